Background: an optimization exercise with open tools, aiming at small area, a short achievable clock period and few clock cycles per item. Do not read the settings as production practice.
At most, simulation tests tie the RTL to the original design; equivalence was not proved.
Order is by start time. A run may have started before the one above it ended, and the first run may already hold edits.
The series may have gaps, and a smaller design here may also do less where the tests do not look.
Only the layout flow was run in run 2; the RTL was not checked for function there.

[flow/run.sh]
#!/bin/bash
# synth_recipe.tcl (not shown) runs the flow's synth.tcl, then flattens the netlist and writes it again
# the make line also repeats each setting of config.mk as NAME=value (left out here)
make -C /OpenROAD-flow-scripts/flow DESIGN_CONFIG=/design/flow/config.mk WORK_HOME=/design/flow/orfs CLKGATE_MAP_FILE= SYNTH_SCRIPT=/design/flow/synth_recipe.tcl finish
[flow/config.mk]
export PLATFORM = sky130hd
export DESIGN_NAME = zs_conv_top
export DESIGN_NICKNAME = zs_conv_top
export VERILOG_FILES = /design/flow/design.v
export SDC_FILE = /design/flow/constraint.sdc
export NUM_CORES = 4
export LEC_CHECK = 0
export CAP_MARGIN = 20
export CORE_MARGIN = 2
export CORE_UTILIZATION = 40
export SLEW_MARGIN = 20
[flow/constraint.sdc]
create_clock -name core_clock -period 10.0 [get_ports {clk}]
set_input_delay 2.0000 -clock core_clock [delete_from_list [all_inputs] [get_ports {clk}]]
set_output_delay 2.0000 -clock core_clock [all_outputs]
set_load 0.01 [all_outputs]
[flow/design.v]
package zs_pkg;
    parameter int DATA_W    = 32;
    parameter int WEIGHT_W  = 4;
    parameter int NUM_MAPS  = 8;    
    parameter int CHANNEL_W = 4;
    parameter int PIXEL_W   = 3;
    parameter int LANES     = 2;
    parameter int PASSES    = NUM_MAPS / LANES;
    parameter logic [DATA_W-1:0] STOP_WORD = '1;
endpackage
`timescale 1ns/1ns
import zs_pkg::*;
module zs_pointwise_accum (
    input  logic [DATA_W-1:0]   base,
    input  logic [DATA_W-1:0]   value,
    input  logic [WEIGHT_W-1:0] weight,
    output logic [DATA_W-1:0]   sum,
    output logic                positive
);
    logic [DATA_W-1:0] w_ext;
    logic [DATA_W-1:0] prod;
    assign w_ext    = {{(DATA_W-WEIGHT_W){weight[WEIGHT_W-1]}}, weight};
    assign prod     = value * w_ext;   
    assign sum      = base + prod;
    assign positive = !sum[DATA_W-1] && (sum != '0);
endmodule
`timescale 1ns/1ns
module zs_relu_writer (
    input  logic [15:0] pend,
    output logic [3:0]  idx
);
    always_comb begin
        idx = '0;
        for (int i = 15; i >= 0; i--) begin
            if (pend[i]) idx = 4'(i);
        end
    end
endmodule
`timescale 1ns/1ns
import zs_pkg::*;
module zs_conv_top #(
    parameter int NUM_PIXELS = 8,
    parameter int IN_ADDR_W  = 12
) (
    input  logic                         clk,
    input  logic                         reset,
    input  logic                         ps_loading,
    output logic [IN_ADDR_W-1:0]         in_addr,
    input  logic [zs_pkg::DATA_W-1:0]    in_rd_value,
    input  logic [zs_pkg::DATA_W-1:0]    in_rd_position,
    output logic [zs_pkg::CHANNEL_W-1:0] weight_addr,
    input  logic [zs_pkg::DATA_W-1:0]    weight_rddata,
    output logic                         out_wr_en,
    output logic [zs_pkg::DATA_W-1:0]    out_wr_addr,
    output logic [zs_pkg::DATA_W-1:0]    out_wr_value,
    output logic [zs_pkg::DATA_W-1:0]    out_wr_position,
    output logic                         pl_need_weights,
    output logic                         pl_need_data
);
    localparam int PASS_W = $clog2(PASSES);
    localparam int LANE_W = $clog2(LANES);
    localparam int CELLS  = LANES * NUM_PIXELS;
    localparam int OADDR_W = $clog2(NUM_MAPS * NUM_PIXELS + 1);
    logic                  need;       
    logic                  loading;    
    logic                  first;      
    logic                  issuing;    
    logic [PASS_W-1:0]     ipass;      
    logic [PASS_W-1:0]     wpass;      
    logic [IN_ADDR_W-1:0]  lenm1;      
    logic                  empty;      
    logic                  rd_pend;    
    logic                  rd_last;    
    logic                  s1_v, s2_v, s3_v;    
    logic                  s1_e, s2_e, s3_e;    
    logic [DATA_W-1:0]     v1, v2, v3;
    logic [PIXEL_W-1:0]    p1, p2, p3;
    logic [LANES*WEIGHT_W-1:0] w3;
    logic [LANES-1:0][NUM_PIXELS-1:0][DATA_W-1:0] acc;
    logic [NUM_PIXELS-1:0]             touched;   
    logic [CELLS-1:0]                  pend;      
    logic                              wr_phase;
    logic                  stop_now;
    logic                  start0, startn, more, last_iss;
    logic [4:0]            pcnt;
    logic [3:0]            widx;
    logic [PIXEL_W-1:0]    rsel;
    logic [LANES-1:0][DATA_W-1:0] rd, base, sum;
    logic [LANES-1:0]      positive;
    assign pl_need_weights = need;
    assign pl_need_data    = need;
    assign stop_now = rd_pend && first && (in_rd_position == STOP_WORD);
    assign start0   = loading && !ps_loading;
    assign more     = (wpass != PASS_W'(PASSES - 1)) && !empty;
    always_comb begin
        pcnt = '0;
        for (int i = 0; i < CELLS; i++) pcnt = pcnt + 5'(pend[i]);
    end
    assign startn   = wr_phase && (ipass == wpass) && more && (pcnt <= 5'd4);
    assign last_iss = (in_addr == lenm1);
    always_ff @(posedge clk) begin
        if (reset) begin
            need    <= 1'b1;
            loading <= 1'b0;
            first   <= 1'b0;
            issuing <= 1'b0;
            ipass   <= '0;
            in_addr <= '0;
            rd_pend <= 1'b0;
            rd_last <= 1'b0;
            lenm1   <= '0;
            empty   <= 1'b0;
        end else begin
            rd_pend <= 1'b0;
            rd_last <= 1'b0;
            if (need && ps_loading) begin
                need    <= 1'b0;
                loading <= 1'b1;
                ipass   <= '0;
            end
            if (start0) begin
                loading <= 1'b0;
                first   <= 1'b1;
                in_addr <= IN_ADDR_W'(1);
                rd_pend <= 1'b1;
            end
            if (first) begin
                if (stop_now) begin
                    first   <= 1'b0;
                    in_addr <= '0;
                    lenm1   <= in_addr - IN_ADDR_W'(2);
                    empty   <= (in_addr == IN_ADDR_W'(1));
                end else begin
                    in_addr <= in_addr + 1'b1;
                    rd_pend <= 1'b1;
                end
            end
            if (startn || issuing) begin
                rd_pend <= 1'b1;
                rd_last <= last_iss;
                issuing <= !last_iss;
                in_addr <= last_iss ? '0 : in_addr + 1'b1;
            end
            if (startn) begin
                ipass <= ipass + 1'b1;
            end
            if (wr_phase && pend == '0 && !more) begin
                need <= 1'b1;   
            end
        end
    end
    always_ff @(posedge clk) begin
        v1          <= in_rd_value;
        p1          <= in_rd_position[PIXEL_W-1:0];
        weight_addr <= in_rd_position[8 +: CHANNEL_W];
        v2          <= v1;
        p2          <= p1;
        v3          <= v2;
        p3          <= p2;
        w3          <= weight_rddata[ipass*LANES*WEIGHT_W +: LANES*WEIGHT_W];
        if (reset) begin
            s1_v <= 1'b0;
            s2_v <= 1'b0;
            s3_v <= 1'b0;
            s1_e <= 1'b0;
            s2_e <= 1'b0;
            s3_e <= 1'b0;
        end else begin
            s1_v <= rd_pend && !stop_now;
            s1_e <= stop_now || (rd_pend && rd_last);
            s2_v <= s1_v;
            s2_e <= s1_e;
            s3_v <= s2_v;
            s3_e <= s2_e;
        end
    end
    zs_relu_writer u_pick (
        .pend (pend),
        .idx  (widx)
    );
    assign rsel = s3_v ? p3 : widx[PIXEL_W-1:0];
    for (genvar l = 0; l < LANES; l++) begin : g_lane
        assign rd[l]   = acc[l][rsel];
        assign base[l] = touched[p3] ? rd[l] : '0;
        zs_pointwise_accum u_mac (
            .base     (base[l]),
            .value    (v3),
            .weight   (w3[l*WEIGHT_W +: WEIGHT_W]),
            .sum      (sum[l]),
            .positive (positive[l])
        );
    end
    always_ff @(posedge clk) begin
        if (s3_v) begin
            for (int l = 0; l < LANES; l++) begin
                for (int p = 0; p < NUM_PIXELS; p++) begin
                    if (p3 == PIXEL_W'(p)) acc[l][p] <= sum[l];
                end
            end
        end
    end
    logic                 o_stop;
    logic [PASS_W-1:0]    o_pass;
    logic [LANE_W-1:0]    o_lane;
    logic [PIXEL_W-1:0]   o_pix;
    logic [OADDR_W-1:0]   o_addr;
    always_ff @(posedge clk) begin
        if (reset) begin
            touched  <= '0;
            pend     <= '0;
            wr_phase <= 1'b0;
            wpass    <= '0;
            out_wr_en <= 1'b0;
            o_addr   <= '0;
        end else begin
            out_wr_en <= 1'b0;
            if (need) o_addr <= '0;
            else      o_addr <= o_addr + OADDR_W'(out_wr_en);
            if (s3_v) begin
                touched[p3] <= 1'b1;
                for (int l = 0; l < LANES; l++) pend[l*NUM_PIXELS + p3] <= positive[l];
            end
            if (s3_e) begin
                touched  <= '0;
                wr_phase <= 1'b1;
                wpass    <= ipass;
            end
            if (wr_phase) begin
                if (pend != '0) begin
                    out_wr_en  <= 1'b1;
                    pend[widx] <= 1'b0;
                end else begin
                    wr_phase <= 1'b0;
                    if (!more) out_wr_en <= 1'b1;
                end
            end
        end
    end
    always_ff @(posedge clk) begin
        o_stop       <= !(wr_phase && pend != '0);
        o_pass       <= wpass;
        o_lane       <= widx[PIXEL_W +: LANE_W];
        o_pix        <= widx[PIXEL_W-1:0];
        out_wr_value <= (wr_phase && pend != '0) ? rd[widx[PIXEL_W +: LANE_W]] : STOP_WORD;
    end
    assign out_wr_addr     = DATA_W'(o_addr);
    assign out_wr_position = o_stop ? STOP_WORD
                           : (DATA_W'({o_pass, o_lane}) << 8) | DATA_W'(o_pix);
endmodule
==> results of run 1 <==
==> kinds of logic after synthesis <==
| family | Yosys count | share of synthesized area |
|---|---|---|
| AO/OA/AOI/OAI | 497 | 0.0905 |
| buffers and inverters | 505 | 0.0542 |
| other | 1 | 0.0000956 |
| AND/OR/NAND/NOR | 1356 | 0.161 |
| multiplexers | 61 | 0.0198 |
| adder cells (fa/ha/maj) | 335 | 0.142 |
| flip-flops | 742 | 0.509 |
| XOR/XNOR | 100 | 0.0227 |
==> cell type report <==
| type | instances | area, µm² |
|---|---|---|
| Multi-Input combinational cell | 2374 | 17300 |
| Sequential cell | 742 | 20000 |
| Inverter | 270 | 1010 |
| Fill cell | 9047 | 52000 |
| Clock buffer | 100 | 2190 |
| Clock inverter | 46 | 415 |
| Tap cell | 1276 | 1600 |
| Timing Repair Buffer | 254 | 2470 |
==> through the flow <==
step | area [µm²] | hold WS, ns | instances | utilization
6_report | 45000 | 0.303 | 5062 | 0.464
5_1_grt | 45000 | 0.320 | 5062 | 0.464
4_1_cts | 45000 | 0.314 | 5062 | 0.463
3_5_place_dp | 42300 | 0.312 | 4916 | 0.437
3_3_place_gp | 42300 | 0.311 | 4916 | 0.437
2_1_floorplan | 39300 | 0.310 | 3621 | -
==> placed cells by master, fill, tap and decap left out, types with 151 or more instances in the layout <==
cell type / count
inv_1: 267
dfxtp_1: 230
nand3_1: 159
edfxtp_1: 512
nand2_1: 616
nor2_1: 178
fa_1: 184
ha_1: 151
clkdlybuf4s50_1: 187
==> per-layer routing <==
| layer | routed length [µm] | track usage | share of wire | up-vias |
|---|---|---|---|---|
| met4 | 3210 | 0.0716 | 0.030 | 0 |
| met1 | 46200 | 0.292 | 0.44 | 13319 |
| met3 | 7340 | 0.0369 | 0.070 | 149 |
| li1 | - | - | - | 12699 |
| met2 | 48800 | 0.340 | 0.46 | 969 |
| met5 | 0 | 0 | 0 | - |
==> critical path, stage by stage, from the launching register on <==
cell and delay [ns]:
dfxtp_1 0.74, inv_1 0.32, nand2_1 0.36, o21ai_0 0.23
a21oi_4 0.26, buf_12 0.27, buf_4 0.39, nor2b_1 0.08
a211oi_1 0.18, a311oi_1 0.08, a31oi_1 0.57, nor2_1 0.10
ha_1 0.31, inv_1 0.05, fa_1 0.53, inv_1 0.05
fa_1 0.47, ha_1 0.30, or3_4 0.43, a221oi_2 0.29
o21ai_1 0.17, xor2_1 0.26, or3_1 0.43, nor4_1 0.56
nand4_1 0.24, or4_1 0.86, a32oi_1 0.32, a211oi_1 0.07
==> state kept, by name, indices dropped and copies added, names as in the netlist, 4 cells and up <==
register / count
acc: 512
pend: 16
v3: 32
lenm1: 12
out_wr_value: 32
touched: 8
w3: 8
weight_addr: 4
o_addr: 7
v1: 32
in_addr: 12
v2: 32
==> worst max path at each step <==
stage	end
2_1_floorplan	pend[7]
3_3_place_gp	pend[15]
3_5_place_dp	pend[15]
4_1_cts	pend[15]
5_1_grt	pend[15]
6_report	pend[15]
==> impl_metrics.ini, run 1 <==
[outcome]
status = finished clean

[job]
drv_cap = 0

[synthesis]
yosys.cell_count.top_type = nand2_1
synth_warnings = 2
synth.avg_cell_area_um2 = 10.9
ys.flop_type = edfxtp_1
synth-seq-area-share = 0.509
synth_common_cells = nand2_1 (617), edfxtp_1 (512), inv_1 (267), dfxtp_1 (230), fa_1 (184)
synth_top_area_frac = 0.392
ys_ff_latch = 742
synth_edf_count = 512
yosysTopAreaCell = edfxtp_1
yosysUniqueCellTypes = 88
syn_inst = 3597
synthArstFlopShare = 0
syn_area_um2 = 39200
synthTopCellsByArea = edfxtp_1 (39%), dfxtp_1 (12%), fa_1 (9.4%), nand2_1 (5.9%), ha_1 (4.8%)

[clock_tree]
cts_buffers = 80
clock_latency_ns = 0.66
cts_root_buf = clkbuf_16
ctsHoldBuffers = 0
clock_path_buffers = 3
cts.sinks = 742
h-tree-depth = 3
clkSlewWorstSetupHoldPaths_ns = 0.06
cts-resized-gates = 0
cts_tree = done
cts_setup_buffers = 0

[min_path]
min_to = v2[7]
hold_path_depth = 0
min-delay-start = v1[7]
min_path_type = register to register

[placement]
place_ws_ns = 0.985
gp_congestion = 0.902
hpwl_um = 71700
io_buffers = 188

[critical_path]
r2r-start = p3[0]
reg2reg_slack_ns = 0.85
cp.required_ns = 10.53
worstPathMaxFanout = 39
arrival_ns = 9.68
worst-r2r-cell-count = 27
crit_type = register to register
startpoint = p3[0]
regToRegEndpoint = pend[15]
cp-start-kind = register
crit_path_end_kind = register

[detailed_routing]
ant_nets = 0
drc = 0
drtIter0Drc = 2203
vias_per_cell = 5.36
via_count = 27136
finalWirelength_um = 106000
first_pass_iters = 7
wire_per_inst_um = 20.9

[grt]
grt_pass1_vias = 26751
grt_max_degree = 93
overflow = 0
grt_first_pass_wirelength_um = 162000
grt_usage = 0.212
antenna_found_initial = 1

[final_layout]
area_growth_pct = 14.6
diodes = 0
drive_above_1_share = 0.0734
layout.nets = 4156

[die]
core_um2 = 97000
die_w_um = 317
die-area_um2 = 101000
die_h_um = 317
initial_utilization = 0.404
io_pins = 214
rows = 114

[timing]
hold_viol_final = 0
slew_headroom = 0.190
rsz0062_at_grt = false
setup_violations = 0
setup_ws_ns = 0.851
fin_skew_ns = 0.0360
fin_crit_sh = 0.915
maxSlewViolCount = 0
post-route-min-period_ns = 9.15
worstMarginPinSlew_ns = 1.21
max_freq_mhz = 109
tns_ns = 0
Testbench counts, summed over its fixed seeds: cycles 48,852, layers 256.
Power of run 1 is not shown: the default activity estimate is doubtful for this run.
==> run 2: changes to the inputs <==
==> flow/design.v (replaced) <==
package zs_pkg;
    parameter int DATA_W    = 32;
    parameter int WEIGHT_W  = 4;
    parameter int NUM_MAPS  = 8;    
    parameter int CHANNEL_W = 4;
    parameter int PIXEL_W   = 3;
    parameter int LANES     = 2;
    parameter int PASSES    = NUM_MAPS / LANES;
    parameter logic [DATA_W-1:0] STOP_WORD = '1;
endpackage
`timescale 1ns/1ns
import zs_pkg::*;
module zs_pointwise_accum (
    input  logic [DATA_W-1:0]   value,
    input  logic [WEIGHT_W-1:0] weight,
    output logic [DATA_W-1:0]   prod
);
    logic one0, two0, neg0, one1, two1, neg1;
    logic [DATA_W-1:0] v2, pp0, pp1, x;
    assign one0 = weight[0];
    assign two0 = weight[1] & ~weight[0];
    assign neg0 = weight[1];
    assign one1 = weight[2] ^ weight[1];
    assign two1 = (weight[3] & ~weight[2] & ~weight[1]) | (~weight[3] & weight[2] & weight[1]);
    assign neg1 = weight[3];
    assign v2  = {value[DATA_W-2:0], 1'b0};
    assign pp0 = ({DATA_W{one0}} & value | {DATA_W{two0}} & v2) ^ {DATA_W{neg0}};
    assign pp1 = ({DATA_W{one1}} & value | {DATA_W{two1}} & v2) ^ {DATA_W{neg1}};
    assign x   = {pp1[DATA_W-3:0], neg1, neg1};
    assign prod = pp0 + x + DATA_W'({neg0 & neg1, neg0 ^ neg1});
endmodule
`timescale 1ns/1ns
module zs_relu_writer #(
    parameter int N = 16,
    parameter int W = 4,
    parameter int K = 4
) (
    input  logic [N-1:0] pend,
    output logic [W-1:0] idx,
    output logic         few
);
    localparam int G  = 4;            
    localparam int NG = (N + G - 1) / G;
    localparam int CW = $clog2(N + 1);
    logic [NG-1:0][2:0] gcnt;
    logic [CW-1:0]      cnt;
    always_comb begin
        idx = '0;
        for (int i = N - 1; i >= 0; i--) begin
            if (pend[i]) idx = W'(i);
        end
    end
    always_comb begin
        for (int g = 0; g < NG; g++) begin
            gcnt[g] = '0;
            for (int b = 0; b < G; b++) begin
                if (g * G + b < N) gcnt[g] = gcnt[g] + 3'(pend[g * G + b]);
            end
        end
        cnt = '0;
        for (int g = 0; g < NG; g++) cnt = cnt + CW'(gcnt[g]);
    end
    assign few = (cnt <= CW'(K));
endmodule
`timescale 1ns/1ns
import zs_pkg::*;
module zs_conv_top #(
    parameter int NUM_PIXELS = 8,
    parameter int IN_ADDR_W  = 12
) (
    input  logic                         clk,
    input  logic                         reset,
    input  logic                         ps_loading,
    output logic [IN_ADDR_W-1:0]         in_addr,
    input  logic [zs_pkg::DATA_W-1:0]    in_rd_value,
    input  logic [zs_pkg::DATA_W-1:0]    in_rd_position,
    output logic [zs_pkg::CHANNEL_W-1:0] weight_addr,
    input  logic [zs_pkg::DATA_W-1:0]    weight_rddata,
    output logic                         out_wr_en,
    output logic [zs_pkg::DATA_W-1:0]    out_wr_addr,
    output logic [zs_pkg::DATA_W-1:0]    out_wr_value,
    output logic [zs_pkg::DATA_W-1:0]    out_wr_position,
    output logic                         pl_need_weights,
    output logic                         pl_need_data
);
    localparam int PASS_W  = $clog2(PASSES);
    localparam int LANE_W  = $clog2(LANES);
    localparam int CELLS   = LANES * NUM_PIXELS;
    localparam int CELL_W  = LANE_W + PIXEL_W;
    localparam int OADDR_W = $clog2(NUM_MAPS * NUM_PIXELS + 1);
    localparam int AHEAD   = 5;
    logic                  need;       
    logic                  loading;    
    logic                  first;      
    logic                  issuing;    
    logic [PASS_W-1:0]     ipass;      
    logic [PASS_W-1:0]     wpass;      
    logic [IN_ADDR_W-1:0]  lenm1;      
    logic                  empty;      
    logic                  rd_pend;    
    logic                  rd_last;    
    logic                  s1_v, s2_v, s3_v, s4_v;    
    logic                  s1_e, s2_e, s3_e, s4_e;    
    logic                  s1_stop;                   
    logic [DATA_W-1:0]     v1, v2, v3;
    logic [PIXEL_W-1:0]    p1, p2, p3;
    logic [LANES*WEIGHT_W-1:0] w3;
    logic [LANES-1:0][DATA_W-1:0] prod, prod4;
    logic                  t4;         
    logic [LANES-1:0][NUM_PIXELS-1:0][DATA_W-1:0] acc;
    logic [NUM_PIXELS-1:0] touched;    
    logic [CELLS-1:0]      pend;       
    logic [CELLS-1:0]      pend_n;
    logic [PIXEL_W-1:0]    rsel;       
    logic [LANE_W-1:0]     wlane;      
    logic                  wrd;        
    logic                  wr_phase;
    logic                  wdone;
    logic                  few;        
    logic                  is_stop;
    logic                  start0, startn, more, last_iss;
    logic [CELL_W-1:0]     widx;
    logic [LANES-1:0][DATA_W-1:0] rd, sum;
    logic [DATA_W-1:0]     wval;
    assign pl_need_weights = need;
    assign pl_need_data    = need;
    assign is_stop  = rd_pend && first && !s1_stop && (in_rd_position == STOP_WORD);
    assign start0   = loading && !ps_loading;
    assign more     = (wpass != PASS_W'(PASSES - 1)) && !empty;
    assign wdone    = wr_phase && !wrd && (pend == '0);
    assign startn   = wr_phase && (few || wdone) && (ipass == wpass) && more;
    assign last_iss = (in_addr == lenm1);
    always_ff @(posedge clk) begin
        if (reset) begin
            need    <= 1'b1;
            loading <= 1'b0;
            first   <= 1'b0;
            issuing <= 1'b0;
            ipass   <= '0;
            in_addr <= '0;
            rd_pend <= 1'b0;
            rd_last <= 1'b0;
            lenm1   <= '0;
            empty   <= 1'b0;
        end else begin
            rd_pend <= 1'b0;
            rd_last <= 1'b0;
            if (need && ps_loading) begin
                need    <= 1'b0;
                loading <= 1'b1;
                ipass   <= '0;
            end
            if (start0) begin
                loading <= 1'b0;
                first   <= 1'b1;
                in_addr <= IN_ADDR_W'(1);
                rd_pend <= 1'b1;
            end
            if (first) begin
                if (s1_stop) begin
                    first   <= 1'b0;
                    in_addr <= '0;
                    lenm1   <= in_addr - IN_ADDR_W'(3);
                    empty   <= (in_addr == IN_ADDR_W'(2));
                end else begin
                    in_addr <= in_addr + 1'b1;
                    rd_pend <= 1'b1;
                end
            end
            if (startn || issuing) begin
                rd_pend <= 1'b1;
                rd_last <= last_iss;
                issuing <= !last_iss;
                in_addr <= last_iss ? '0 : in_addr + 1'b1;
            end
            if (startn) begin
                ipass <= ipass + 1'b1;
            end
            if (wdone && !more) begin
                need <= 1'b1;   
            end
        end
    end
    for (genvar l = 0; l < LANES; l++) begin : g_mul
        zs_pointwise_accum u_mul (
            .value  (v3),
            .weight (w3[l*WEIGHT_W +: WEIGHT_W]),
            .prod   (prod[l])
        );
    end
    always_ff @(posedge clk) begin
        v1          <= in_rd_value;
        p1          <= in_rd_position[PIXEL_W-1:0];
        weight_addr <= in_rd_position[8 +: CHANNEL_W];
        v2          <= v1;
        p2          <= p1;
        v3          <= v2;
        p3          <= p2;
        w3          <= weight_rddata[ipass*LANES*WEIGHT_W +: LANES*WEIGHT_W];
        prod4       <= prod;
        t4          <= !s4_e && (touched[p3] || (s4_v && rsel == p3));
        if (reset) begin
            s1_v    <= 1'b0;
            s2_v    <= 1'b0;
            s3_v    <= 1'b0;
            s4_v    <= 1'b0;
            s1_e    <= 1'b0;
            s2_e    <= 1'b0;
            s3_e    <= 1'b0;
            s4_e    <= 1'b0;
            s1_stop <= 1'b0;
        end else begin
            s1_v    <= rd_pend && !is_stop && !(first && s1_stop);
            s1_e    <= is_stop || (rd_pend && rd_last);
            s1_stop <= is_stop;
            s2_v    <= s1_v;
            s2_e    <= s1_e;
            s3_v    <= s2_v;
            s3_e    <= s2_e;
            s4_v    <= s3_v;
            s4_e    <= s3_e;
        end
    end
    for (genvar l = 0; l < LANES; l++) begin : g_lane
        assign rd[l]  = acc[l][rsel];
        assign sum[l] = (t4 ? rd[l] : '0) + prod4[l];
    end
    always_ff @(posedge clk) begin
        if (s4_v) begin
            for (int l = 0; l < LANES; l++) begin
                for (int p = 0; p < NUM_PIXELS; p++) begin
                    if (rsel == PIXEL_W'(p)) acc[l][p] <= sum[l];
                end
            end
        end
    end
    always_comb begin
        pend_n = pend;
        if (wrd) pend_n[{wlane, rsel}] = 1'b0;
    end
    zs_relu_writer #(.N(CELLS), .W(CELL_W), .K(AHEAD)) u_pick (
        .pend (pend_n),
        .idx  (widx),
        .few  (few_n)
    );
    logic                 few_n;
    assign wval = rd[wlane];
    logic                 o_stop;
    logic [PASS_W-1:0]    o_pass;
    logic [LANE_W-1:0]    o_lane;
    logic [PIXEL_W-1:0]   o_pix;
    logic [OADDR_W-1:0]   o_addr;
    always_ff @(posedge clk) begin
        if (s3_v) rsel <= p3;
        else      rsel <= widx[PIXEL_W-1:0];
        wlane <= widx[PIXEL_W +: LANE_W];
        if (reset) begin
            touched   <= '0;
            pend      <= '0;
            wr_phase  <= 1'b0;
            wrd       <= 1'b0;
            few       <= 1'b0;
            wpass     <= '0;
            out_wr_en <= 1'b0;
            o_addr    <= '0;
        end else begin
            if (need) o_addr <= '0;
            else      o_addr <= o_addr + OADDR_W'(out_wr_en);
            wrd       <= wr_phase && (pend_n != '0);
            few       <= few_n && !s4_e;
            out_wr_en <= (wrd && wval != '0) || (wdone && !more);
            if (s4_v) begin
                touched[rsel] <= 1'b1;
                for (int l = 0; l < LANES; l++) pend[l*NUM_PIXELS + rsel] <= !sum[l][DATA_W-1];
            end
            if (s4_e) begin
                touched  <= '0;
                wr_phase <= 1'b1;
                wpass    <= ipass;
            end
            if (wrd)   pend     <= pend_n;
            if (wdone) wr_phase <= 1'b0;
        end
    end
    always_ff @(posedge clk) begin
        o_stop       <= !wrd;
        o_pass       <= wpass;
        o_lane       <= wlane;
        o_pix        <= rsel;
        out_wr_value <= wrd ? wval : STOP_WORD;
    end
    assign out_wr_addr     = DATA_W'(o_addr);
    assign out_wr_position = o_stop ? STOP_WORD
                           : (DATA_W'({o_pass, o_lane}) << 8) | DATA_W'(o_pix);
endmodule
--- a/flow/config.mk
+++ b/flow/config.mk
@@ -10,2 +10,3 @@
 export CORE_UTILIZATION = 40
+export SETUP_SLACK_MARGIN = 5
 export SLEW_MARGIN = 20
==> run 2 against run 1 <==
  * Still clean
  * Design area increased by 4.0%
  * Global-route usage decreased by 2.1 points
  * Core utilization increased by 0.35 points
  * Sequential share of layout area increased by 1.5 points
  * Flip-flop and latch count increased by 74
  * Fmax increased by 83%
  * Setup slack improved by 4.2 ns
  * First-iteration DRC count increased by 8.1%
  * Clock skew decreased by 0.015 ns
  * Synthesized cell count decreased by 6.7%
  * Highest routed layer unchanged
==> impl_metrics.ini, run 2 <==
[synthesis]
synthArstFlopShare = 0
synth-seq-area-share = 0.531
ys.flop_type = edfxtp_1
yosys.cell_count.top_type = edfxtp_1
yosysUniqueCellTypes = 87
synth_warnings = 2
synthTopCellsByArea = edfxtp_1 (38%), dfxtp_1 (15%), mux4_2 (7.7%), ha_1 (6.6%), xnor2_1 (3.2%)
syn_inst = 3355
ys_ff_latch = 816
syn_area_um2 = 40400
synth_common_cells = edfxtp_1 (512), dfxtp_1 (304), nor2_1 (264), a21oi_1 (230), ha_1 (212)
yosysTopAreaCell = edfxtp_1
synth.avg_cell_area_um2 = 12.0
synth_top_area_frac = 0.381
synth_edf_count = 512

[final_layout]
fill_cells = 9028
area_growth_pct = 15.8
seq_area_um2 = 21500
diodes = 0
multi_input_area_um2 = 17700
reg_top3 = acc (512), prod4 (64)
final_cell_mix = edfxtp_1 (512), dfxtp_1 (293), nor2_1 (256)
final_area_um2 = 46800
largest_reg_flops = 512
layout_commonest_cell = edfxtp_1
drive_above_1_share = 0.131
top_register = acc
layout.nets = 3783
finish.utilization = 0.467

[clock_tree]
cts.sinks = 816
ctsHoldBuffers = 0
clkSlewWorstSetupHoldPaths_ns = 0.06
h-tree-depth = 3
cts_tree = done
cts_buffers = 87
clock_path_buffers = 3
clock_latency_ns = 0.65
cts_root_buf = clkbuf_16

[critical_path]
worst-r2r-cell-count = 17
cp-start-kind = register
crit_type = register to register
worstPathMaxFanout = 29
regToRegEndpoint = few
arrival_ns = 5.53
cp.required_ns = 10.54
crit_path_end_kind = register
reg2reg_slack_ns = 5.01
r2r-start = rsel[2]

[timing]
post-route-min-period_ns = 4.99
maxSlewViolCount = 0
max_freq_mhz = 200
hold_viol_final = 0
rsz0062_at_grt = true
fin_crit_sh = 0.499
tns_ns = 0
worstMarginPinSlew_ns = 1.14
slew_headroom = 0.239
setup_violations = 0
fin_skew_ns = 0.0209
setup_ws_ns = 5.01

[detailed_routing]
via_count = 26685
first_pass_iters = 8
wire_per_inst_um = 21.1
ant_nets = 0
vias_per_cell = 5.53
drtIter0Drc = 2382
finalWirelength_um = 102000
drc = 0

[min_path]
min_to = v3[30]
hold_path_depth = 0
min_path_type = register to register
min-delay-start = v2[30]

[grt]
overflow = 0
grt_usage = 0.191
grt_max_degree = 65
grt_first_pass_wirelength_um = 152000
grt_pass1_vias = 25213
antenna_found_initial = 1

[die]
rows = 116
core_um2 = 100000
die_h_um = 322
io_pins = 214
die_w_um = 322
die-area_um2 = 104000
initial_utilization = 0.403

[placement]
place_ws_ns = 4.05
io_buffers = 188
place_area_um2 = 43200
hpwl_um = 66100
gp_congestion = 0.892

[outcome]
status = finished clean

[job]
drv_cap = 0
-- run 2: worst max-delay path by stage --
stage / startpoint / endpoint / slack, ns / cells after the start
after global placement: rsel[1] / few / 4.12 / 20
after global routing: rsel[1] / few / 4.80 / 20
after floorplan: rsel[0] / few / 5.01 / 21
after detailed placement: rsel[1] / few / 4.05 / 20
after CTS: rsel[1] / few / 4.90 / 18
final: rsel[2] / few / 5.01 / 17
-- run 2: worst max-delay path, cell delays in order (launching register included) --
cell and delay, ns:
dfxtp_4 0.41, inv_4 0.32, ha_4 0.35, or3_4 0.46
o31a_1 0.31, inv_2 0.10, ha_4 0.20, fa_2 0.46
ha_4 0.19, fa_2 0.39, xnor2_2 0.15, fa_1 0.53
inv_1 0.07, ha_1 0.30, a21oi_1 0.13, nand3_1 0.09
o21a_1 0.11, a2111oi_2 0.31
-- run 2: layout make-up --
type	instances	area share
clock buffers	122	0.0526
clock inverters	39	0.0103
inverters	121	0.00977
multi-input cells	2189	0.379
flip-flops and latches	816	0.459
well taps	1298	0.0347
repair buffers	242	0.0545
-- run 2: metrics by stage --
step / hold slack, ns / instances
global route: 0.326 / 4827
floorplan: 0.310 / 3379
CTS: 0.322 / 4820
finish: 0.322 / 4827
detailed placement: 0.312 / 4647
global placement: 0.311 / 4646
-- run 2: what timing repair did --
item / 4_1_cts / 5_1_grt
endpoints found under the setup margin: 265 / 172
setup buffers: 10 / 5
resized for setup: 26 / 36
gates cloned: 2 / 2
pin swaps: 0 / 2
-- run 2: routing by layer --
metal,share of wire,GRT usage,vias up
li1,-,-,12686
met1,0.46,0.278,13071
met2,0.45,0.296,780
met3,0.056,0.0268,148
met4,0.027,0.0552,0
met5,0,0,-
-- run 2: logic make-up after synthesis --
family / synth area share
buffers and inverters: 0.0414
adders and majority gates: 0.0731
muxes: 0.103
xor gates and xnor gates: 0.0410
DFF: 0.531
and+or+nand+nor: 0.0918
other: 0.0000928
AOI/OAI and AO/OA: 0.118
Power of run 2 is not shown: the default activity estimate is doubtful for this run.
==> run 3: changes to the inputs <==
--- a/flow/design.v
+++ b/flow/design.v
@@ -11,10 +11,30 @@
 `timescale 1ns/1ns
+module zs_fetch #(
+    parameter int N = 16,
+    parameter int W = 5
+) (
+    input  logic [N-1:0] bits,
+    output logic [W-1:0] cnt
+);
+    if (N == 1) begin : g_leaf
+        assign cnt = W'(bits);
+    end else begin : g_node
+        localparam int H = N / 2;
+        logic [W-1:0] lo, hi;
+        zs_fetch #(.N(H),     .W(W)) u_lo (.bits(bits[H-1:0]), .cnt(lo));
+        zs_fetch #(.N(N - H), .W(W)) u_hi (.bits(bits[N-1:H]), .cnt(hi));
+        assign cnt = lo + hi;
+    end
+endmodule
+`timescale 1ns/1ns
 import zs_pkg::*;
 module zs_pointwise_accum (
+    input  logic [DATA_W-1:0]   base,
     input  logic [DATA_W-1:0]   value,
     input  logic [WEIGHT_W-1:0] weight,
-    output logic [DATA_W-1:0]   prod
+    output logic [DATA_W-1:0]   sum
 );
     logic one0, two0, neg0, one1, two1, neg1;
-    logic [DATA_W-1:0] v2, pp0, pp1, x;
+    logic [DATA_W-1:0] v2, pp0, pp1, x, s, c;
+    logic [DATA_W:0]   t;
     assign one0 = weight[0];
@@ -29,3 +49,6 @@
     assign x   = {pp1[DATA_W-3:0], neg1, neg1};
-    assign prod = pp0 + x + DATA_W'({neg0 & neg1, neg0 ^ neg1});
+    assign s = base ^ pp0 ^ x;
+    assign c = (base & pp0) | (base & x) | (pp0 & x);
+    assign t   = {s, 1'b1} + {c[DATA_W-2:0], neg0, neg1};
+    assign sum = t[DATA_W:1];
 endmodule
@@ -34,14 +57,7 @@
     parameter int N = 16,
-    parameter int W = 4,
-    parameter int K = 4
+    parameter int W = 4
 ) (
     input  logic [N-1:0] pend,
-    output logic [W-1:0] idx,
-    output logic         few
+    output logic [W-1:0] idx
 );
-    localparam int G  = 4;            
-    localparam int NG = (N + G - 1) / G;
-    localparam int CW = $clog2(N + 1);
-    logic [NG-1:0][2:0] gcnt;
-    logic [CW-1:0]      cnt;
     always_comb begin
@@ -52,13 +68,2 @@
     end
-    always_comb begin
-        for (int g = 0; g < NG; g++) begin
-            gcnt[g] = '0;
-            for (int b = 0; b < G; b++) begin
-                if (g * G + b < N) gcnt[g] = gcnt[g] + 3'(pend[g * G + b]);
-            end
-        end
-        cnt = '0;
-        for (int g = 0; g < NG; g++) cnt = cnt + CW'(gcnt[g]);
-    end
-    assign few = (cnt <= CW'(K));
 endmodule
@@ -90,3 +95,4 @@
     localparam int OADDR_W = $clog2(NUM_MAPS * NUM_PIXELS + 1);
-    localparam int AHEAD   = 5;
+    localparam int CNT_W   = $clog2(CELLS + 1);
+    localparam int AHEAD   = 4;
     logic                  need;       
@@ -101,10 +107,9 @@
     logic                  rd_last;    
-    logic                  s1_v, s2_v, s3_v, s4_v;    
-    logic                  s1_e, s2_e, s3_e, s4_e;    
+    logic                  s1_v, s2_v, s3_v;    
+    logic                  s1_e, s2_e, s3_e;    
     logic                  s1_stop;                   
     logic [DATA_W-1:0]     v1, v2, v3;
-    logic [PIXEL_W-1:0]    p1, p2, p3;
+    logic [PIXEL_W-1:0]    p1, p2;
     logic [LANES*WEIGHT_W-1:0] w3;
-    logic [LANES-1:0][DATA_W-1:0] prod, prod4;
-    logic                  t4;         
+    logic                  t3;         
     logic [LANES-1:0][NUM_PIXELS-1:0][DATA_W-1:0] acc;
@@ -114,2 +119,3 @@
     logic [PIXEL_W-1:0]    rsel;       
+    logic [NUM_PIXELS-1:0] rsel_oh;    
     logic [LANE_W-1:0]     wlane;      
@@ -118,3 +124,5 @@
     logic                  wdone;
-    logic                  few;        
+    logic                  wfirst;     
+    logic [CNT_W-1:0]      wcnt;       
+    logic [CNT_W-1:0]      pcnt;
     logic                  is_stop;
@@ -122,3 +130,4 @@
     logic [CELL_W-1:0]     widx;
-    logic [LANES-1:0][DATA_W-1:0] rd, sum;
+    logic [LANES-1:0][DATA_W-1:0] rd, base, sum;
+    logic [PIXEL_W-1:0]    rsel_n;
     logic [DATA_W-1:0]     wval;
@@ -130,3 +139,4 @@
     assign wdone    = wr_phase && !wrd && (pend == '0);
-    assign startn   = wr_phase && (few || wdone) && (ipass == wpass) && more;
+    assign startn   = wr_phase && ((!wfirst && wcnt <= CNT_W'(AHEAD)) || wdone)
+                   && (ipass == wpass) && more;
     assign last_iss = (in_addr == lenm1);
@@ -183,9 +193,2 @@
     end
-    for (genvar l = 0; l < LANES; l++) begin : g_mul
-        zs_pointwise_accum u_mul (
-            .value  (v3),
-            .weight (w3[l*WEIGHT_W +: WEIGHT_W]),
-            .prod   (prod[l])
-        );
-    end
     always_ff @(posedge clk) begin
@@ -197,6 +200,4 @@
         v3          <= v2;
-        p3          <= p2;
         w3          <= weight_rddata[ipass*LANES*WEIGHT_W +: LANES*WEIGHT_W];
-        prod4       <= prod;
-        t4          <= !s4_e && (touched[p3] || (s4_v && rsel == p3));
+        t3          <= !s3_e && (touched[p2] || (s3_v && rsel == p2));
         if (reset) begin
@@ -205,3 +206,2 @@
             s3_v    <= 1'b0;
-            s4_v    <= 1'b0;
             s1_e    <= 1'b0;
@@ -209,3 +209,2 @@
             s3_e    <= 1'b0;
-            s4_e    <= 1'b0;
             s1_stop <= 1'b0;
@@ -219,4 +218,10 @@
             s3_e    <= s2_e;
-            s4_v    <= s3_v;
-            s4_e    <= s3_e;
+        end
+    end
+    always_comb begin
+        for (int l = 0; l < LANES; l++) begin
+            rd[l] = '0;
+            for (int p = 0; p < NUM_PIXELS; p++) begin
+                rd[l] = rd[l] | (acc[l][p] & {DATA_W{rsel_oh[p]}});
+            end
         end
@@ -224,11 +229,14 @@
     for (genvar l = 0; l < LANES; l++) begin : g_lane
-        assign rd[l]  = acc[l][rsel];
-        assign sum[l] = (t4 ? rd[l] : '0) + prod4[l];
+        assign base[l] = t3 ? rd[l] : '0;
+        zs_pointwise_accum u_mac (
+            .base   (base[l]),
+            .value  (v3),
+            .weight (w3[l*WEIGHT_W +: WEIGHT_W]),
+            .sum    (sum[l])
+        );
     end
     always_ff @(posedge clk) begin
-        if (s4_v) begin
-            for (int l = 0; l < LANES; l++) begin
-                for (int p = 0; p < NUM_PIXELS; p++) begin
-                    if (rsel == PIXEL_W'(p)) acc[l][p] <= sum[l];
-                end
+        for (int l = 0; l < LANES; l++) begin
+            for (int p = 0; p < NUM_PIXELS; p++) begin
+                if (s3_v && rsel_oh[p]) acc[l][p] <= sum[l];
             end
@@ -240,9 +248,12 @@
     end
-    zs_relu_writer #(.N(CELLS), .W(CELL_W), .K(AHEAD)) u_pick (
+    zs_relu_writer #(.N(CELLS), .W(CELL_W)) u_pick (
         .pend (pend_n),
-        .idx  (widx),
-        .few  (few_n)
+        .idx  (widx)
+    );
+    zs_fetch #(.N(CELLS), .W(CNT_W)) u_count (
+        .bits (pend),
+        .cnt  (pcnt)
     );
-    logic                 few_n;
-    assign wval = rd[wlane];
+    assign wval   = rd[wlane];
+    assign rsel_n = s2_v ? p2 : widx[PIXEL_W-1:0];
     logic                 o_stop;
@@ -253,4 +264,4 @@
     always_ff @(posedge clk) begin
-        if (s3_v) rsel <= p3;
-        else      rsel <= widx[PIXEL_W-1:0];
+        rsel    <= rsel_n;
+        rsel_oh <= NUM_PIXELS'(1) << rsel_n;
         wlane <= widx[PIXEL_W +: LANE_W];
@@ -261,3 +272,4 @@
             wrd       <= 1'b0;
-            few       <= 1'b0;
+            wfirst    <= 1'b0;
+            wcnt      <= '0;
             wpass     <= '0;
@@ -269,5 +281,7 @@
             wrd       <= wr_phase && (pend_n != '0);
-            few       <= few_n && !s4_e;
+            wfirst    <= s3_e;
+            if (wfirst)   wcnt <= pcnt;
+            else if (wrd) wcnt <= wcnt - 1'b1;
             out_wr_en <= (wrd && wval != '0) || (wdone && !more);
-            if (s4_v) begin
+            if (s3_v) begin
                 touched[rsel] <= 1'b1;
@@ -275,3 +289,3 @@
             end
-            if (s4_e) begin
+            if (s3_e) begin
                 touched  <= '0;
==> flow/flow/run.sh (new file) <==
#!/bin/bash
# The standard layout, with repair_timing aiming for more setup slack than config.mk
# may ask for. Each tool's full output stays in orfs/logs; make's own output in standard.log.
set -euo pipefail
bash standard.sh SETUP_SLACK_MARGIN=6.5 finish > standard.log 2>&1
==> flow/standard.sh (new file) <==
#!/bin/bash
# synth_recipe.tcl (not shown) runs the flow's synth.tcl, then flattens the netlist and writes it again
# the make line also repeats each setting of config.mk as NAME=value (left out here)
make -C /OpenROAD-flow-scripts/flow DESIGN_CONFIG=/design/flow/config.mk WORK_HOME=/design/flow/orfs CLKGATE_MAP_FILE= SYNTH_SCRIPT=/design/flow/synth_recipe.tcl "${@:-finish}"
--- a/flow/config.mk
+++ b/flow/config.mk
@@ -10,3 +10,2 @@
 export CORE_UTILIZATION = 40
-export SETUP_SLACK_MARGIN = 5
 export SLEW_MARGIN = 20
removed: flow/run.sh
==> run 3 against run 2 <==
  * Register-to-register slack better by 0.53 ns
  * Critical endpoint is now pend[14]
  * Global-route usage is 4.7 points higher
  * Die area is 11% lower
  * Via count is 4.6% higher
  * Worst hold slack hardly changed
  * First-iteration DRC count is 11% higher
  * Still clean
  * Sequential share of layout area is 3.8 points lower
  * Non-clock buffer count is 301 higher
  * Core utilization is 7.5 points higher
  * Design area is 3.9% higher
  * Synthesized cell count is 7.4% lower
==> impl_metrics.ini, run 3 <==
[outcome]
status = finished clean

[critical_path]
r2r-start = rsel_oh[5]
cp-start-kind = register
cp.buffers_inverters = 4
crit_type = register to register
startpoint = rsel_oh[5]
crit_path_end_kind = register
cpPeakStageDelay_ns = 0.54
cp_slowest_cell = or4_4
worstPathMaxFanout = 35
path_cells = buf_12, bufbuf_16, a22oi_1, nand4_1, and2_4, fa_1, ha_4, nand4_1, nor2_2, o21ai_4, nand3_4, a211oi_4, or4_4, o211ai_4, buf_6, buf_6, a21oi_2, a211oi_1
cp.required_ns = 10.53
arrival_ns = 5.00
critPathTopFamily = simple AND/OR/NAND/NOR gates

[die]
die_h_um = 304
core_um2 = 89600
io_pins = 214
initial_utilization = 0.402
die-area_um2 = 92500
rows = 110
die_w_um = 304

[synthesis]
synth_edf_count = 512
yosys.cell_count.top_type = edfxtp_1
synthArstFlopShare = 0
yosysTopAreaCell = edfxtp_1
ys_ff_latch = 760
syn_area_um2 = 36000
syn_inst = 3106
yosysUniqueCellTypes = 80
synth_top_area_frac = 0.427
synth-seq-area-share = 0.564
synth.avg_cell_area_um2 = 11.6
synth_warnings = 2
ys.flop_type = edfxtp_1
synthTopCellsByArea = edfxtp_1 (43%), dfxtp_1 (14%), a22oi_1 (5.5%), fa_1 (4.0%), a21oi_1 (3.5%)
synth_common_cells = edfxtp_1 (512), a22oi_1 (264), a21oi_1 (250), dfxtp_1 (248), nand2_1 (187)

[grt]
grt_max_degree = 65
antenna_found_initial = 5
grt_usage = 0.237
overflow = 0
grt_first_pass_wirelength_um = 167000
grt_pass1_vias = 26640

[final_layout]
layout.nets = 3760
final_cell_mix = edfxtp_1 (512), a22oi_1 (222), a21oi_1 (201)
layout_commonest_cell = edfxtp_1
drive_above_1_share = 0.289
area_growth_pct = 34.8
largest_reg_flops = 512
top_register = acc

[timing]
rsz0062_at_grt = true
fin_crit_sh = 0.447
setup_violations = 0
worstMarginPinSlew_ns = 1.07
post-route-min-period_ns = 4.47
fin_skew_ns = 0.0296
slew_headroom = 0.265
max_freq_mhz = 224
hold_viol_final = 0
maxSlewViolCount = 0
tns_ns = 0

[min_path]
min-delay-start = v2[7]
min_path_type = register to register

[clock_tree]
ctsHoldBuffers = 0
clock_latency_ns = 0.66
clkSlewWorstSetupHoldPaths_ns = 0.06
h-tree-depth = 3
cts.sinks = 760
cts_buffers = 81
clock_path_buffers = 3
cts_tree = done
cts_root_buf = clkbuf_16

[placement]
io_buffers = 188
gp_congestion = 0.878
hpwl_um = 65800

[detailed_routing]
vias_per_cell = 5.89
via_count = 27922
wire_per_inst_um = 24.8
drc = 0
finalWirelength_um = 118000
ant_nets = 0
first_pass_iters = 7
drtIter0Drc = 2639

[job]
drv_cap = 0
-- run 3: cells by family (layout without fill, tap and decap cells) --
family          Yosys count  after routing  share of synthesized area
simple gates            695            702                     0.0944
fa+ha+maj               167            167                     0.0729
buf+inv                 380            807                     0.0458
other cells               1             26                   0.000104
compound gates          882            882                      0.163
flops                   760            760                      0.564
xor+xnor                170            170                     0.0418
mux                      51             51                     0.0178
-- run 3: worst paths after layout --
check	end	slack [ns]	depth (start not counted)
max	pend[14]	5.53	18
min	v3[7]	0.32	0
min reg2reg	v3[7]	0.32	0
max reg2reg	pend[14]	5.53	18
-- run 3: layer usage --
layer  vias to the layer above  track usage  part of all wire
met1                     13903        0.304              0.39
met2                      1424        0.400              0.48
met5                         -            0                 0
li1                      12280            -                 -
met4                         0       0.0864             0.041
met3                       315       0.0463             0.086
-- run 3: repair_timing --
item	4_1_cts	5_1_grt
resized for setup	565	236
pin swaps	150	134
endpoints found under the setup margin	604	503
gates cloned	25	12
setup buffers	181	105
-- run 3: stage by stage --
stage / cell area [µm²] / util / setup WS, ns / std cells / hold slack, ns
after floorplan: 37700 / - / 5.93 / 3130 / 0.310
after global placement: 39500 / 0.441 / 4.06 / 4265 / 0.310
after detailed placement: 39500 / 0.441 / 4.01 / 4265 / 0.312
after CTS: 46500 / 0.519 / 5.61 / 4623 / 0.312
after global routing: 48600 / 0.542 / 5.43 / 4740 / 0.328
final: 48600 / 0.542 / 5.53 / 4741 / 0.323
-- run 3: cell type report --
class | count | area (µm²)
inverters | 110 | 453
fillers | 7407 | 41000
multi-input cells | 1997 | 17400
diodes | 1 | 2.50
clock inverters | 34 | 393
clock buffers | 118 | 2400
repair inverters | 2 | 17.5
well taps | 1176 | 1470
flip-flops and latches | 760 | 20500
repair buffers | 543 | 5960
Testbench counts for the RTL of run 3, summed over its fixed seeds: cycles 50,026, layers 256.
Power of run 3 is not shown: the default activity estimate is doubtful for this run.
==> run 4: changes to the inputs <==
--- a/flow/design.v
+++ b/flow/design.v
@@ -11,2 +11,14 @@
 `timescale 1ns/1ns
+module zs_layer_ctrl (
+    input  logic [3:0] w,
+    output logic [5:0] booth
+);
+    assign booth[0] = w[0];
+    assign booth[1] = w[1] & ~w[0];
+    assign booth[2] = w[1];
+    assign booth[3] = w[2] ^ w[1];
+    assign booth[4] = (w[3] & ~w[2] & ~w[1]) | (~w[3] & w[2] & w[1]);
+    assign booth[5] = w[3];
+endmodule
+`timescale 1ns/1ns
 module zs_fetch #(
@@ -28,30 +40,3 @@
 endmodule
-`timescale 1ns/1ns
-import zs_pkg::*;
-module zs_pointwise_accum (
-    input  logic [DATA_W-1:0]   base,
-    input  logic [DATA_W-1:0]   value,
-    input  logic [WEIGHT_W-1:0] weight,
-    output logic [DATA_W-1:0]   sum
-);
-    logic one0, two0, neg0, one1, two1, neg1;
-    logic [DATA_W-1:0] v2, pp0, pp1, x, s, c;
-    logic [DATA_W:0]   t;
-    assign one0 = weight[0];
-    assign two0 = weight[1] & ~weight[0];
-    assign neg0 = weight[1];
-    assign one1 = weight[2] ^ weight[1];
-    assign two1 = (weight[3] & ~weight[2] & ~weight[1]) | (~weight[3] & weight[2] & weight[1]);
-    assign neg1 = weight[3];
-    assign v2  = {value[DATA_W-2:0], 1'b0};
-    assign pp0 = ({DATA_W{one0}} & value | {DATA_W{two0}} & v2) ^ {DATA_W{neg0}};
-    assign pp1 = ({DATA_W{one1}} & value | {DATA_W{two1}} & v2) ^ {DATA_W{neg1}};
-    assign x   = {pp1[DATA_W-3:0], neg1, neg1};
-    assign s = base ^ pp0 ^ x;
-    assign c = (base & pp0) | (base & x) | (pp0 & x);
-    assign t   = {s, 1'b1} + {c[DATA_W-2:0], neg0, neg1};
-    assign sum = t[DATA_W:1];
-endmodule
-`timescale 1ns/1ns
-module zs_relu_writer #(
+module zs_first_set #(
     parameter int N = 16,
@@ -70,2 +55,38 @@
 `timescale 1ns/1ns
+module zs_pointwise_accum (
+    input  logic [15:0] a,
+    input  logic [15:0] b,
+    input  logic [15:0] c,
+    input  logic        ci0,
+    input  logic        ci1,
+    output logic [15:0] s,
+    output logic        co0,
+    output logic        co1
+);
+    logic [15:0] x, y;
+    logic [17:0] t;
+    assign x   = a ^ b ^ c;
+    assign y   = (a & b) | (a & c) | (b & c);
+    assign t   = {1'b0, x, 1'b1} + {1'b0, y[14:0], ci0, ci1};
+    assign s   = t[16:1];
+    assign co0 = y[15];
+    assign co1 = t[17];
+endmodule
+`timescale 1ns/1ns
+import zs_pkg::*;
+module zs_relu_writer (
+    input  logic [DATA_W-1:0] value,
+    input  logic [5:0]        booth,    
+    output logic [DATA_W-1:0] pp0,
+    output logic [DATA_W-1:0] ppx
+);
+    logic one0, two0, neg0, one1, two1, neg1;
+    logic [DATA_W-1:0] v2, pp1;
+    assign {neg1, two1, one1, neg0, two0, one0} = booth;
+    assign v2  = {value[DATA_W-2:0], 1'b0};
+    assign pp0 = ({DATA_W{one0}} & value | {DATA_W{two0}} & v2) ^ {DATA_W{neg0}};
+    assign pp1 = ({DATA_W{one1}} & value | {DATA_W{two1}} & v2) ^ {DATA_W{neg1}};
+    assign ppx = {pp1[DATA_W-3:0], neg1, neg1};
+endmodule
+`timescale 1ns/1ns
 import zs_pkg::*;
@@ -107,4 +128,4 @@
     logic                  rd_last;    
-    logic                  s1_v, s2_v, s3_v;    
-    logic                  s1_e, s2_e, s3_e;    
+    logic                  s1_v, s2_v, s3_v, s4_v;    
+    logic                  s1_e, s2_e, s3_e, s4_e;    
     logic                  s1_stop;                   
@@ -112,4 +133,7 @@
     logic [PIXEL_W-1:0]    p1, p2;
-    logic [LANES*WEIGHT_W-1:0] w3;
-    logic                  t3;         
+    logic [LANES-1:0][5:0] w3, w4;      
+    logic [DATA_W-1:13]    v4;          
+    logic [PIXEL_W-1:0]    rsel4;       
+    logic [LANES-1:0][1:0] cy4;         
+    logic [LANES-1:0][5:0] booth;
     logic [LANES-1:0][NUM_PIXELS-1:0][DATA_W-1:0] acc;
@@ -119,3 +143,4 @@
     logic [PIXEL_W-1:0]    rsel;       
-    logic [NUM_PIXELS-1:0] rsel_oh;    
+    logic [NUM_PIXELS-1:0] rd_oh;      
+    logic [NUM_PIXELS-1:0] rdh_oh;     
     logic [LANE_W-1:0]     wlane;      
@@ -130,3 +155,6 @@
     logic [CELL_W-1:0]     widx;
-    logic [LANES-1:0][DATA_W-1:0] rd, base, sum;
+    logic [LANES-1:0][DATA_W-1:0] rd;
+    logic [LANES-1:0][15:0] sum_lo, sum_hi;
+    logic [LANES-1:0][1:0]  cy;
+    logic [LANES-1:0][DATA_W-1:0] pp0, ppx, pp0h, ppxh;
     logic [PIXEL_W-1:0]    rsel_n;
@@ -200,4 +228,7 @@
         v3          <= v2;
-        w3          <= weight_rddata[ipass*LANES*WEIGHT_W +: LANES*WEIGHT_W];
-        t3          <= !s3_e && (touched[p2] || (s3_v && rsel == p2));
+        w3          <= booth;
+        v4          <= v3[DATA_W-1:13];
+        w4          <= w3;
+        rsel4       <= rsel;
+        cy4         <= cy;
         if (reset) begin
@@ -206,2 +237,3 @@
             s3_v    <= 1'b0;
+            s4_v    <= 1'b0;
             s1_e    <= 1'b0;
@@ -209,2 +241,3 @@
             s3_e    <= 1'b0;
+            s4_e    <= 1'b0;
             s1_stop <= 1'b0;
@@ -218,4 +251,12 @@
             s3_e    <= s2_e;
+            s4_v    <= s3_v;
+            s4_e    <= s3_e;
         end
     end
+    for (genvar l = 0; l < LANES; l++) begin : g_booth
+        zs_layer_ctrl u_rec (
+            .w     (weight_rddata[(ipass*LANES + l)*WEIGHT_W +: WEIGHT_W]),
+            .booth (booth[l])
+        );
+    end
     always_comb begin
@@ -224,3 +265,4 @@
             for (int p = 0; p < NUM_PIXELS; p++) begin
-                rd[l] = rd[l] | (acc[l][p] & {DATA_W{rsel_oh[p]}});
+                rd[l][15:0]  = rd[l][15:0]  | (acc[l][p][15:0]  & {16{rd_oh[p]}});
+                rd[l][31:16] = rd[l][31:16] | (acc[l][p][31:16] & {16{rdh_oh[p]}});
             end
@@ -229,8 +271,33 @@
     for (genvar l = 0; l < LANES; l++) begin : g_lane
-        assign base[l] = t3 ? rd[l] : '0;
-        zs_pointwise_accum u_mac (
-            .base   (base[l]),
-            .value  (v3),
-            .weight (w3[l*WEIGHT_W +: WEIGHT_W]),
-            .sum    (sum[l])
+        zs_relu_writer u_pp (
+            .value (v3),
+            .booth (w3[l]),
+            .pp0   (pp0[l]),
+            .ppx   (ppx[l])
+        );
+        zs_relu_writer u_pph (
+            .value ({v4, 13'b0}),
+            .booth (w4[l]),
+            .pp0   (pp0h[l]),
+            .ppx   (ppxh[l])
+        );
+        zs_pointwise_accum u_lo (
+            .a   (rd[l][15:0]),
+            .b   (pp0[l][15:0]),
+            .c   (ppx[l][15:0]),
+            .ci0 (w3[l][2]),
+            .ci1 (w3[l][5]),
+            .s   (sum_lo[l]),
+            .co0 (cy[l][0]),
+            .co1 (cy[l][1])
+        );
+        zs_pointwise_accum u_hi (
+            .a   (rd[l][31:16]),
+            .b   (pp0h[l][31:16]),
+            .c   (ppxh[l][31:16]),
+            .ci0 (cy4[l][0]),
+            .ci1 (cy4[l][1]),
+            .s   (sum_hi[l]),
+            .co0 (),
+            .co1 ()
         );
@@ -240,3 +307,4 @@
             for (int p = 0; p < NUM_PIXELS; p++) begin
-                if (s3_v && rsel_oh[p]) acc[l][p] <= sum[l];
+                if (s3_v && rsel  == PIXEL_W'(p)) acc[l][p][15:0]  <= sum_lo[l];
+                if (s4_v && rsel4 == PIXEL_W'(p)) acc[l][p][31:16] <= sum_hi[l];
             end
@@ -248,3 +316,3 @@
     end
-    zs_relu_writer #(.N(CELLS), .W(CELL_W)) u_pick (
+    zs_first_set #(.N(CELLS), .W(CELL_W)) u_pick (
         .pend (pend_n),
@@ -265,3 +333,6 @@
         rsel    <= rsel_n;
-        rsel_oh <= NUM_PIXELS'(1) << rsel_n;
+        if (s2_v && !(!s3_e && (touched[p2] || (s3_v && rsel == p2)))) rd_oh <= '0;
+        else rd_oh <= NUM_PIXELS'(1) << rsel_n;
+        if (s3_v) rdh_oh <= rd_oh;
+        else      rdh_oh <= NUM_PIXELS'(1) << rsel_n;
         wlane <= widx[PIXEL_W +: LANE_W];
@@ -281,3 +352,3 @@
             wrd       <= wr_phase && (pend_n != '0);
-            wfirst    <= s3_e;
+            wfirst    <= s4_e;
             if (wfirst)   wcnt <= pcnt;
@@ -285,8 +356,8 @@
             out_wr_en <= (wrd && wval != '0) || (wdone && !more);
-            if (s3_v) begin
-                touched[rsel] <= 1'b1;
-                for (int l = 0; l < LANES; l++) pend[l*NUM_PIXELS + rsel] <= !sum[l][DATA_W-1];
+            if (s3_v) touched[rsel] <= 1'b1;
+            if (s3_e) touched <= '0;
+            if (s4_v) begin
+                for (int l = 0; l < LANES; l++) pend[l*NUM_PIXELS + rsel4] <= !sum_hi[l][15];
             end
-            if (s3_e) begin
-                touched  <= '0;
+            if (s4_e) begin
                 wr_phase <= 1'b1;
==> run 4 against run 3 <==
  * Still clean on timing, DRC and antenna
  * Global-route usage down 1.5 points
  * Setup slack improved by 0.52 ns
  * Cell count down 7.7%
  * Non-clock buffer count is 144 lower
  * Clock skew increased by 0.0040 ns
  * Critical endpoint is now pend[6]
  * Largest cell class unchanged
==> impl_metrics.ini, run 4 <==
[final_layout]
largest_reg_flops = 512
final_cell_mix = edfxtp_1 (512), a22oi_1 (349), dfxtp_1 (220)
area_growth_pct = 25.6
top_register = acc
fill_cells = 7490
drive_above_1_share = 0.226
layout.nets = 3399
layout_commonest_cell = edfxtp_1

[grt]
grt_max_degree = 53
overflow = 0
grt_usage = 0.223
grt_first_pass_wirelength_um = 157000
antenna_found_initial = 2
grt_pass1_vias = 25131

[die]
die_w_um = 304
initial_utilization = 0.402
die_h_um = 304
rows = 110
die-area_um2 = 92500
core_um2 = 89600
io_pins = 214

[synthesis]
yosys.area_share.simple = 0.0762
syn_inst = 2837
synth_edf_count = 512
ys_ff_latch = 808
synthArstFlopShare = 0
synth-compound-area-share = 0.134
synth-seq-area-share = 0.591
syn_area_um2 = 36000
synth_comb_area_leader = compound AO/OA/AOI/OAI gates
synth_xor_area_frac = 0.0563
yosys.cell_count.top_type = edfxtp_1
synth.avg_cell_area_um2 = 12.7
synth.mux.area_fraction = 0.0178
synth_top_area_frac = 0.427
synth_warnings = 2
yosys.area_share.adder = 0.0762
yosysUniqueCellTypes = 97
yosysTopAreaCell = edfxtp_1
synth_common_cells = edfxtp_1 (512), a22oi_1 (378), dfxtp_1 (296), inv_1 (171), clkbuf_1 (130)
synthTopCellsByArea = edfxtp_1 (43%), dfxtp_1 (16%), a22oi_1 (7.9%), fa_1 (4.1%), ha_1 (3.5%)
ys.flop_type = edfxtp_1

[timing]
post-route-min-period_ns = 3.95
worstMarginPinSlew_ns = 1.14
max_freq_mhz = 253
hold_viol_final = 0
maxSlewViolCount = 0
fin_skew_ns = 0.0336
setup_violations = 0
fin_crit_sh = 0.395
slew_headroom = 0.241
rsz0062_at_grt = true
tns_ns = 0

[critical_path]
worstPathMaxFanout = 7
cp.buffers_inverters = 4
arrival_ns = 4.47
cp.required_ns = 10.52
crit_path_end_kind = register
cpPeakStageDelay_ns = 0.55
reg2reg_slack_ns = 6.05
crit_type = register to register
path_cells = buf_12, buf_4, a22oi_1, nand4_1, buf_4, fa_1, ha_2, a21oi_2, o21ai_0, a21oi_1, o41ai_4, a221o_2, buf_6, and4b_1, o311ai_1, nand3_1
cp_slowest_cell = fa_1
path_common_cell = buf_4
critPathTopFamily = compound AO/OA/AOI/OAI gates
cp-start-kind = register

[detailed_routing]
drc = 0
drtIter0Drc = 2181
finalWirelength_um = 104000
ant_nets = 0
via_count = 24655
vias_per_cell = 5.64
wire_per_inst_um = 23.9
first_pass_iters = 6

[clock_tree]
clkSlewWorstSetupHoldPaths_ns = 0.06
ctsHoldBuffers = 0
clock_latency_ns = 0.66
cts_tree = done
h-tree-depth = 3
cts_buffers = 87
clock_path_buffers = 3
cts_root_buf = clkbuf_16
cts.sinks = 808

[outcome]
status = finished clean

[min_path]
min_path_type = register to register

[job]
drv_cap = 0

[placement]
hpwl_um = 61900
gp_congestion = 0.876
io_buffers = 188
## run 4: cell families (layout without fill, tap and decap cells)
family                     after synthesis  in the layout
DFF                                    808            808
AOI/OAI and AO/OA                      658            658
muxes                                   49             49
xor gates and xnor gates               230            230
other                                    1             27
buffers and inverters                  396            731
adders and majority gates              175            175
and+or+nand+nor                        520            520
## run 4: worst paths after layout
kind,from,endpoint,cells past startpoint
worst max-delay path,rdh_oh[6],pend[6],16
worst min-delay path,p1[1],p2[1],0
worst max register to register,rdh_oh[6],pend[6],16
worst min register to register,p1[1],p2[1],0
## run 4: through the flow
stage                     cells  hold slack [ns]  setup WS [ns]   util  cell area [µm²]
after global routing       4372            0.332           5.92  0.505            45200
after detailed placement   4039            0.312           5.42  0.434            38900
after global placement     4039            0.311           5.53  0.434            38900
after CTS                  4342            0.321           6.05  0.495            44300
final                      4374            0.317           6.05  0.505            45200
after floorplan            2861            0.310           6.28      -            36500
## run 4: cell type report
| cell class | count | area, µm² | share of cell area |
|---|---|---|---|
| antenna | 2 | 5.00 | 0.000111 |
| clock inverter | 46 | 477 | 0.0105 |
| inverter | 172 | 646 | 0.0143 |
| clock buffer | 114 | 2390 | 0.0528 |
| tap | 1176 | 1470 | 0.0325 |
| timing repair buffer | 399 | 4190 | 0.0925 |
| sequential | 808 | 21500 | 0.475 |
| multi-input combinational | 1657 | 14500 | 0.322 |
## run 4: timing repair
item,4_1_cts,5_1_grt
pin swaps,88,84
gates cloned,16,1
setup buffers,127,29
resized for setup,436,117
endpoints found under the setup margin,501,337
## run 4: per-layer routing
metal  wire (µm)  GRT usage  up-vias
met5           0          0        -
met4        3290     0.0771        0
met2       50500      0.373     1025
met1       43100      0.293    12412
li1            -          -    11011
met3        7530     0.0370      207
Testbench counts for the RTL of run 4, summed over its fixed seeds: cycles 51,050, layers 256.
Power of run 4 is not shown: the default activity estimate is doubtful for this run.
==> run 5: changes to the inputs <==
--- a/flow/config.mk
+++ b/flow/config.mk
@@ -10,2 +10,5 @@
 export CORE_UTILIZATION = 40
+export CTS_CLUSTER_DIAMETER = 80
+export CTS_CLUSTER_SIZE = 25
 export SLEW_MARGIN = 20
+export TNS_END_PERCENT = 5
==> run 5 against run 4 <==
  * Still clean
  * Clock skew increased by 0.015 ns
  * Register-to-register slack got worse by 0.05 ns
  * First-iteration DRC count decreased by 6.4%
  * Design area shrank 5.5%
  * Worst hold slack improved by 0.0030 ns
  * Via count down 2.7%
  * Critical endpoint is now pend[0]
==> impl_metrics.ini, run 5 <==
[outcome]
status = finished clean

[synthesis]
synth_top_area_frac = 0.427
synthTopCellsByArea = edfxtp_1 (43%), dfxtp_1 (16%), a22oi_1 (7.9%), fa_1 (4.1%), ha_1 (3.5%)
yosysUniqueCellTypes = 97
syn_area_um2 = 36000
synth-seq-area-share = 0.591
yosys.cell_count.top_type = edfxtp_1
synth_warnings = 2
synth_common_cells = edfxtp_1 (512), a22oi_1 (378), dfxtp_1 (296), inv_1 (171), clkbuf_1 (130)
yosysTopAreaCell = edfxtp_1
ys_ff_latch = 808
synthArstFlopShare = 0
synth_edf_count = 512
ys.flop_type = edfxtp_1
synth.avg_cell_area_um2 = 12.7
syn_inst = 2837

[critical_path]
r2r-start = rdh_oh[1]
cp_slowest_cell = fa_1
crit_path_end_kind = register
cpPeakStageDelay_ns = 0.64
regToRegEndpoint = pend[0]
reg2reg_slack_ns = 6.01
cp.required_ns = 10.51
path_common_cell = o41ai_4
worst-r2r-cell-count = 13
path_cells = buf_4, a22oi_1, nand4_1, fa_1, ha_4, a211oi_2, nor2_2, o41ai_4, o41ai_4, a221o_2, xnor2_4, o311a_1, a2111oi_4
crit_type = register to register
worstPathMaxFanout = 8
cp-start-kind = register
arrival_ns = 4.50

[detailed_routing]
finalWirelength_um = 99500
drc = 0
first_pass_iters = 6
vias_per_cell = 5.64
via_count = 23992
drtIter0Drc = 2041
wire_per_inst_um = 23.4
ant_nets = 0

[min_path]
hold_path_depth = 0
min-delay-start = v3[26]
min_to = v4[26]
min_path_type = register to register

[clock_tree]
h-tree-depth = 2
ctsHoldBuffers = 0
cts_root_buf = clkbuf_16
cts_buffers = 44
cts.sinks = 808
clock_path_buffers = 3
clock_latency_ns = 0.63
clkSlewWorstSetupHoldPaths_ns = 0.10
cts_tree = done

[placement]
hpwl_um = 61300
gp_congestion = 0.875
io_buffers = 188

[die]
rows = 110
die-area_um2 = 92500
io_pins = 214
die_h_um = 304
core_um2 = 89600
initial_utilization = 0.402
die_w_um = 304

[grt]
antenna_found_initial = 0
grt_first_pass_wirelength_um = 147000
overflow = 0
grt_max_degree = 47
grt_pass1_vias = 24156
grt_usage = 0.208

[timing]
rsz0062_at_grt = true
worstMarginPinSlew_ns = 1.17
post-route-min-period_ns = 3.99
slew_headroom = 0.223
fin_crit_sh = 0.399
hold_viol_final = 0
maxSlewViolCount = 0
fin_skew_ns = 0.0482
max_freq_mhz = 250
tns_ns = 0
setup_violations = 0

[final_layout]
top_register = acc
fill_cells = 7788
layout_commonest_cell = edfxtp_1
area_growth_pct = 18.7
largest_reg_flops = 512
layout.nets = 3315
final_cell_mix = edfxtp_1 (512), a22oi_1 (346), dfxtp_1 (253)
drive_above_1_share = 0.161

[job]
drv_cap = 0
run 5: worst max-delay path, delay by kind of cell (launching register included):
| family | cells | cell delay (ns) |
|---|---|---|
| xor gates and xnor gates | 1 | 0.17 |
| AOI/OAI and AO/OA | 7 | 1.90 |
| DFF | 1 | 0.41 |
| buffers and inverters | 1 | 0.15 |
| adders and majority gates | 2 | 0.87 |
| and+or+nand+nor | 2 | 0.37 |
run 5: layout make-up:
type,count,area (µm²),area share
diodes,2,5.00,0.000117
clock buffers,58,1160,0.0272
clock inverters,22,246,0.00577
inverters,172,646,0.0151
multi-input cells,1657,13900,0.326
flip-flops and latches,808,21400,0.501
well taps,1176,1470,0.0344
repair buffers,358,3850,0.0902
run 5: through the flow:
stage	area, µm²	instances	setup slack [ns]	hold WS, ns	utilization
6_report	42700	4253	6.01	0.320	0.477
4_1_cts	42100	4217	6.11	0.325	0.469
3_3_place_gp	38900	4044	5.08	0.310	0.434
5_1_grt	42700	4251	5.88	0.334	0.477
3_5_place_dp	38900	4044	4.92	0.312	0.434
2_1_floorplan	36400	2861	6.28	0.310	-
run 5: layer usage:
metal | GRT usage | vias up | share of wire
met1 | 0.276 | 12009 | 0.42
met5 | 0 | - | 0
met2 | 0.336 | 1006 | 0.47
met4 | 0.0737 | 0 | 0.034
li1 | - | 10796 | -
met3 | 0.0466 | 181 | 0.085
run 5: cells by family after synthesis:
| logic type | count (synthesis) | synth area share |
|---|---|---|
| other | 1 | 0.000104 |
| AND/OR/NAND/NOR | 520 | 0.0762 |
| multiplexers | 49 | 0.0178 |
| buffers and inverters | 396 | 0.0478 |
| adder cells (fa/ha/maj) | 175 | 0.0762 |
| XOR/XNOR | 230 | 0.0563 |
| flip-flops | 808 | 0.591 |
| AO/OA/AOI/OAI | 658 | 0.134 |
run 5: how the worst max path moves through the flow:
stage | startpoint | endpoint | slack, ns | cells past startpoint
6_report | rdh_oh[1] | pend[0] | 6.01 | 13
4_1_cts | rdh_oh[6] | pend[3] | 6.11 | 13
2_1_floorplan | rdh_oh[0] | pend[0] | 6.28 | 14
3_3_place_gp | rd_oh[4] | acc[271] | 5.08 | 14
5_1_grt | rdh_oh[1] | pend[0] | 5.88 | 14
3_5_place_dp | rd_oh[4] | acc[335] | 4.92 | 12
run 5: what timing repair did:
| action | 4_1_cts | 5_1_grt |
|---|---|---|
| gates resized for setup | 164 | 100 |
| endpoints found under the setup margin | 544 | 479 |
| pin swaps | 49 | 49 |
| gates cloned | 11 | 0 |
| setup buffers | 82 | 34 |
Power of run 5 is not shown: the default activity estimate is doubtful for this run.
==> run 6: changes to the inputs <==
--- a/flow/design.v
+++ b/flow/design.v
@@ -140,2 +140,3 @@
     logic [NUM_PIXELS-1:0] touched;    
+    logic [CELLS-1:0]      todo;       
     logic [CELLS-1:0]      pend;       
@@ -313,2 +314,9 @@
     always_comb begin
+        for (int l = 0; l < LANES; l++) begin
+            for (int p = 0; p < NUM_PIXELS; p++) begin
+                pend[l*NUM_PIXELS + p] = todo[l*NUM_PIXELS + p] && !acc[l][p][DATA_W-1];
+            end
+        end
+    end
+    always_comb begin
         pend_n = pend;
@@ -340,3 +348,3 @@
             touched   <= '0;
-            pend      <= '0;
+            todo      <= '0;
             wr_phase  <= 1'b0;
@@ -359,3 +367,3 @@
             if (s4_v) begin
-                for (int l = 0; l < LANES; l++) pend[l*NUM_PIXELS + rsel4] <= !sum_hi[l][15];
+                for (int l = 0; l < LANES; l++) todo[l*NUM_PIXELS + rsel4] <= 1'b1;
             end
@@ -365,3 +373,4 @@
             end
-            if (wrd)   pend     <= pend_n;
+            if (wrd)   todo     <= todo & pend_n;
+            if (wdone) todo     <= '0;
             if (wdone) wr_phase <= 1'b0;
==> run 6 against run 5 <==
  * Area after synthesis is 0.74% lower
  * Register-to-register slack better by 0.21 ns
  * Critical path depth is 1 higher
  * Setup slack better by 0.21 ns
  * Still clean on timing, DRC and antenna
  * Die area is 0.73% lower
  * Design area is 1.5% lower
  * First-iteration DRC count is 3.8% higher
  * Non-clock buffer count is 40 lower
  * Core utilization is 0.12 points lower
==> impl_metrics.ini, run 6 <==
[critical_path]
cp.buffers_inverters = 3
crit_type = register to register
worstPathMaxFanout = 16
cp_slowest_cell = fa_1
crit_path_end_kind = register
path_cells = buf_12, a22oi_2, nand4_1, inv_1, fa_1, inv_1, ha_4, o21ai_1, nor2_2, o41a_1, a221oi_4, a21oi_2, a221oi_2, xnor2_2
arrival_ns = 4.13
critPathTopFamily = compound AO/OA/AOI/OAI gates
cpPeakStageDelay_ns = 0.43
path_common_cell = inv_1
cp.required_ns = 10.35
cp-start-kind = register

[detailed_routing]
ant_nets = 0
drc = 0
wire_per_inst_um = 23.8
finalWirelength_um = 99300
first_pass_iters = 23
drtIter0Drc = 2118
via_count = 23410
vias_per_cell = 5.61

[synthesis]
syn_inst = 2811
synthArstFlopShare = 0
syn_area_um2 = 35800
synth.avg_cell_area_um2 = 12.7
yosys.cell_count.top_type = edfxtp_1
synth_edf_count = 512
yosysTopAreaCell = edfxtp_1
synthTopCellsByArea = edfxtp_1 (43%), dfxtp_1 (17%), a22oi_1 (8.0%), fa_1 (4.1%), xor2_1 (3.5%)
ys.flop_type = edfxtp_1
synth_warnings = 2
yosysUniqueCellTypes = 77
ys_ff_latch = 808
synth_top_area_frac = 0.430
synth-seq-area-share = 0.596
synth_common_cells = edfxtp_1 (512), a22oi_1 (381), dfxtp_1 (296), inv_1 (178), xor2_1 (141)

[timing]
worstMarginPinSlew_ns = 1.11
hold_slack_ns = 0.326
rsz0062_at_grt = true
fin_skew_ns = 0.0268
hold_viol_final = 0
fin_crit_sh = 0.378
setup_violations = 0
slew_headroom = 0.258
tns_ns = 0
maxSlewViolCount = 0
post-route-min-period_ns = 3.78
max_freq_mhz = 264

[die]
die_h_um = 303
die-area_um2 = 91800
core_um2 = 88500
rows = 109
io_pins = 214
die_w_um = 303
initial_utilization = 0.404

[final_layout]
finish.utilization = 0.476
layout.nets = 3246
diodes = 0
layout_commonest_cell = edfxtp_1
multi_input_area_um2 = 13700
top_register = acc
largest_reg_flops = 512
final_cell_mix = edfxtp_1 (512), a22oi_1 (366), dfxtp_1 (233)
drive_above_1_share = 0.156
fill_cells = 7671
seq_area_um2 = 21500
area_growth_pct = 17.8
fin_cells = 4173

[placement]
placedCellCount = 3985
io_buffers = 188
gp_congestion = 0.859
hpwl_um = 59200

[outcome]
status = finished clean

[clock_tree]
cts_root_buf = clkbuf_16
cts_tree = done
h-tree-depth = 2
clock_path_buffers = 3
cts.sinks = 808
clkSlewWorstSetupHoldPaths_ns = 0.10
cts_buffers = 44
clock_latency_ns = 0.63

[grt]
overflow = 0
grt_first_pass_wirelength_um = 147000
grt_max_degree = 61
grt_pass1_vias = 23391
antenna_found_initial = 1
grt_usage = 0.213

[job]
drv_cap = 0

[min_path]
min_path_type = register to register
## run 6: cell types whose count changed after synthesis, moves of 16 or more
cell	delta
nand2_1	-17
xor2_1	+20
xnor2_1	-16
nand2b_1	+18
nand4_1	-25
and4_1	+24
## run 6: final timing paths
kind / from / slack, ns / cells after the start / end
max: rd_oh[5] / 6.22 / 14 / acc[271]
min: v1[13] / 0.33 / 0 / v2[13]
max reg2reg: rd_oh[5] / 6.22 / 14 / acc[271]
min reg2reg: v1[13] / 0.33 / 0 / v2[13]
## run 6: kinds of logic after synthesis
logic type,after synthesis,synth area share
AND/OR/NAND/NOR,517,0.0775
XOR/XNOR,232,0.0568
adder cells (fa/ha/maj),172,0.0757
buffers and inverters,402,0.0489
AO/OA/AOI/OAI,630,0.127
multiplexers,49,0.0183
other,1,0.000105
flip-flops,808,0.596
## run 6: per-layer routing
metal,share of wire,GRT usage,up-vias,wire [µm]
met5,0,0,-,0
met4,0.032,0.0699,0,3180
met3,0.065,0.0329,164,6420
met2,0.49,0.362,827,48400
met1,0.42,0.280,11847,41300
li1,-,-,10572,-
## run 6: what timing repair did
action | in CTS | in global routing
hold buffers | 0 | 0
gates cloned | 8 | 0
setup endpoints to repair | 479 | 445
setup buffers | 85 | 16
endpoints found under the hold margin | 0 | 0
pin swaps | 43 | 35
gates resized for setup | 237 | 62
## run 6: layout make-up
type | instances | area share
clock buffer | 63 | 0.0283
clock inverter | 16 | 0.00520
inverter | 178 | 0.0159
multi-input combinational | 1625 | 0.324
sequential | 808 | 0.510
tap | 1165 | 0.0346
timing repair buffer | 318 | 0.0817
## run 6: through the flow
stage	setup slack [ns]	instance area, µm²
after global routing	6.12	42100
after global placement	5.42	38400
after detailed placement	5.41	38400
final	6.22	42100
after floorplan	6.46	36100
after CTS	6.24	41700
Testbench counts for the RTL of run 6, summed over its fixed seeds: cycles 51,050, layers 256.
Power of run 6 is not shown: the default activity estimate is doubtful for this run.
==> run 7: changes to the inputs <==
--- a/flow/design.v
+++ b/flow/design.v
@@ -334,5 +334,5 @@
     assign rsel_n = s2_v ? p2 : widx[PIXEL_W-1:0];
-    logic                 o_stop;
-    logic [PASS_W-1:0]    o_pass;
-    logic [LANE_W-1:0]    o_lane;
+    logic                 o_stop_hi;    
+    logic                 o_stop_lo;    
+    logic [2:0]           o_map;
     logic [PIXEL_W-1:0]   o_pix;
@@ -379,6 +379,6 @@
     always_ff @(posedge clk) begin
-        o_stop       <= !wrd;
-        o_pass       <= wpass;
-        o_lane       <= wlane;
-        o_pix        <= rsel;
+        o_stop_hi    <= !wrd;
+        o_stop_lo    <= wdone && !more;
+        o_map        <= wrd ? 3'({wpass, wlane}) : 3'b111;
+        o_pix        <= wrd ? rsel : '1;
         out_wr_value <= wrd ? wval : STOP_WORD;
@@ -386,4 +386,3 @@
     assign out_wr_addr     = DATA_W'(o_addr);
-    assign out_wr_position = o_stop ? STOP_WORD
-                           : (DATA_W'({o_pass, o_lane}) << 8) | DATA_W'(o_pix);
+    assign out_wr_position = {{16{o_stop_hi}}, {5{o_stop_lo}}, o_map, {5{o_stop_lo}}, o_pix};
 endmodule
==> run 7 against run 6 <==
  * Critical endpoint is now in_addr[0]
  * Die area up 1.3%
  * Fmax up 3.9%
  * Non-clock buffer count down 2
  * First-iteration DRC count down 5.0%
  * Critical path type is now register to output pin
  * Register-to-register slack better by 0.15 ns
  * Clock skew up 0.013 ns
  * Core utilization about the same
==> impl_metrics.ini, run 7 <==
[outcome]
status = finished clean

[synthesis]
syn_inst = 2860
synth_comb_area_leader = compound AO/OA/AOI/OAI gates
syn_area_um2 = 36200
synthTopCellsByArea = edfxtp_1 (42%), dfxtp_1 (17%), a22oi_1 (7.9%), fa_1 (4.1%), xor2_1 (3.7%)
synth_warnings = 2
yosysTopAreaCell = edfxtp_1
yosys.area_share.adder = 0.0748
synth.avg_cell_area_um2 = 12.7
synthArstFlopShare = 0
yosysUniqueCellTypes = 84
synth.mux.area_fraction = 0.0181
ys_ff_latch = 812
synth_xor_area_frac = 0.0539
yosys.cell_count.top_type = edfxtp_1
synth_edf_count = 512
synth-compound-area-share = 0.129
synth_top_area_frac = 0.425
synth-seq-area-share = 0.590
yosys.area_share.simple = 0.0856
synth_common_cells = edfxtp_1 (512), a22oi_1 (382), dfxtp_1 (300), inv_1 (175), xor2_1 (155)
ys.flop_type = edfxtp_1

[grt]
grt_usage = 0.216
grt_pass1_vias = 24133
grt_max_degree = 73
overflow = 0
grt_first_pass_wirelength_um = 153000
antenna_found_initial = 2

[placement]
gp_congestion = 0.881
hpwl_um = 61800
io_buffers = 188

[clock_tree]
clkSlewWorstSetupHoldPaths_ns = 0.10
clock_latency_ns = 0.64
ctsHoldBuffers = 0
h-tree-depth = 2
cts_buffers = 44
cts_tree = done
cts_root_buf = clkbuf_16
clock_path_buffers = 3
cts.sinks = 812

[timing]
setup_violations = 0
tns_ns = 0
fin_crit_sh = 0.364
worstMarginPinSlew_ns = 1.14
maxSlewViolCount = 0
rsz0062_at_grt = true
slew_headroom = 0.243
hold_viol_final = 0
fin_skew_ns = 0.0398
post-route-min-period_ns = 3.64
max_freq_mhz = 275

[die]
io_pins = 214
die_h_um = 305
die_w_um = 305
rows = 110
core_um2 = 89900
initial_utilization = 0.403
die-area_um2 = 93000

[final_layout]
area_growth_pct = 18.2
seq_area_um2 = 21600
diodes = 0
largest_reg_flops = 512
multi_input_area_um2 = 14100
drive_above_1_share = 0.160
top_register = acc
layout_commonest_cell = edfxtp_1
layout.nets = 3294
final_cell_mix = edfxtp_1 (512), a22oi_1 (360), dfxtp_1 (233)
fill_cells = 7865

[critical_path]
worstPathMaxFanout = 7
arrival_ns = 1.64
critPathTopFamily = buffers and inverters
cp_slowest_cell = clkdlybuf4s50_1
cpPeakStageDelay_ns = 0.59
cp-start-kind = register
path_cells = clkdlybuf4s50_1
cp.required_ns = 8.00
cp.buffers_inverters = 1
crit_path_end_kind = output pin
crit_type = register to output pin

[detailed_routing]
wire_per_inst_um = 24.6
ant_nets = 0
finalWirelength_um = 104000
via_count = 24165
drc = 0
vias_per_cell = 5.71
drtIter0Drc = 2012
first_pass_iters = 6

[job]
drv_cap = 0

[min_path]
min_path_type = register to register
run 7: final cells by class:
class                           count  area share
Sequential cell                   812       0.504
Multi-Input combinational cell   1671       0.329
Timing Repair Buffer              316      0.0837
Tap cell                         1176      0.0344
Clock buffer                       57      0.0274
Inverter                          178      0.0156
Clock inverter                     19     0.00631
run 7: metal layers:
layer | wire length [µm] | global-route usage | part of all wire
met1 | 42700 | 0.284 | 0.41
met4 | 3040 | 0.0647 | 0.029
met5 | 24 | 0 | 0.00023
met2 | 50500 | 0.366 | 0.48
met3 | 7910 | 0.0365 | 0.076
run 7: metrics by stage:
stage / area, µm² / cells / setup slack (ns) / hold WS [ns] / util
after global routing: 42800 / 4229 / 6.23 / 0.324 / 0.476
after floorplan: 36300 / 2884 / 6.41 / 0.310 / -
after global placement: 38900 / 4060 / 5.73 / 0.313 / 0.432
after detailed placement: 38900 / 4060 / 5.69 / 0.312 / 0.432
final: 42800 / 4229 / 6.36 / 0.320 / 0.476
after CTS: 41900 / 4189 / 6.31 / 0.323 / 0.466
run 7: final timing paths:
kind,cells after the start,slack [ns],startpoint,endpoint
setup / recovery,1,6.36,in_addr[0],in_addr[0]
hold / removal,0,0.32,v2[6],v3[6]
setup reg to reg,14,6.37,rd_oh[1],acc[46]
hold reg to reg,0,0.32,v2[6],v3[6]
run 7: cell families (layout without fill, tap and decap cells):
| logic type | after synthesis | count (layout) |
|---|---|---|
| DFF | 812 | 812 |
| AOI/OAI and AO/OA | 637 | 637 |
| and+or+nand+nor | 565 | 565 |
| buffers and inverters | 401 | 570 |
| xor gates and xnor gates | 223 | 223 |
| adders and majority gates | 172 | 172 |
| muxes | 49 | 49 |
| other | 1 | 25 |
run 7: what timing repair did:
action | CTS | global route
setup buffers | 36 | 36
pin swaps | 20 | 40
gates cloned | 17 | 4
endpoints found under the setup margin | 483 | 445
gates resized for setup | 218 | 128
Testbench counts for the RTL of run 7, summed over its fixed seeds: cycles 51,050, layers 256.
Power of run 7 is not shown: the default activity estimate is doubtful for this run.
==> run 8: changes to the inputs <==
--- a/flow/flow/run.sh
+++ b/flow/flow/run.sh
@@ -4,2 +4,2 @@
 set -euo pipefail
-bash standard.sh SETUP_SLACK_MARGIN=6.5 finish > standard.log 2>&1
+bash standard.sh SETUP_SLACK_MARGIN=7 finish > standard.log 2>&1
==> run 8 against run 7 <==
  * First-iteration DRC count rose by 13%
  * Critical path depth rose by 8
  * Worst hold slack better by 0.0022 ns
  * Design area is 1.6% higher
  * Synthesized cell count unchanged
  * Flip-flop and latch count unchanged
  * Sequential share of layout area decreased by 0.73 points
  * Die area stayed put
  * Clock skew is 0.0022 ns higher
  * Critical endpoint is now out_wr_en
==> impl_metrics.ini, run 8 <==
[final_layout]
fill_cells = 7835
layout.nets = 3349
layout_commonest_cell = edfxtp_1
drive_above_1_share = 0.185
final_cell_mix = edfxtp_1 (512), a22oi_1 (368), dfxtp_1 (230)
fin_cells = 4290
largest_reg_flops = 512
multi_input_area_um2 = 14300
seq_area_um2 = 21600
top_register = acc
area_growth_pct = 20.1

[timing]
fin_crit_sh = 0.359
rsz0062_at_grt = true
hold_viol_final = 0
fin_skew_ns = 0.0420
worstMarginPinSlew_ns = 1.11
setup_violations = 0
maxSlewViolCount = 0
max_freq_mhz = 278
tns_ns = 0
post-route-min-period_ns = 3.59
slew_headroom = 0.258

[critical_path]
worst-r2r-cell-count = 9
reg2reg_slack_ns = 6.41
crit_type = register to register
cp.required_ns = 10.49
crit_path_end_kind = register
arrival_ns = 4.09
regToRegEndpoint = out_wr_en
r2r-start = rdh_oh[6]
worstPathMaxFanout = 16
cp-start-kind = register

[min_path]
min_to = v2[2]
hold_path_depth = 0
min_path_type = register to register
min-delay-start = v1[2]

[synthesis]
synth_common_cells = edfxtp_1 (512), a22oi_1 (382), dfxtp_1 (300), inv_1 (175), xor2_1 (155)
yosysTopAreaCell = edfxtp_1
syn_area_um2 = 36200
synthTopCellsByArea = edfxtp_1 (42%), dfxtp_1 (17%), a22oi_1 (7.9%), fa_1 (4.1%), xor2_1 (3.7%)
synth-seq-area-share = 0.590
synthArstFlopShare = 0
ys_ff_latch = 812
yosys.cell_count.top_type = edfxtp_1
synth_edf_count = 512
yosysUniqueCellTypes = 84
synth_warnings = 2
synth_top_area_frac = 0.425
ys.flop_type = edfxtp_1
synth.avg_cell_area_um2 = 12.7
syn_inst = 2860

[clock_tree]
clkSlewWorstSetupHoldPaths_ns = 0.10
clock_latency_ns = 0.64
clock_path_buffers = 3
cts_buffers = 43
cts_root_buf = clkbuf_16
cts_tree = done
cts.sinks = 812
h-tree-depth = 2
ctsHoldBuffers = 0

[die]
core_um2 = 89900
rows = 110
die_h_um = 305
initial_utilization = 0.403
die_w_um = 305
die-area_um2 = 93000
io_pins = 214

[outcome]
status = finished clean

[detailed_routing]
ant_nets = 0
via_count = 24645
finalWirelength_um = 104000
wire_per_inst_um = 24.3
drc = 0
first_pass_iters = 6
vias_per_cell = 5.74
drtIter0Drc = 2278

[grt]
grt_max_degree = 39
grt_usage = 0.221
grt_pass1_vias = 24679
overflow = 0
antenna_found_initial = 2
grt_first_pass_wirelength_um = 157000

[placement]
placedCellCount = 4059
hpwl_um = 61200
gp_congestion = 0.859
io_buffers = 188

[job]
drv_cap = 0
run 8: worst max-delay path by stage:
stage | endpoint | startpoint | depth (start not counted)
after floorplan | wcnt[1] | acc[255] | 12
after global placement | rdh_oh[2] | rsel[0] | 11
after detailed placement | rdh_oh[4] | rsel[0] | 11
after CTS | wcnt[4] | acc[319] | 15
after global routing | acc[509] | rdh_oh[2] | 15
final | out_wr_en | rdh_oh[6] | 9
run 8: layout make-up:
cell class	instances	area share
timing repair buffer	372	0.0946
inverter	178	0.0154
antenna	1	0.0000575
clock inverter	14	0.00411
sequential	812	0.497
tap	1176	0.0338
clock buffer	66	0.0275
multi-input combinational	1671	0.328
run 8: logic make-up (layout without fill, tap and decap cells):
logic type / after synthesis / count (layout) / synth area share
adders and majority gates: 172 / 172 / 0.0748
and+or+nand+nor: 565 / 565 / 0.0856
DFF: 812 / 812 / 0.590
muxes: 49 / 49 / 0.0181
other: 1 / 26 / 0.000104
AOI/OAI and AO/OA: 637 / 637 / 0.129
xor gates and xnor gates: 223 / 223 / 0.0539
buffers and inverters: 401 / 630 / 0.0482
run 8: repair_timing:
action                                  4_1_cts  5_1_grt
endpoints found under the setup margin      601      577
pin swaps                                    47       41
hold endpoints to repair                      0        0
resized for setup                           292      109
cloned                                       23        0
setup buffers                                95       32
run 8: layer usage:
metal | wire (µm) | GRT usage
met4 | 3750 | 0.0766
met2 | 50400 | 0.370
met3 | 7000 | 0.0309
met5 | 0 | 0
met1 | 43200 | 0.294
run 8: critical path, cell delays in order (launching register included):
cell       delay (ns)
dfxtp_4          0.38
buf_12           0.13
bufbuf_16        0.30
a22oi_1          0.17
nand4_1          0.27
mux2i_2          0.62
nand4_1          0.29
or4_1            0.52
o21ai_0          0.63
a21oi_1          0.14
run 8: metrics by stage:
step / util / hold slack, ns / cell area, µm² / worst slack [ns]
detailed placement: 0.436 / 0.312 / 39200 / 5.74
floorplan: - / 0.310 / 36900 / 6.70
finish: 0.484 / 0.322 / 43500 / 6.41
CTS: 0.476 / 0.326 / 42800 / 6.42
global placement: 0.436 / 0.312 / 39200 / 5.94
global route: 0.484 / 0.328 / 43500 / 6.24
Power of run 8 is not shown: the default activity estimate is doubtful for this run.
==> run 9: changes to the inputs <==
--- a/flow/design.v
+++ b/flow/design.v
@@ -151,4 +151,8 @@
     logic                  wfirst;     
+    logic                  wsecond;    
+    logic [3:0][2:0]       gcnt;       
     logic [CNT_W-1:0]      wcnt;       
-    logic [CNT_W-1:0]      pcnt;
+    logic [1:0]            wsub;       
+    logic [CELLS-1:0]      cand;       
+    logic [CELLS-1:0]      pick;       
     logic                  is_stop;
@@ -168,3 +172,4 @@
     assign wdone    = wr_phase && !wrd && (pend == '0);
-    assign startn   = wr_phase && ((!wfirst && wcnt <= CNT_W'(AHEAD)) || wdone)
+    assign startn   = wr_phase && ((!wfirst && !wsecond && wcnt <= CNT_W'(AHEAD) + CNT_W'(wsub))
+                                   || wdone)
                    && (ipass == wpass) && more;
@@ -324,10 +329,13 @@
     end
+    always_comb begin
+        cand = pend;
+        if (s4_v) begin
+            for (int l = 0; l < LANES; l++) cand[l*NUM_PIXELS + rsel4] = 1'b1;
+        end
+    end
+    assign pick = wr_phase ? pend_n : cand;
     zs_first_set #(.N(CELLS), .W(CELL_W)) u_pick (
-        .pend (pend_n),
+        .pend (pick),
         .idx  (widx)
     );
-    zs_fetch #(.N(CELLS), .W(CNT_W)) u_count (
-        .bits (pend),
-        .cnt  (pcnt)
-    );
     assign wval   = rd[wlane];
@@ -352,2 +360,5 @@
             wfirst    <= 1'b0;
+            wsub      <= '0;
+            wsecond   <= 1'b0;
+            gcnt      <= '0;
             wcnt      <= '0;
@@ -359,7 +370,15 @@
             else      o_addr <= o_addr + OADDR_W'(out_wr_en);
-            wrd       <= wr_phase && (pend_n != '0);
+            wrd       <= wr_phase ? (pend_n != '0) : (s4_e && cand != '0);
             wfirst    <= s4_e;
-            if (wfirst)   wcnt <= pcnt;
-            else if (wrd) wcnt <= wcnt - 1'b1;
-            out_wr_en <= (wrd && wval != '0) || (wdone && !more);
+            wsecond <= wfirst;
+            if (wfirst) begin
+                for (int g = 0; g < 4; g++) gcnt[g] <= 3'(pend[g*4]) + 3'(pend[g*4+1]) + 3'(pend[g*4+2]) + 3'(pend[g*4+3]);
+                wsub <= 2'(wrd && pend[{wlane, rsel}]);
+            end else if (wsecond) begin
+                wcnt <= CNT_W'(gcnt[0]) + CNT_W'(gcnt[1]) + CNT_W'(gcnt[2]) + CNT_W'(gcnt[3]);
+                wsub <= wsub + 2'(wrd);
+            end else if (wrd) begin
+                wcnt <= wcnt - 1'b1;
+            end
+            out_wr_en <= (wrd && wval != '0 && !wval[DATA_W-1]) || (wdone && !more);
             if (s3_v) touched[rsel] <= 1'b1;
--- a/flow/flow/run.sh
+++ b/flow/flow/run.sh
@@ -4,2 +4,2 @@
 set -euo pipefail
-bash standard.sh SETUP_SLACK_MARGIN=7 finish > standard.log 2>&1
+bash standard.sh SETUP_SLACK_MARGIN=6.5 finish > standard.log 2>&1
==> run 9 against run 8 <==
  * Design area fell by 0.79%
  * Setup slack got worse by 0.082 ns
  * Global-route usage fell by 0.16 points
  * Register-to-register slack got worse by 0.04 ns
  * Clock skew fell by 0.0014 ns
  * Count of clock-buffer cells in the layout fell by 3
==> impl_metrics.ini, run 9 <==
[critical_path]
crit_type = register to output pin
startpoint = in_addr[4]
cp_slowest_cell = clkdlybuf4s50_1
cp-start-kind = register
critPathTopFamily = buffers and inverters
r2r-start = rd_oh[4]
worst-r2r-cell-count = 13
cpPeakStageDelay_ns = 0.60
arrival_ns = 1.68
crit_path_end_kind = output pin
cp.required_ns = 8.00
worstPathMaxFanout = 9
cp.buffers_inverters = 1
path_cells = clkdlybuf4s50_1
path_depth = 1

[timing]
post-route-min-period_ns = 3.68
rsz0062_at_grt = true
worstMarginPinSlew_ns = 1.15
setup_violations = 0
slew_headroom = 0.226
fin_skew_ns = 0.0406
hold_slack_ns = 0.330
tns_ns = 0
hold_viol_final = 0
fin_crit_sh = 0.368
max_freq_mhz = 272
maxSlewViolCount = 0

[final_layout]
drive_above_1_share = 0.157
top_register = acc
area_growth_pct = 16.7
largest_reg_flops = 512
final_cell_mix = edfxtp_1 (512), a22oi_1 (358), dfxtp_1 (251)
layout.nets = 3351
layout_commonest_cell = edfxtp_1

[die]
initial_utilization = 0.403
io_pins = 214
die_w_um = 308
die-area_um2 = 94800
core_um2 = 91700
die_h_um = 308
rows = 111

[synthesis]
syn_inst = 2929
synth.avg_cell_area_um2 = 12.6
synthArstFlopShare = 0
synth_common_cells = edfxtp_1 (512), a22oi_1 (380), dfxtp_1 (315), inv_1 (162), clkbuf_1 (145)
ys_ff_latch = 827
synth_warnings = 2
yosysTopAreaCell = edfxtp_1
synth-seq-area-share = 0.587
synth_top_area_frac = 0.416
synth_edf_count = 512
syn_area_um2 = 37000
ys.flop_type = edfxtp_1
yosysUniqueCellTypes = 92
yosys.cell_count.top_type = edfxtp_1
synthTopCellsByArea = edfxtp_1 (42%), dfxtp_1 (17%), a22oi_1 (7.7%), fa_1 (4.0%), ha_1 (3.4%)

[detailed_routing]
finalWirelength_um = 106000
first_pass_iters = 6
ant_nets = 0
drtIter0Drc = 2255
drc = 0
wire_per_inst_um = 24.7
vias_per_cell = 5.77
via_count = 24802

[job]
drv_cap = 0

[clock_tree]
h-tree-depth = 2
clock_path_buffers = 3
cts_buffers = 46
cts_tree = done
cts_root_buf = clkbuf_16
clkSlewWorstSetupHoldPaths_ns = 0.09
clock_latency_ns = 0.64
cts.sinks = 827

[grt]
grt_max_degree = 49
grt_pass1_vias = 24971
grt_first_pass_wirelength_um = 157000
antenna_found_initial = 1
grt-busiest-layer = met2
overflow = 0
grt_usage = 0.219
grt_use_met3 = 0.0325
grt_use_met2 = 0.365
grt_use_met1 = 0.299

[placement]
gp_congestion = 0.893
io_buffers = 188
hpwl_um = 65900

[min_path]
hold_path_depth = 0
min_path_type = register to register
min-delay-start = v2[26]

[outcome]
status = finished clean
## run 9: logic make-up (layout without fill, tap and decap cells)
group / after synthesis / in the layout / synth area share
other cells: 1 / 26 / 0.000101
flops: 827 / 827 / 0.587
simple gates: 571 / 571 / 0.0822
fa+ha+maj: 175 / 175 / 0.0743
compound gates: 660 / 660 / 0.132
xor+xnor: 231 / 231 / 0.0547
mux: 68 / 68 / 0.0238
buf+inv: 396 / 558 / 0.0466
## run 9: final cells by class
type	instances	area, µm²
tap	1186	1480
sequential	827	21900
antenna	1	2.50
clock inverter	23	269
fill	8040	48500
inverter	165	624
clock buffer	63	1240
timing repair buffer	307	3240
multi-input combinational	1730	14400
## run 9: stage by stage
stage / util / setup slack (ns) / instances / cell area [µm²]
finish: 0.471 / 6.32 / 4302 / 43100
CTS: 0.465 / 6.28 / 4280 / 42600
floorplan: - / 6.43 / 2953 / 37100
global placement: 0.433 / 5.57 / 4133 / 39700
global route: 0.471 / 6.19 / 4301 / 43100
detailed placement: 0.433 / 5.45 / 4133 / 39700
## run 9: what timing repair did
action,CTS,global route
gates cloned,8,3
endpoints found under the setup margin,484,435
pin swaps,22,26
resized for setup,233,94
setup buffers,53,18
hold buffers,0,0
## run 9: path summary, 6_finish.rpt
check / endpoint / slack (ns)
setup reg to reg: acc[495] / 6.37
hold / removal: v3[26] / 0.33
setup / recovery: in_addr[4] / 6.32
hold reg to reg: v3[26] / 0.33
## run 9: layer usage
metal	up-vias	wire, µm
li1	11030	-
met1	12543	44600
met2	1057	50700
met3	172	8190
met4	0	2850
met5	-	0
Testbench counts for the RTL of run 9, summed over its fixed seeds: cycles 50,248, layers 256.
Power of run 9 is not shown: the default activity estimate is doubtful for this run.

static timing again, ports no longer ideal:
No port has a modelled driver above. Below, the same layouts with a new extraction and two added sets of constraints.
Step 1 assumes that a clkbuf_16 drives the clock port and a buf_2 every other input.
Step 2 moves the port delays by t, midway between the first and last clock arrival at a register: inputs arrive t later, outputs are due t later. That takes back most of the time a late clock gives input paths.
Slacks: ideal ports / drivers / drivers and shift; pairs: ideal ports / drivers.
run	t (ns)	slack for setup (ns)	clock arrival spread, ns	pins driven straight from the clock port
run 1	0.716	0.851 / 0.851 / 0.851	0.036 / 0.037	1
run 2	0.710	5.006 / 5.006 / 5.006	0.021 / 0.021	1
run 3	0.717	5.532 / 5.532 / 5.532	0.031 / 0.030	1
run 4	0.710	6.055 / 6.055 / 6.035	0.035 / 0.035	1
run 5	0.670	6.006 / 6.006 / 5.903	0.050 / 0.050	1
run 6	0.690	6.216 / 6.216 / 6.026	0.028 / 0.028	1
run 7	0.690	6.358 / 6.288 / 5.772	0.042 / 0.042	1
run 8	0.692	6.406 / 6.388 / 6.035	0.047 / 0.046	1
run 9	0.692	6.324 / 6.254 / 6.036	0.045 / 0.045	1
After both steps setup and hold are still met in every run listed. For run 7, which loses most, drivers alone change the setup slack by -0.070 ns; drivers and shift together by -0.586 ns.
